Background: an optimization exercise with open tools, aiming at a short achievable clock period and few clock cycles. Do not read the settings as production practice. RTL that was checked went through simulation tests only; none was proved equivalent to the original. The runs stand in the order in which they began. Some may have run side by side, so a run need not build on the results above it, and the first need not be the original design. Not every run is shown, and edits may drop behaviour that the tests do not exercise. The RTL of runs 2 and 3 was laid out without a check of its function. No activity file was given, so power comes from the tool's default toggle rates.

## config.mk

```make
export PLATFORM = sky130hd
export DESIGN_NAME = cpu_top
export DESIGN_NICKNAME = cpu_top
export VERILOG_FILES = /design/flow/design.v
export SDC_FILE = /design/flow/constraint.sdc
export NUM_CORES = 4
export LEC_CHECK = 0
export ABC_CLOCK_PERIOD_IN_PS = 6000
export CAP_MARGIN = 20
export CORE_MARGIN = 2
export CORE_UTILIZATION = 40
export SETUP_SLACK_MARGIN = 4.0
export SLEW_MARGIN = 20
```

## constraint.sdc

```tcl
create_clock -name core_clock -period 12.0 [get_ports {clk}]
set_input_delay 2.4000 -clock core_clock [delete_from_list [all_inputs] [get_ports {clk}]]
set_output_delay 2.4000 -clock core_clock [all_outputs]
set_load 0.01 [all_outputs]
```

## design.v

```verilog
package cpu_pkg;
  typedef struct packed {
    logic [3:0] opcode;
    logic [3:0] rd;
    logic [3:0] rs;
    logic [3:0] rt;
  } r_fmt_t;
  typedef struct packed {
    logic [3:0] opcode;
    logic [3:0] rd;
    logic [7:0] imm8;
  } i_fmt_t;
  typedef struct packed {
    logic [3:0] opcode;
    logic [2:0] cond;
    logic [8:0] imm9;
  } b_fmt_t;
  typedef union packed {
    r_fmt_t r_fmt;
    i_fmt_t i_fmt;
    b_fmt_t b_fmt;
  } instr_t;
  typedef struct packed {
    logic zr;
    logic ne;
    logic ov;
  } flags_t;
  typedef enum logic [2:0] {
    FUNC_ADD = 3'b000,
    FUNC_LHB = 3'b001,
    FUNC_SUB = 3'b010,
    FUNC_AND = 3'b011,
    FUNC_NOR = 3'b100,
    FUNC_SLL = 3'b101,
    FUNC_SRL = 3'b110,
    FUNC_SRA = 3'b111
  } alu_func_t;
  typedef struct packed {
    logic [3:0]  p0_addr;
    logic [3:0]  p1_addr;
    logic [3:0]  dst_addr;
    logic        re0;
    logic        re1;
    logic        we;
    alu_func_t   func;
    logic [3:0]  shamt;
    logic        src1_imm;
    logic [15:0] imm;
    logic        set_flags;
    logic        mem_rd;
    logic        mem_wr;
    logic        link;
    logic        jump_reg;
    logic        branch_taken;
    logic [15:0] branch_off;
    logic        hlt;
  } ctrl_t;
endpackage
`timescale 1ns/1ps
module instr_decode (
  input  cpu_pkg::instr_t instr,
  input  cpu_pkg::flags_t flags,
  output cpu_pkg::ctrl_t  ctrl
);
  logic cond_met;
  always_comb begin
    case (instr.b_fmt.cond)
      3'b000:    cond_met = !flags.zr;
      3'b001:     cond_met = flags.zr;
      3'b010:     cond_met = !(flags.zr || flags.ne);
      3'b011:     cond_met = flags.ne;
      3'b100:    cond_met = flags.zr || !flags.ne;
      3'b101:    cond_met = flags.ne || flags.zr;
      3'b110:   cond_met = flags.ov;
      3'b111: cond_met = 1'b1;
      default:      cond_met = 1'b0;
    endcase
  end
  always_comb begin
    ctrl          = '0;
    ctrl.p0_addr  = instr.r_fmt.rs;
    ctrl.p1_addr  = instr.r_fmt.rt;
    ctrl.dst_addr = instr.r_fmt.rd;
    ctrl.func     = cpu_pkg::FUNC_ADD;
    ctrl.shamt    = instr.r_fmt.rt;
    case (instr.r_fmt.opcode)
      4'b0000, 4'b0010, 4'b0011, 4'b0100: begin
        ctrl.func      = cpu_pkg::alu_func_t'(instr.r_fmt.opcode[2:0]);
        ctrl.re0       = 1'b1;
        ctrl.re1       = 1'b1;
        ctrl.we        = 1'b1;
        ctrl.set_flags = 1'b1;
      end
      4'b0001: begin
        ctrl.func      = cpu_pkg::FUNC_ADD;
        ctrl.re0       = 1'b1;
        ctrl.re1       = 1'b1;
        ctrl.we        = 1'b1;
        ctrl.dst_addr  = flags.zr ? instr.r_fmt.rd : 4'd0;
        ctrl.set_flags = flags.zr;
      end
      4'b0101, 4'b0110, 4'b0111: begin
        ctrl.func      = cpu_pkg::alu_func_t'(instr.r_fmt.opcode[2:0]);
        ctrl.p1_addr   = instr.r_fmt.rs;
        ctrl.re1       = 1'b1;
        ctrl.we        = 1'b1;
        ctrl.set_flags = 1'b1;
      end
      4'b1000: begin
        ctrl.re0      = 1'b1;
        ctrl.we       = 1'b1;
        ctrl.src1_imm = 1'b1;
        ctrl.imm      = {{12{instr.r_fmt.rt[3]}}, instr.r_fmt.rt};
        ctrl.mem_rd   = 1'b1;
      end
      4'b1001: begin
        ctrl.p1_addr  = instr.r_fmt.rd;
        ctrl.re0      = 1'b1;
        ctrl.re1      = 1'b1;
        ctrl.src1_imm = 1'b1;
        ctrl.imm      = {{12{instr.r_fmt.rt[3]}}, instr.r_fmt.rt};
        ctrl.mem_wr   = 1'b1;
      end
      4'b1010: begin
        ctrl.func     = cpu_pkg::FUNC_LHB;
        ctrl.p0_addr  = instr.i_fmt.rd;
        ctrl.re0      = 1'b1;
        ctrl.we       = 1'b1;
        ctrl.src1_imm = 1'b1;
        ctrl.imm      = {instr.i_fmt.imm8, 8'h00};
      end
      4'b1011: begin
        ctrl.func     = cpu_pkg::FUNC_SRA;
        ctrl.shamt    = 4'd8;
        ctrl.we       = 1'b1;
        ctrl.src1_imm = 1'b1;
        ctrl.imm      = {instr.i_fmt.imm8, 8'h00};
      end
      4'b1100: begin
        ctrl.branch_taken = cond_met;
        ctrl.branch_off   = {{7{instr.b_fmt.imm9[8]}}, instr.b_fmt.imm9};
      end
      4'b1101: begin
        ctrl.link         = 1'b1;
        ctrl.branch_taken = 1'b1;
        ctrl.branch_off   = {{4{instr.i_fmt.rd[3]}}, instr.i_fmt.rd, instr.i_fmt.imm8};
        ctrl.dst_addr     = 4'd15;
        ctrl.we           = 1'b1;
      end
      4'b1110: begin
        ctrl.re0      = 1'b1;
        ctrl.jump_reg = 1'b1;
      end
      4'b1111: begin
        ctrl.hlt = 1'b1;
      end
      default: begin
        ctrl.hlt = 1'b0;
      end
    endcase
  end
endmodule
`timescale 1ns/1ps
module fetch_pc (
  input  logic           clk,
  input  logic           arst_n,
  input  cpu_pkg::ctrl_t ctrl,
  input  logic [15:0]    jr_target,
  output logic [15:0]    pc,
  output logic [15:0]    pc_next_seq,
  output logic           halted
);
  logic [15:0] branch_target;
  logic [15:0] pc_next;
  assign pc_next_seq = pc + 16'd1;
  assign branch_target = pc_next_seq + ctrl.branch_off;
  always_comb begin
    if (halted || ctrl.hlt) begin
      pc_next = pc;
    end else if (ctrl.jump_reg) begin
      pc_next = jr_target;
    end else if (ctrl.branch_taken) begin
      pc_next = branch_target;
    end else begin
      pc_next = pc_next_seq;
    end
  end
  always_ff @(posedge clk or negedge arst_n) begin
    if (!arst_n) begin
      pc <= 16'd0;
    end else begin
      pc <= pc_next;
    end
  end
  always_ff @(posedge clk or negedge arst_n) begin
    if (!arst_n) begin
      halted <= 1'b0;
    end else if (ctrl.hlt) begin
      halted <= 1'b1;
    end
  end
endmodule
`timescale 1ns/1ps
module alu (
  input  logic           clk,
  input  logic           arst_n,
  input  cpu_pkg::ctrl_t ctrl,
  input  logic [15:0]    src0,
  input  logic [15:0]    src1,
  output logic [15:0]    result,
  output cpu_pkg::flags_t flags
);
  logic [15:0] op_b;
  logic [15:0] sum;
  logic [15:0] diff;
  logic        sum_ov;
  logic        diff_ov;
  logic        ov_now;
  logic        arith;
  assign op_b = ctrl.src1_imm ? ctrl.imm : src1;
  assign sum  = src0 + op_b;
  assign diff = src0 - op_b;
  assign sum_ov  = (src0[15] == op_b[15]) && (sum[15] != src0[15]);
  assign diff_ov = (src0[15] != op_b[15]) && (diff[15] != src0[15]);
  assign arith = (ctrl.func == cpu_pkg::FUNC_ADD) || (ctrl.func == cpu_pkg::FUNC_SUB);
  always_comb begin
    ov_now = 1'b0;
    case (ctrl.func)
      cpu_pkg::FUNC_ADD: begin
        ov_now = sum_ov;
        result = sum_ov ? (src0[15] ? 16'h8000 : 16'h7fff) : sum;
      end
      cpu_pkg::FUNC_SUB: begin
        ov_now = diff_ov;
        result = diff_ov ? (src0[15] ? 16'h8000 : 16'h7fff) : diff;
      end
      cpu_pkg::FUNC_AND: result = src0 & op_b;
      cpu_pkg::FUNC_NOR: result = ~(src0 | op_b);
      cpu_pkg::FUNC_SLL: result = op_b << ctrl.shamt;
      cpu_pkg::FUNC_SRL: result = op_b >> ctrl.shamt;
      cpu_pkg::FUNC_SRA: result = $signed(op_b) >>> ctrl.shamt;
      cpu_pkg::FUNC_LHB: result = {op_b[15:8], src0[7:0]};
      default:  result = sum;
    endcase
  end
  always_ff @(posedge clk or negedge arst_n) begin
    if (!arst_n) begin
      flags <= '0;
    end else if (ctrl.set_flags) begin
      flags.zr <= (result == 16'd0);
      if (arith) begin
        flags.ne <= result[15];
        flags.ov <= ov_now;
      end
    end
  end
endmodule
`timescale 1ns/1ps
module reg_file (
  input  logic           clk,
  input  logic           arst_n,
  input  cpu_pkg::ctrl_t ctrl,
  input  logic [15:0]    wdata,
  output logic [15:0]    rdata0,
  output logic [15:0]    rdata1
);
  logic [15:0] regs [16];
  assign rdata0 = (ctrl.re0 && (ctrl.p0_addr != 4'd0)) ? regs[ctrl.p0_addr] : 16'd0;
  assign rdata1 = (ctrl.re1 && (ctrl.p1_addr != 4'd0)) ? regs[ctrl.p1_addr] : 16'd0;
  always_ff @(posedge clk or negedge arst_n) begin
    if (!arst_n) begin
      for (int i = 0; i < 16; i++) begin
        regs[i] <= 16'd0;
      end
    end else if (ctrl.we && (ctrl.dst_addr != 4'd0)) begin
      regs[ctrl.dst_addr] <= wdata;
    end
  end
endmodule
`timescale 1ns/1ps
module cpu_top (
  input  logic            clk,
  input  logic            arst_n,
  output logic [15:0]     instr_addr,
  input  logic [15:0]     instr,
  output logic [15:0]     mem_addr,
  output logic [15:0]     mem_wdata,
  output logic            mem_we,
  input  logic [15:0]     mem_rdata,
  output logic            halted
);
  cpu_pkg::ctrl_t       dec_ctrl;
  cpu_pkg::ctrl_t       exe_ctrl;
  cpu_pkg::flags_t      flags;
  logic [15:0] pc;
  logic [15:0] pc_next_seq;
  logic [15:0] rdata0;
  logic [15:0] rdata1;
  logic [15:0] alu_result;
  logic [15:0] wb_lw;
  logic [15:0] wb_jal;
  logic [15:0] wb_alu;
  logic [15:0] wb_data;
  cpu_pkg::instr_t instr_word;
  assign instr_word = instr;
  instr_decode u_instr_decode (
    .instr (instr_word),
    .flags (flags),
    .ctrl  (dec_ctrl)
  );
  always_comb begin
    exe_ctrl = dec_ctrl;
    if (halted) begin
      exe_ctrl.we           = 1'b0;
      exe_ctrl.mem_wr       = 1'b0;
      exe_ctrl.set_flags    = 1'b0;
      exe_ctrl.branch_taken = 1'b0;
      exe_ctrl.jump_reg     = 1'b0;
      exe_ctrl.hlt          = 1'b1;
    end
  end
  fetch_pc u_fetch_pc (
    .clk         (clk),
    .arst_n      (arst_n),
    .ctrl        (exe_ctrl),
    .jr_target   (rdata0),
    .pc          (pc),
    .pc_next_seq (pc_next_seq),
    .halted      (halted)
  );
  alu u_alu (
    .clk    (clk),
    .arst_n (arst_n),
    .ctrl   (exe_ctrl),
    .src0   (rdata0),
    .src1   (rdata1),
    .result (alu_result),
    .flags  (flags)
  );
  reg_file u_reg_file (
    .clk    (clk),
    .arst_n (arst_n),
    .ctrl   (exe_ctrl),
    .wdata  (wb_data),
    .rdata0 (rdata0),
    .rdata1 (rdata1)
  );
  assign instr_addr = pc;
  assign mem_addr  = alu_result;
  assign mem_wdata = rdata1;
  assign mem_we    = exe_ctrl.mem_wr;
  assign wb_lw  = mem_rdata;
  assign wb_jal = pc_next_seq;
  assign wb_alu = alu_result;
  assign wb_data = exe_ctrl.mem_rd ? wb_lw :
                   exe_ctrl.link   ? wb_jal : wb_alu;
endmodule
```

## run.sh

```bash
#!/bin/bash
# synth_recipe.tcl (not shown) runs the flow's synth.tcl, then flattens the netlist and writes it again
# the make line also repeats each setting of config.mk as NAME=value (left out here)
make -C /OpenROAD-flow-scripts/flow DESIGN_CONFIG=/design/flow/config.mk WORK_HOME=/design/flow/orfs CLKGATE_MAP_FILE= SYNTH_SCRIPT=/design/flow/synth_recipe.tcl finish
```

==> metrics.yaml, run 1 <==
max-cap-violations: 0
drc: 0
cpMostUsedCell: "nor2_1"
arrival_ns: 9.03
synthCells: 2492
timing_hold_violations_final: 0
timing.rr.start: "u_reg_file.regs[5][3]$_DFFE_PN0P_"
crit_path_end: "mem_addr[6]"
finalWorstSetupSlack_ns: 0.575
worst_path_max_delay_cell: "fa_2"
routed_wl_mm: 122
power_mw: 4.88
portBuffers: 83
drt_iter0_drc: 3346
max-slew-margin-rel_pct: 19.9
crit_start: "instr[15]"
p_int_mw: 2.85
design.core.area_um2: 51500
synth_enable_flop_cells: 0
grt_pass1_vias: 23970
worstSetupEndpointType: "output pin"
die-area_um2: 54100
ys.flop_type: "dfrtp_1"
grt-ovfl-total: 0
fin_crit_ns: 11.43
power_density_nw_per_um2: 163
die_w_um: 233
detail-route-antenna-nets: 0
pwr-share-comb_pct: 50.9
hp-class: "reg2reg"
n_antenna_cell: 0
whs_ns: 0.500
start_kind: "primary input"
reg2reg_to: "u_reg_file.regs[10][0]$_DFFE_PN0P_"
max_clock_freq_mhz: 87.5
grt_max_degree: 165
ys_ff_latch: 260
worstSkewPairLatency_ns: 0.65
seq_area_frac_synth_pct: 31.1
reg2regPathDepth: 35
path_clk_slew_ns: 0.06
p_leak_nw: 13.3
clock_tree.buffer_depth: 3
r2r_slack_ns: 5.31
rsz0062_at_grt: "yes"
slowest_delay_ns: 0.49
synth_area_um2: 20900
cp.required_ns: 9.60
finalCritPeriodShare_pct: 95.2
yosys.cell_types.count: 96
numCtsBuffers: 31
routed_via_density: 6.72
skew_ns: 0.0588
areaGrowthSynthToFinish_pct: 43.2
pwr-share-clk_pct: 20.7
pin_count: 84
final_nets: 3102
setup_viol: 0
p_seq_share_pct: 28.4
setup_tns_ns: 0
drv_slew: 0
peakVddDrop_mv: 0.122
start_util_pct: 40.6
hpwlAfterDp_mm: 87.6
syn_avg_cell_area_um2: 8.39
clock-sinks: 260
status: "no timing/DRC/antenna violations"
clockRootBuffer: "clkbuf_16"
drive_above_1_share_pct: 37.2
path_class: "in2out"
layout_commonest_cell: "buf_4"
fin_util_pct: 58.1
syn_nets: 2593
antenna_found_initial: 2
grt_first_pass_wirelength_mm: 172
die_h_um: 233
track_usage_pct: 43.9
synth_warnings: 6
nFillCells: 4651
async_flop_share_pct: 100
dr_total_vias: 24899
worst-path-max-fanout: 11
routedWlPerCell_um: 33.0
p_sw_mw: 2.04
final_cell_mix: "buf_4 (480), nand2_1 (272), dfrtp_1 (260)"
cts_tree: "done"
worst_pin_slew_ns: 1.20
place_ws_ns: -0.568
h-tree-depth: 1
firstDrtPassIters: 7
rows: 83
switching_share_pct: 41.7
gp_congestion: 1.02
## worst min-delay path by stage
stage                                                  from                                end  slack, ns  cells after the start
after floorplan                  u_alu.flags[0]$_DFFE_PN0P_         u_alu.flags[0]$_DFFE_PN0P_       0.46                      1
after global placement           u_alu.flags[0]$_DFFE_PN0P_         u_alu.flags[0]$_DFFE_PN0P_       0.49                      1
after detailed placement  u_reg_file.regs[3][9]$_DFFE_PN0P_  u_reg_file.regs[3][9]$_DFFE_PN0P_       0.50                      2
after CTS                 u_reg_file.regs[3][9]$_DFFE_PN0P_  u_reg_file.regs[3][9]$_DFFE_PN0P_       0.51                      2
after global routing      u_reg_file.regs[3][9]$_DFFE_PN0P_  u_reg_file.regs[3][9]$_DFFE_PN0P_       0.55                      2
final                     u_reg_file.regs[3][9]$_DFFE_PN0P_  u_reg_file.regs[3][9]$_DFFE_PN0P_       0.50                      2
## cell families after synthesis
family	after synthesis	synth area share [%]
compound gates	905	29.5
simple gates	718	16.7
buf+inv	304	6.21
flops	260	31.1
mux	186	10.1
fa+ha+maj	67	4.15
xor+xnor	52	2.18
## through the flow
| stage | instances | area, um^2 |
|---|---|---|
| after floorplan | 2492 | 21200 |
| after global placement | 3502 | 25600 |
| after detailed placement | 3502 | 25600 |
| after CTS | 3671 | 28500 |
| after global routing | 3705 | 29900 |
| final | 3705 | 29900 |
## layout make-up
| class | instances | area (um^2) | area share [%] |
|---|---|---|---|
| clock buffers | 36 | 815 | 2.72 |
| clock inverters | 21 | 255 | 0.853 |
| inverters | 90 | 344 | 1.15 |
| multi-input cells | 1929 | 14900 | 49.7 |
| flip-flops and latches | 260 | 6510 | 21.7 |
| well taps | 680 | 851 | 2.84 |
| repair buffers | 689 | 6270 | 21.0 |
## synthesized netlist by cell type (all sizes together), types with 9 or more instances
library cell  number  area, um^2
and3              21         136
o31ai             43         328
inv               88         330
o21ai            244        1230
nand4b             9        78.8
a22o              21         184
a32oi              9         101
a21o              17         128
mux2i             20         200
a22oi            110         826
o21bai            13        97.6
o21a              12        90.1
nor2b             19         121
nor4b              9        78.8
a211oi            43         355
o22ai             11        68.8
nand3             74         375
a221oi            30         269
or3               11        68.8
xor2              14         123
nor2             131         509
nand2b            16         100
o2111ai           11        96.3
a222oi            24         240
buf               64         398
mux2             163        1840
xnor2             38         333
nand2            280        1050
o31a               9        78.8
nor3              40         211
and2              11        68.8
a21oi            163         831
ha                63         788
o211ai            37         298
o32ai             11         123
nor4bb            12         120
clkbuf           150         563
a31oi             29         194
nand4             54         338
dfrtp            260        6510
## repair_timing
action                                  4_1_cts  5_1_grt
gates cloned                                  9        5
resized for setup                           320      256
setup buffers                               103       29
endpoints found under the setup margin      275      271
pin swaps                                    83       63
hold buffers                                  0        0
hold endpoints to repair                      0        0
## sequential cells by signal, indices dropped and copies added, names as in the netlist
register,flops
u_fetch_pc.halted,1
u_fetch_pc.pc,16
u_reg_file.regs,240
u_alu.flags,3
## worst max-delay path: cells and delay by family
family                   cells  cell delay (ns)
AND/OR/NAND/NOR             10             1.19
AO/OA/AOI/OAI               12             2.66
buffers and inverters       11             1.73
multiplexers                 1             0.32
adder cells (fa/ha/maj)      2             0.72
## power groups by stage
stage | registers [mW] | clock network (mW) | logic (mW)
floorplan | 1.28 | 0 | 1.00
global placement | 1.37 | 0 | 1.82
detailed placement | 1.37 | 0 | 1.84
CTS | 1.36 | 1.01 | 2.16
global route | 1.40 | 1.05 | 2.60
finish | 1.39 | 1.01 | 2.48
## metal layers
layer	up-vias	wire, um	share of wire (%)	GRT usage [%]
met4	2	11400	9.3	32.0
met5	-	12	0.0098	0
li1	10459	-	-	-
met3	527	13400	11	9.72
met1	12160	45700	37	55.2
met2	1751	51700	42	66.4
Testbench counts, summed over its fixed seeds: cycles 40,404.
==> run 2, diff against run 1 <==
==> design.v (replaced) <==
package cpu_pkg;
  typedef struct packed {
    logic [3:0] opcode;
    logic [3:0] rd;
    logic [3:0] rs;
    logic [3:0] rt;
  } r_fmt_t;
  typedef struct packed {
    logic [3:0] opcode;
    logic [3:0] rd;
    logic [7:0] imm8;
  } i_fmt_t;
  typedef struct packed {
    logic [3:0] opcode;
    logic [2:0] cond;
    logic [8:0] imm9;
  } b_fmt_t;
  typedef union packed {
    r_fmt_t r_fmt;
    i_fmt_t i_fmt;
    b_fmt_t b_fmt;
  } instr_t;
  typedef struct packed {
    logic zr;
    logic ne;
    logic ov;
  } flags_t;
  typedef enum logic [2:0] {
    FUNC_ADD = 3'b000,
    FUNC_LHB = 3'b001,
    FUNC_SUB = 3'b010,
    FUNC_AND = 3'b011,
    FUNC_NOR = 3'b100,
    FUNC_SLL = 3'b101,
    FUNC_SRL = 3'b110,
    FUNC_SRA = 3'b111
  } alu_func_t;
  typedef struct packed {
    logic [3:0]  p0_addr;
    logic [3:0]  p1_addr;
    logic [3:0]  dst_addr;
    logic        re0;
    logic        re1;
    logic        we;
    alu_func_t   func;
    logic [3:0]  shamt;
    logic        src1_imm;
    logic [15:0] imm;
    logic        set_flags;
    logic        mem_rd;
    logic        mem_wr;
    logic        link;
    logic        jump_reg;
    logic        branch_taken;
    logic [15:0] branch_off;
    logic        hlt;
  } ctrl_t;
endpackage
`timescale 1ns/1ps
module cpu_top (
  input  logic            clk,
  input  logic            arst_n,
  output logic [15:0]     instr_addr,
  input  logic [15:0]     instr,
  output logic [15:0]     mem_addr,
  output logic [15:0]     mem_wdata,
  output logic            mem_we,
  input  logic [15:0]     mem_rdata,
  output logic            halted
);
  logic [15:0] pc;
  logic [15:0] rf [1:15];
  logic        x_valid;
  logic [3:0]  x_op;
  logic [3:0]  x_rd;
  logic [7:0]  x_imm;
  logic [15:0] x_a, x_b, x_c;
  logic [15:0] x_pc1;
  logic [15:0] x_mask;    
  logic        m_wen;
  logic        m_lw;
  logic [3:0]  m_rd;
  logic [15:0] m_result;
  logic        m_we;
  logic [15:0] m_addr;
  logic [15:0] m_wdata;
  logic        f_zr, f_ne, f_ov;
  logic        halt_q;
  logic [15:0] sum, diff, addr_sum, imm4_sext;
  logic        add_ov, sub_ov, addr_ov;
  logic [15:0] add_sat, sub_sat, addr_sat;
  logic [15:0] x_result;
  logic        x_wen;
  logic        x_arith, x_logic, x_set;
  logic        x_zr_n, x_ne_n, x_ov_n;
  logic        nf_zr, nf_ne, nf_ov;
  assign sum  = x_a + x_b;
  assign diff = x_a - x_b;
  assign add_ov = (x_a[15] == x_b[15]) && (sum[15] != x_a[15]);
  assign sub_ov = (x_a[15] != x_b[15]) && (diff[15] != x_a[15]);
  assign add_sat = add_ov ? (x_a[15] ? 16'h8000 : 16'h7fff) : sum;
  assign sub_sat = sub_ov ? (x_a[15] ? 16'h8000 : 16'h7fff) : diff;
  assign imm4_sext = {{12{x_imm[3]}}, x_imm[3:0]};
  assign addr_sum = x_a + imm4_sext;
  assign addr_ov  = (x_a[15] == imm4_sext[15]) && (addr_sum[15] != x_a[15]);
  assign addr_sat = addr_ov ? (x_a[15] ? 16'h8000 : 16'h7fff) : addr_sum;
  always_comb begin
    case (x_op)
      4'h0, 4'h1: x_result = add_sat;
      4'h2:       x_result = sub_sat;
      4'h3:       x_result = x_a & x_b;
      4'h4:       x_result = ~(x_a | x_b);
      4'h5:       x_result = x_a << x_imm[3:0];
      4'h6:       x_result = x_a >> x_imm[3:0];
      4'h7:       x_result = $signed(x_a) >>> x_imm[3:0];
      4'hA:       x_result = {x_imm, x_c[7:0]};
      4'hB:       x_result = {{8{x_imm[7]}}, x_imm};
      default:    x_result = x_pc1;    
    endcase
  end
  always_comb begin
    case (x_op)
      4'h0, 4'h2, 4'h3, 4'h4, 4'h5, 4'h6, 4'h7,
      4'h8, 4'hA, 4'hB, 4'hD: x_wen = 1'b1;
      4'h1:                   x_wen = f_zr;
      default:                x_wen = 1'b0;
    endcase
    x_wen = x_wen && x_valid && (x_rd != 4'd0);
  end
  assign x_arith = x_valid && ((x_op == 4'h0) || (x_op == 4'h2) || ((x_op == 4'h1) && f_zr));
  assign x_logic = x_valid && (x_op >= 4'h3) && (x_op <= 4'h7);
  assign x_set   = x_arith || x_logic;
  logic [15:0] ab_x, ab_o;
  logic        zr_add, zr_sub, zr_and, zr_nor, zr_sh, zr_fast;
  assign ab_x   = x_a ^ x_b;
  assign ab_o   = x_a | x_b;
  assign zr_add = !ab_x[0] && (ab_o[14:0] == ab_x[15:1]) && !(x_a == 16'h8000 && x_b == 16'h8000);
  assign zr_sub = (ab_x == 16'd0);
  assign zr_and = ((x_a & x_b) == 16'd0);
  assign zr_nor = (ab_o == 16'hffff);
  assign zr_sh  = ((x_a & x_mask) == 16'd0);
  always_comb begin
    case (x_op)
      4'h0, 4'h1: zr_fast = zr_add;
      4'h2:       zr_fast = zr_sub;
      4'h3:       zr_fast = zr_and;
      4'h4:       zr_fast = zr_nor;
      default:    zr_fast = zr_sh;
    endcase
  end
  assign nf_zr = x_set   ? zr_fast : f_zr;
  assign nf_ne = x_arith ? x_result[15] : f_ne;
  assign nf_ov = x_arith ? ((x_op == 4'h2) ? sub_ov : add_ov) : f_ov;
  logic [3:0]  op, rd, rs, rt;
  logic        uses_rs, uses_rt, uses_rd;
  logic        stall;
  logic [15:0] va, vb, vc;
  logic [15:0] m_val;
  logic [15:0] pc1, br_target, jal_target;
  logic        cond;
  logic [15:0] pc_next;
  assign op = instr[15:12];
  assign rd = instr[11:8];
  assign rs = instr[7:4];
  assign rt = instr[3:0];
  assign uses_rs = (op <= 4'h9) || (op == 4'hE);
  assign uses_rt = (op <= 4'h4);
  assign uses_rd = (op == 4'h9) || (op == 4'hA);
  logic stall_lw, stall_flags, stall_jr, x_quick;
  assign stall_lw = x_valid && (x_op == 4'h8) && (x_rd != 4'd0) &&
                    ((uses_rs && rs == x_rd) || (uses_rt && rt == x_rd) || (uses_rd && rd == x_rd));
  assign stall_flags = (op == 4'hC) && (instr[11:9] >= 3'd2) && (instr[11:9] <= 3'd6) && x_arith;
  assign x_quick  = (x_op == 4'hA) || (x_op == 4'hB) || (x_op == 4'hD);
  assign stall_jr = (op == 4'hE) && x_wen && (x_rd == rs) && !x_quick;
  assign stall = stall_lw || stall_flags || stall_jr;
  assign m_val = m_lw ? mem_rdata : m_result;
  function automatic logic [15:0] rd_port(input logic [3:0] a);
    if (a == 4'd0)                rd_port = 16'd0;
    else if (x_wen && x_rd == a)  rd_port = x_result;
    else if (m_wen && m_rd == a)  rd_port = m_val;
    else                          rd_port = rf[a];
  endfunction
  logic [15:0] x_qval, jr_val;
  always_comb begin
    case (x_op)
      4'hA:    x_qval = {x_imm, x_c[7:0]};
      4'hB:    x_qval = {{8{x_imm[7]}}, x_imm};
      default: x_qval = x_pc1;
    endcase
  end
  always_comb begin
    if (rs == 4'd0)                 jr_val = 16'd0;
    else if (x_wen && x_rd == rs)   jr_val = x_qval;
    else if (m_wen && m_rd == rs)   jr_val = m_val;
    else                            jr_val = rf[rs];
  end
  assign va = rd_port(rs);
  assign vb = rd_port(rt);
  assign vc = rd_port(rd);
  always_comb begin
    case (instr[11:9])
      3'd0: cond = !nf_zr;
      3'd1: cond = nf_zr;
      3'd2: cond = !(nf_zr || f_ne);
      3'd3: cond = f_ne;
      3'd4: cond = nf_zr || !f_ne;
      3'd5: cond = f_ne || nf_zr;
      3'd6: cond = f_ov;
      default: cond = 1'b1;
    endcase
  end
  assign pc1        = pc + 16'd1;
  logic [9:0]  br_lo;
  logic [12:0] jal_lo;
  logic [6:0]  br_hi0, br_hip, br_him;
  logic [3:0]  jal_hi0, jal_hip, jal_him;
  assign br_lo   = {1'b0, pc1[8:0]} + {1'b0, instr[8:0]};
  assign br_hi0  = pc1[15:9];
  assign br_hip  = pc1[15:9] + 7'd1;
  assign br_him  = pc1[15:9] - 7'd1;
  assign jal_lo  = {1'b0, pc1[11:0]} + {1'b0, instr[11:0]};
  assign jal_hi0 = pc1[15:12];
  assign jal_hip = pc1[15:12] + 4'd1;
  assign jal_him = pc1[15:12] - 4'd1;
  always_comb begin
    case ({instr[8], br_lo[9]})
      2'b01:   br_target[15:9] = br_hip;
      2'b10:   br_target[15:9] = br_him;
      default: br_target[15:9] = br_hi0;
    endcase
    br_target[8:0] = br_lo[8:0];
    case ({instr[11], jal_lo[12]})
      2'b01:   jal_target[15:12] = jal_hip;
      2'b10:   jal_target[15:12] = jal_him;
      default: jal_target[15:12] = jal_hi0;
    endcase
    jal_target[11:0] = jal_lo[11:0];
  end
  always_comb begin
    if (halt_q || stall || op == 4'hF) pc_next = pc;
    else if (op == 4'hE)               pc_next = jr_val;
    else if (op == 4'hD)               pc_next = jal_target;
    else if (op == 4'hC && cond)       pc_next = br_target;
    else                               pc_next = pc1;
  end
  assign instr_addr = pc;
  always_ff @(posedge clk or negedge arst_n) begin
    if (!arst_n) begin
      pc      <= 16'd0;
      x_valid <= 1'b0;
      x_op    <= 4'd0;
      x_rd    <= 4'd0;
      x_imm   <= 8'd0;
      x_a     <= 16'd0;
      x_b     <= 16'd0;
      x_c     <= 16'd0;
      x_pc1   <= 16'd0;
      x_mask  <= 16'd0;
      m_wen   <= 1'b0;
      m_lw    <= 1'b0;
      m_rd    <= 4'd0;
      m_result <= 16'd0;
      m_we    <= 1'b0;
      m_addr  <= 16'd0;
      m_wdata <= 16'd0;
      f_zr    <= 1'b0;
      f_ne    <= 1'b0;
      f_ov    <= 1'b0;
      halt_q  <= 1'b0;
    end else begin
      pc <= pc_next;
      x_valid <= !(halt_q || stall);
      x_op    <= op;
      x_rd    <= (op == 4'hD) ? 4'd15 : rd;
      x_imm   <= instr[7:0];
      x_a     <= va;
      x_b     <= vb;
      x_c     <= vc;
      x_pc1   <= pc1;
      x_mask  <= (op == 4'h5) ? (16'hffff >> instr[3:0]) : (16'hffff << instr[3:0]);
      m_wen    <= x_wen;
      m_lw     <= x_valid && (x_op == 4'h8);
      m_rd     <= x_rd;
      m_result <= x_result;
      m_we     <= x_valid && (x_op == 4'h9) && !halt_q;
      m_addr   <= addr_sat;
      m_wdata  <= x_c;
      f_zr <= nf_zr;
      f_ne <= nf_ne;
      f_ov <= nf_ov;
      if (x_valid && x_op == 4'hF) halt_q <= 1'b1;
    end
  end
  always_ff @(posedge clk or negedge arst_n) begin
    if (!arst_n) begin
      for (int i = 1; i < 16; i++) rf[i] <= 16'd0;
    end else if (m_wen) begin
      rf[m_rd] <= m_val;
    end
  end
  assign mem_addr  = m_addr;
  assign mem_wdata = m_wdata;
  assign mem_we    = m_we;
  assign halted    = halt_q;
endmodule
==> flow/run.sh (new file) <==
#!/bin/bash
set -euo pipefail
bash standard.sh SETUP_SLACK_MARGIN=8.5 finish > standard_flow.log 2>&1
==> standard.sh (new file) <==
#!/bin/bash
# synth_recipe.tcl (not shown) runs the flow's synth.tcl, then flattens the netlist and writes it again
# the make line also repeats each setting of config.mk as NAME=value (left out here)
make -C /OpenROAD-flow-scripts/flow DESIGN_CONFIG=/design/flow/config.mk WORK_HOME=/design/flow/orfs CLKGATE_MAP_FILE= SYNTH_SCRIPT=/design/flow/synth_recipe.tcl "${@:-finish}"
--- a/config.mk
+++ b/config.mk
@@ -5,9 +5,9 @@
 export SDC_FILE = /design/flow/constraint.sdc
 export NUM_CORES = 4
 export LEC_CHECK = 0
-export ABC_CLOCK_PERIOD_IN_PS = 6000
+export ABC_CLOCK_PERIOD_IN_PS = 3000
 export CAP_MARGIN = 20
 export CORE_MARGIN = 2
 export CORE_UTILIZATION = 40
-export SETUP_SLACK_MARGIN = 4.0
+export SETUP_SLACK_MARGIN = 5.0
 export SLEW_MARGIN = 20
removed: run.sh
==> metrics.yaml, run 2 <==
drive_above_1_share_pct: 26.0
synthCells: 3099
areaGrowthSynthToFinish_pct: 32.1
numCtsBuffers: 47
layout_commonest_cell: "dfrtp_1"
drc: 0
clockRootBuffer: "clkbuf_16"
grt_pass1_vias: 28142
synthMuxAreaShare_pct: 3.78
fin_util_pct: 53.4
start_util_pct: 40.4
setup_tns_ns: 0
clock-sinks: 412
max_clock_freq_mhz: 190
clock_tree.buffer_depth: 3
p_int_mw: 4.55
worstSetupEndpointType: "flip-flop"
reg2regPathDepth: 19
antenna_found_initial: 5
rsz0062_at_grt: "yes"
yosysMostFrequentCell: "dfrtp_1"
yosys.cell_types.count: 96
finalCritPeriodShare_pct: 44.0
ys_top_cells_by_count: "dfrtp_1 (412), a21oi_1 (357), nor2_1 (331), clkbuf_1 (234), a22oi_1 (212)"
final_cell_mix: "dfrtp_1 (384), a21oi_1 (315), nor2_1 (293)"
ys.flop_type: "dfrtp_1"
routed_via_density: 6.90
hp-start: "x_c[15]$_DFF_PN0_"
path_class: "in2reg"
synth_area_um2: 26600
portBuffers: 83
drv_slew: 0
synth-xor-area-share_pct: 3.35
peakVddDrop_mv: 0.133
worst_pin_slew_ns: 1.06
skew_ns: 0.0200
synth_top_cell_area_share_pct: 38.7
grt-ovfl-total: 0
largest_reg_flops: 240
cp.required_ns: 12.49
arrival_ns: 5.76
largest_register: "rf"
pin_count: 84
worstSkewPairLatency_ns: 0.61
r2r_slack_ns: 7.26
final_nets: 3446
pwr-share-comb_pct: 50.2
synth_area_leaders: "dfrtp_1 (39%), a21oi_1 (6.7%), a22oi_1 (6.0%), nor2_1 (4.7%), ha_1 (3.9%)"
routed_wl_mm: 138
dr_total_vias: 29161
multi_input_area_um2: 17200
async_flop_share_pct: 100
h-tree-depth: 2
syn_avg_cell_area_um2: 8.59
yosys.area_share.simple_pct: 15.4
detail-route-antenna-nets: 0
max-slew-margin-rel_pct: 27.6
path_clk_slew_ns: 0.06
design.core.area_um2: 65900
p_seq_share_pct: 31.6
synth_compound_area_share_pct: 29.4
yosysTopAreaCell: "dfrtp_1"
worst-path-max-fanout: 3
p_sw_mw: 3.78
cts_tree: "done"
grt_first_pass_wirelength_mm: 198
pwr-share-clk_pct: 18.2
synth_warnings: 2
reg2reg_to: "x_c[14]$_DFF_PN0_"
setup_viol: 0
synth_enable_flop_cells: 0
power_density_nw_per_um2: 237
die_h_um: 262
syn_nets: 3222
switching_share_pct: 45.4
hp-class: "reg2reg"
hpwlAfterDp_mm: 85.9
timing.rr.start: "x_a[4]$_DFF_PN0_"
die-area_um2: 68700
seqCellArea_um2: 10400
status: "no timing/DRC/antenna violations"
routedWlPerCell_um: 32.7
rows: 94
synth_fa_ha_area_share_pct: 4.39
die_w_um: 262
synth_comb_area_leader: "compound AO/OA/AOI/OAI gates"
grt_max_degree: 191
power_mw: 8.34
min_to: "m_wdata[15]$_DFF_PN0_"
timing_hold_violations_final: 0
fin_crit_ns: 5.28
min_path_cells: 0
track_usage_pct: 39.5
seq_area_frac_synth_pct: 38.7
nFillCells: 5976
drt_iter0_drc: 4679
ys_ff_latch: 412
firstDrtPassIters: 14
p_leak_nw: 14.2
gp_congestion: 1.03
start_kind: "primary input"
max-cap-violations: 0
==> run 2: changes by cell type in the layout (fill, tap and decap cells not counted), moves of 43 or more <==
| cell | change |
|---|---|
| buf_4 | -269 |
| a21oi_1 | +186 |
| mux2i_1 | +43 |
| mux2_2 | -100 |
| mux2_4 | -49 |
| dfrtp_1 | +124 |
| nand2_1 | -79 |
| nor2_1 | +176 |
| a22oi_1 | +101 |
==> run 2: cell type report <==
type | instances | area share (%)
multi-input cells | 2342 | 48.7
flip-flops and latches | 412 | 29.4
repair buffers | 425 | 13.0
clock buffers | 68 | 4.14
well taps | 864 | 3.07
inverters | 95 | 1.12
clock inverters | 18 | 0.462
diodes | 2 | 0.0142
==> run 2: worst max path at each step <==
stage | from | end | slack, ns | depth (start not counted)
after floorplan | instr[1] | pc[15]$_DFFE_PN0N_ | 6.43 | 17
after global placement | instr[6] | pc[15]$_DFFE_PN0N_ | 5.46 | 17
after detailed placement | instr[0] | pc[15]$_DFFE_PN0N_ | 5.43 | 21
after CTS | instr[0] | pc[15]$_DFFE_PN0N_ | 6.73 | 21
after global routing | instr[0] | pc[15]$_DFFE_PN0N_ | 6.57 | 21
final | instr[0] | pc[13]$_DFFE_PN0N_ | 6.72 | 21
==> run 2: metrics by stage <==
step | worst slack, ns | std cells | hold WS [ns] | instance area [um^2]
6_report | 6.72 | 4226 | 0.345 | 35200
5_1_grt | 6.57 | 4224 | 0.352 | 35200
4_1_cts | 6.73 | 4172 | 0.351 | 34300
3_5_place_dp | 5.43 | 3898 | 0.340 | 29300
3_3_place_gp | 5.46 | 3898 | 0.341 | 29300
2_1_floorplan | 6.43 | 3099 | 0.331 | 28200
==> run 2: layer usage <==
metal / vias up / track usage [%] / share of wire, %
met3: 773 / 11.1 / 12
met5: - / 0 / 0.018
met4: 4 / 26.7 / 8.9
met1: 14068 / 48.5 / 36
li1: 12056 / - / -
met2: 2260 / 60.6 / 43
==> run 2: timing repair <==
item / 4_1_cts / 5_1_grt
cloned: 12 / 2
pin swaps: 153 / 104
setup buffers: 176 / 50
gates resized for setup: 625 / 102
endpoints found under the setup margin: 234 / 263
hold buffers: 0 / 0
==> run 2: kinds of logic after synthesis <==
| group | count (synthesis) |
|---|---|
| AO/OA/AOI/OAI | 1196 |
| AND/OR/NAND/NOR | 872 |
| XOR/XNOR | 99 |
| multiplexers | 85 |
| adder cells (fa/ha/maj) | 90 |
| buffers and inverters | 345 |
| flip-flops | 412 |
==> run 2: critical path, cell delays in order <==
cell and delay [ns]:
buf_6 0.10, buf_12 0.12, ha_4 0.15, fa_2 0.33
a21o_1 0.17, a21oi_2 0.16, o21bai_1 0.10, a21oi_2 0.19
o21ai_2 0.09, a31oi_2 0.23, o21bai_1 0.10, a21oi_1 0.16
ha_2 0.25, buf_6 0.11, inv_4 0.03, fa_2 0.52
mux2i_1 0.06, o21ai_1 0.19, nor2_1 0.07, mux2i_1 0.15
a21oi_1 0.08
==> run 2: power by group through the flow <==
stage	clock [mW]	combinational, mW	sequential (mW)
finish	1.52	4.18	2.64
global route	1.58	4.42	2.66
CTS	1.53	3.84	2.58
detailed placement	0	3.17	2.64
global placement	0	3.14	2.63
floorplan	0	2.14	2.37
==> run 3, diff against run 2 <==
==> run.sh (new file) <==
#!/bin/bash
# synth_recipe.tcl (not shown) runs the flow's synth.tcl, then flattens the netlist and writes it again
# the make line also repeats each setting of config.mk as NAME=value (left out here)
make -C /OpenROAD-flow-scripts/flow DESIGN_CONFIG=/design/flow/config.mk WORK_HOME=/design/flow/orfs CLKGATE_MAP_FILE= SYNTH_SCRIPT=/design/flow/synth_recipe.tcl finish
removed: flow/run.sh
removed: standard.sh
==> metrics.yaml, run 3 <==
status: "no timing/DRC/antenna violations"
numCtsBuffers: 49
instances_no_fill: 4009
dp_cells: 3917
peakVddDrop_mv: 0.148
path_clk_slew_ns: 0.06
setup_viol: 0
grt_max_degree: 175
die_w_um: 262
h-tree-depth: 2
yosysTopAreaCell: "dfrtp_1"
crit_start: "instr[1]"
cts_setup_buffers: 0
hp-start: "x_c[15]$_DFF_PN0_"
yosysMostFrequentCell: "dfrtp_1"
finalCritPeriodShare_pct: 55.2
worst_pin_slew_ns: 1.20
timing_hold_violations_final: 0
grt_pass1_vias: 26854
syn_nets: 3222
largest_reg_flops: 240
synth_top_cell_area_share_pct: 38.7
synth_area_leaders: "dfrtp_1 (39%), a21oi_1 (6.7%), a22oi_1 (6.0%), nor2_1 (4.7%), ha_1 (3.9%)"
arrival_ns: 7.16
rsz0062_at_grt: "no"
die_h_um: 262
max-slew-margin-rel_pct: 18.0
areaGrowthSynthToFinish_pct: 14.9
synth_area_um2: 26600
synth_warnings: 2
clockRootBuffer: "clkbuf_16"
skew_ns: 0.0265
rows: 94
synthCells: 3099
cts_resized: 0
detail-route-antenna-nets: 0
routed_via_density: 6.90
cts_hold_buf: 0
worst-path-max-fanout: 38
cp.required_ns: 12.53
final_nets: 3227
grt_first_pass_wirelength_mm: 188
start_kind: "primary input"
routedWlPerCell_um: 32.5
syn_avg_cell_area_um2: 8.59
ys_top_cells_by_count: "dfrtp_1 (412), a21oi_1 (357), nor2_1 (331), clkbuf_1 (234), a22oi_1 (212)"
max-cap-violations: 0
async_flop_share_pct: 100
drc: 0
yosys.cell_types.count: 96
setup_tns_ns: 0
start_util_pct: 40.4
synth_enable_flop_cells: 0
gp_congestion: 1.09
r2r_slack_ns: 5.87
clock_tree.buffer_depth: 3
drv_slew: 0
cts_tree: "done"
drt_iter0_drc: 4341
worstSkewPairLatency_ns: 0.62
path_class: "in2reg"
hp-class: "reg2reg"
firstDrtPassIters: 14
clock-sinks: 412
dr_total_vias: 27665
antenna_found_initial: 3
ys_ff_latch: 412
design.core.area_um2: 65900
drive_above_1_share_pct: 9.76
hpwlAfterDp_mm: 86.9
max_clock_freq_mhz: 151
power_density_nw_per_um2: 244
p_leak_nw: 12.3
portBuffers: 83
track_usage_pct: 37.6
routed_wl_mm: 130
ys.flop_type: "dfrtp_1"
timing.rr.start: "x_a[2]$_DFF_PN0_"
die-area_um2: 68700
fin_crit_ns: 6.63
pin_count: 84
seq_area_frac_synth_pct: 38.7
worstSetupEndpointType: "flip-flop"
grt-ovfl-total: 0
largest_register: "rf"
layout_commonest_cell: "dfrtp_1"
final_cell_mix: "dfrtp_1 (411), a21oi_1 (357), nor2_1 (313)"
[run 3: cell counts after synthesis]
Identical to the previous run, type by type.
[run 3: per-layer routing]
layer | track usage (%) | wire length (um) | vias up
met4 | 24.5 | 10400 | 0
li1 | - | - | 11588
met5 | 0 | 0 | -
met2 | 58.2 | 57300 | 2038
met1 | 46.8 | 48700 | 13435
met3 | 9.17 | 13900 | 604
[run 3: kinds of logic after synthesis]
logic type      Yosys count  synth area share, %
mux                      85                 3.78
compound gates         1196                 29.4
xor+xnor                 99                 3.35
fa+ha+maj                90                 4.39
simple gates            872                 15.4
buf+inv                 345                 4.98
flops                   412                 38.7
[run 3: path summary, 6_finish.rpt]
check / end / cells past startpoint
hold / removal: m_wdata[15]$_DFF_PN0_ / 0
max in group asynchronous: rf[12][3]$_DFFE_PN0P_ / 2
hold reg to reg: m_wdata[15]$_DFF_PN0_ / 0
setup reg to reg: x_c[14]$_DFF_PN0_ / 20
setup / recovery: pc[15]$_DFFE_PN0N_ / 18
min in group asynchronous: m_addr[2]$_DFF_PN0_ / 1
[run 3: layout make-up]
type                       count  area (um^2)
clock inverter                24          349
antenna                        1         2.50
sequential                   412        10300
clock buffer                  67         1420
fill                        6388        35300
multi-input combinational   2342        15300
inverter                      95          359
tap                          864         1080
timing repair buffer         204         1760
[run 3: stage by stage]
stage          utilization, %  power [mW]  area [um^2]  worst slack, ns  hold WS [ns]
3_5_place_dp             43.8        5.69        28800             4.46         0.335
3_3_place_gp             43.8        5.66        28800             4.56         0.336
2_1_floorplan               -        4.31        26600             6.01         0.331
4_1_cts                  46.4        7.35        30600             5.10         0.348
6_report                 46.5        7.47        30600             5.37         0.347
5_1_grt                  46.5        7.81        30600             5.10         0.354
[run 3: power by group]
group	leakage, nW	internal, mW	switching, mW
sequential	4.65	1.91	0.674
clock	0.861	0.998	0.647
combinational	6.81	1.20	2.04
[run 3: critical path, cell delays in order]
cell and delay [ns]:
clkdlybuf4s50_1 0.47, buf_6 0.35, ha_1 0.32, a21o_1 0.16, a21oi_1 0.23, o21bai_1 0.13, a41o_1 0.29, a31oi_2 0.34
ha_2 0.39, xor2_1 0.18, ha_1 0.23, inv_1 0.08, o41a_1 0.43, nor3b_2 0.18, a31oi_1 0.08, o311a_1 0.34
or3_1 0.40, a21oi_2 0.12
==> run 4, diff against run 3 <==
==> design.v (replaced) <==
package cpu_pkg;
  typedef struct packed {
    logic [3:0] opcode;
    logic [3:0] rd;
    logic [3:0] rs;
    logic [3:0] rt;
  } r_fmt_t;
  typedef struct packed {
    logic [3:0] opcode;
    logic [3:0] rd;
    logic [7:0] imm8;
  } i_fmt_t;
  typedef struct packed {
    logic [3:0] opcode;
    logic [2:0] cond;
    logic [8:0] imm9;
  } b_fmt_t;
  typedef union packed {
    r_fmt_t r_fmt;
    i_fmt_t i_fmt;
    b_fmt_t b_fmt;
  } instr_t;
  typedef struct packed {
    logic zr;
    logic ne;
    logic ov;
  } flags_t;
  typedef enum logic [2:0] {
    FUNC_ADD = 3'b000,
    FUNC_LHB = 3'b001,
    FUNC_SUB = 3'b010,
    FUNC_AND = 3'b011,
    FUNC_NOR = 3'b100,
    FUNC_SLL = 3'b101,
    FUNC_SRL = 3'b110,
    FUNC_SRA = 3'b111
  } alu_func_t;
  typedef struct packed {
    logic [3:0]  p0_addr;
    logic [3:0]  p1_addr;
    logic [3:0]  dst_addr;
    logic        re0;
    logic        re1;
    logic        we;
    alu_func_t   func;
    logic [3:0]  shamt;
    logic        src1_imm;
    logic [15:0] imm;
    logic        set_flags;
    logic        mem_rd;
    logic        mem_wr;
    logic        link;
    logic        jump_reg;
    logic        branch_taken;
    logic [15:0] branch_off;
    logic        hlt;
  } ctrl_t;
endpackage
`timescale 1ns/1ps
module cpu_top (
  input  logic            clk,
  input  logic            arst_n,
  output logic [15:0]     instr_addr,
  input  logic [15:0]     instr,
  output logic [15:0]     mem_addr,
  output logic [15:0]     mem_wdata,
  output logic            mem_we,
  input  logic [15:0]     mem_rdata,
  output logic            halted
);
  function automatic logic [16:0] ks16(input logic [15:0] a, input logic [15:0] b, input logic cin);
    logic [15:0] p, gg, pp, g2, p2;
    logic [16:0] c;
    p  = a ^ b;
    gg = a & b;
    pp = p;
    gg[0] = gg[0] | (p[0] & cin);
    for (int d = 1; d < 16; d = d * 2) begin
      g2 = gg;
      p2 = pp;
      for (int i = d; i < 16; i++) begin
        g2[i] = gg[i] | (pp[i] & gg[i-d]);
        p2[i] = pp[i] & pp[i-d];
      end
      gg = g2;
      pp = p2;
    end
    c[0] = cin;
    c[16:1] = gg;
    ks16 = {c[16], p ^ c[15:0]};
  endfunction
  localparam int BTB_N = 8;
  logic [15:0] fetch_addr;    
  logic [15:0] pc_n;          
  logic [15:0] pc;
  logic [15:0] rf [1:15];
  logic        btb_v   [BTB_N];
  logic [12:0] btb_tag [BTB_N];
  logic [15:0] btb_tgt [BTB_N];
  logic        d_valid;
  logic [15:0] d_ir;
  logic [15:0] d_pc;
  logic        d_pred;
  logic [15:0] d_pc1;     
  logic [6:0]  d_bhp, d_bhm;   
  logic [3:0]  d_jhp, d_jhm;   
  logic        x_valid;
  logic [3:0]  x_op;
  logic [3:0]  x_rd;
  logic [7:0]  x_imm;
  logic [15:0] x_a, x_b, x_c;
  logic [15:0] x_pc1;
  logic [15:0] x_mask;
  logic        m_wen;
  logic        m_lw;
  logic [3:0]  m_rd;
  logic [15:0] m_result;
  logic        m_we;
  logic [15:0] m_addr;
  logic [15:0] m_wdata;
  logic        f_zr, f_ne, f_ov;
  logic        halt_q;      
  logic        stopped;     
  logic [16:0] sum_c, diff_c, addr_c;
  logic [15:0] sum, diff, addr_sum, imm4_sext;
  logic        add_ov, sub_ov, addr_ov;
  logic [15:0] add_sat, sub_sat, addr_sat;
  logic [15:0] x_qres, x_result;
  logic        x_wen, x_quick;
  logic        x_arith, x_logic, x_set;
  logic        nf_zr, nf_ne, nf_ov;
  assign sum_c  = ks16(x_a, x_b, 1'b0);
  assign diff_c = ks16(x_a, ~x_b, 1'b1);
  assign sum    = sum_c[15:0];
  assign diff   = diff_c[15:0];
  assign add_ov = (x_a[15] == x_b[15]) && (sum[15] != x_a[15]);
  assign sub_ov = (x_a[15] != x_b[15]) && (diff[15] != x_a[15]);
  assign add_sat = add_ov ? (x_a[15] ? 16'h8000 : 16'h7fff) : sum;
  assign sub_sat = sub_ov ? (x_a[15] ? 16'h8000 : 16'h7fff) : diff;
  assign imm4_sext = {{12{x_imm[3]}}, x_imm[3:0]};
  assign addr_c    = ks16(x_a, imm4_sext, 1'b0);
  assign addr_sum  = addr_c[15:0];
  assign addr_ov   = (x_a[15] == imm4_sext[15]) && (addr_sum[15] != x_a[15]);
  assign addr_sat  = addr_ov ? (x_a[15] ? 16'h8000 : 16'h7fff) : addr_sum;
  always_comb begin
    case (x_op)
      4'h3:    x_qres = x_a & x_b;
      4'h4:    x_qres = ~(x_a | x_b);
      4'h5:    x_qres = x_a << x_imm[3:0];
      4'h6:    x_qres = x_a >> x_imm[3:0];
      4'h7:    x_qres = $signed(x_a) >>> x_imm[3:0];
      4'hA:    x_qres = {x_imm, x_c[7:0]};
      4'hB:    x_qres = {{8{x_imm[7]}}, x_imm};
      default: x_qres = x_pc1;    
    endcase
  end
  always_comb begin
    case (x_op)
      4'h0, 4'h1: x_result = add_sat;
      4'h2:       x_result = sub_sat;
      default:    x_result = x_qres;
    endcase
  end
  assign x_quick = !((x_op == 4'h0) || (x_op == 4'h1) || (x_op == 4'h2) || (x_op == 4'h8));
  always_comb begin
    case (x_op)
      4'h0, 4'h2, 4'h3, 4'h4, 4'h5, 4'h6, 4'h7,
      4'h8, 4'hA, 4'hB, 4'hD: x_wen = 1'b1;
      4'h1:                   x_wen = f_zr;
      default:                x_wen = 1'b0;
    endcase
    x_wen = x_wen && x_valid && (x_rd != 4'd0);
  end
  assign x_arith = x_valid && ((x_op == 4'h0) || (x_op == 4'h2) || ((x_op == 4'h1) && f_zr));
  assign x_logic = x_valid && (x_op >= 4'h3) && (x_op <= 4'h7);
  assign x_set   = x_arith || x_logic;
  logic [15:0] ab_x, ab_o;
  logic        zr_add, zr_sub, zr_and, zr_nor, zr_sh, zr_fast;
  assign ab_x   = x_a ^ x_b;
  assign ab_o   = x_a | x_b;
  assign zr_add = !ab_x[0] && (ab_o[14:0] == ab_x[15:1]) && !(x_a == 16'h8000 && x_b == 16'h8000);
  assign zr_sub = (ab_x == 16'd0);
  assign zr_and = ((x_a & x_b) == 16'd0);
  assign zr_nor = (ab_o == 16'hffff);
  assign zr_sh  = ((x_a & x_mask) == 16'd0);
  always_comb begin
    case (x_op)
      4'h0, 4'h1: zr_fast = zr_add;
      4'h2:       zr_fast = zr_sub;
      4'h3:       zr_fast = zr_and;
      4'h4:       zr_fast = zr_nor;
      default:    zr_fast = zr_sh;
    endcase
  end
  assign nf_zr = x_set   ? zr_fast : f_zr;
  assign nf_ne = x_arith ? x_result[15] : f_ne;
  assign nf_ov = x_arith ? ((x_op == 4'h2) ? sub_ov : add_ov) : f_ov;
  logic [3:0]  op, rd, rs, rt;
  logic        is_b, is_jal, is_jr, is_hlt;
  logic        uses_rs, uses_rt, uses_rd;
  logic        stall, stall_reg, stall_flags, issue;
  logic [15:0] va, vb, vc;
  logic [15:0] m_val;
  logic [16:0] br_c, jal_c;
  logic [15:0] br_t, jal_t, target;
  logic        cond, taken;
  logic        redirect;
  logic [15:0] redirect_pc;
  assign op = d_ir[15:12];
  assign rd = d_ir[11:8];
  assign rs = d_ir[7:4];
  assign rt = d_ir[3:0];
  assign is_b   = (op == 4'hC);
  assign is_jal = (op == 4'hD);
  assign is_jr  = (op == 4'hE);
  assign is_hlt = (op == 4'hF);
  assign uses_rs = (op <= 4'h9) || is_jr;
  assign uses_rt = (op <= 4'h4);
  assign uses_rd = (op == 4'h9) || (op == 4'hA);
  function automatic logic late(input logic [3:0] a);
    late = x_wen && !x_quick && (x_rd == a);
  endfunction
  assign stall_reg   = (uses_rs && late(rs)) || (uses_rt && late(rt)) || (uses_rd && late(rd)) ||
                       (is_jr && m_lw && m_wen && (m_rd == rs));
  assign stall_flags = is_b && (d_ir[11:9] >= 3'd2) && (d_ir[11:9] <= 3'd6) && x_arith;
  assign stall = d_valid && (stall_reg || stall_flags);
  assign issue = d_valid && !stall && !stopped;
  assign m_val = m_lw ? mem_rdata : m_result;
  function automatic logic [15:0] rd_port(input logic [3:0] a);
    if (a == 4'd0)                rd_port = 16'd0;
    else if (x_wen && x_rd == a)  rd_port = x_qres;
    else if (m_wen && m_rd == a)  rd_port = m_val;
    else                          rd_port = rf[a];
  endfunction
  logic [15:0] jr_val;
  always_comb begin
    if (rs == 4'd0)                    jr_val = 16'd0;
    else if (x_wen && x_rd == rs)      jr_val = x_qres;
    else if (m_wen && m_rd == rs)      jr_val = m_result;
    else                               jr_val = rf[rs];
  end
  assign va = rd_port(rs);
  assign vb = rd_port(rt);
  assign vc = rd_port(rd);
  always_comb begin
    case (d_ir[11:9])
      3'd0: cond = !nf_zr;
      3'd1: cond = nf_zr;
      3'd2: cond = !(nf_zr || f_ne);
      3'd3: cond = f_ne;
      3'd4: cond = nf_zr || !f_ne;
      3'd5: cond = f_ne || nf_zr;
      3'd6: cond = f_ov;
      default: cond = 1'b1;
    endcase
  end
  assign br_c  = ks16({7'd0, d_pc1[8:0]},  {7'd0, d_ir[8:0]},  1'b0);
  assign jal_c = ks16({4'd0, d_pc1[11:0]}, {4'd0, d_ir[11:0]}, 1'b0);
  always_comb begin
    case ({d_ir[8], br_c[9]})
      2'b01:   br_t[15:9] = d_bhp;
      2'b10:   br_t[15:9] = d_bhm;
      default: br_t[15:9] = d_pc1[15:9];
    endcase
    br_t[8:0] = br_c[8:0];
    case ({d_ir[11], jal_c[12]})
      2'b01:   jal_t[15:12] = d_jhp;
      2'b10:   jal_t[15:12] = d_jhm;
      default: jal_t[15:12] = d_pc1[15:12];
    endcase
    jal_t[11:0] = jal_c[11:0];
  end
  assign target = is_jal ? jal_t : br_t;
  assign taken   = is_jal || (is_b && cond);
  always_comb begin
    redirect    = 1'b0;
    redirect_pc = d_pc1;
    if (is_hlt) begin
      redirect    = 1'b1;
      redirect_pc = d_pc;
    end else if (is_jr) begin
      redirect    = 1'b1;
      redirect_pc = jr_val;
    end else if (taken) begin
      redirect    = !d_pred;
      redirect_pc = target;
    end else begin
      redirect    = d_pred;
      redirect_pc = d_pc1;
    end
    redirect = redirect && issue;
  end
  logic [2:0]  bi;
  logic        hit;
  logic [16:0] pc1_c, t_c;
  logic [15:0] pc_next;
  logic [6:0]  f_bhp, f_bhm;
  logic [3:0]  f_jhp, f_jhm;
  assign bi  = pc[2:0];
  assign hit = btb_v[bi] && (btb_tag[bi] == pc[15:3]);
  assign pc1_c = ks16(pc, 16'd0, 1'b1);
  always_comb begin
    t_c = ks16({9'd0, pc1_c[15:9]}, 16'd0, 1'b1);      f_bhp = t_c[6:0];
    t_c = ks16({9'd0, pc1_c[15:9]}, 16'hffff, 1'b0);   f_bhm = t_c[6:0];
    t_c = ks16({12'd0, pc1_c[15:12]}, 16'd0, 1'b1);    f_jhp = t_c[3:0];
    t_c = ks16({12'd0, pc1_c[15:12]}, 16'hffff, 1'b0); f_jhm = t_c[3:0];
  end
  always_comb begin
    if (redirect)            pc_next = redirect_pc;
    else if (stall || stopped) pc_next = pc;
    else if (hit)            pc_next = btb_tgt[bi];
    else                     pc_next = pc1_c[15:0];
  end
  assign pc         = ~pc_n;
  assign instr_addr = fetch_addr;
  always_ff @(posedge clk or negedge arst_n) begin
    if (!arst_n) begin
      fetch_addr <= 16'd0;
      pc_n     <= 16'hffff;
      d_valid  <= 1'b0;
      d_ir     <= 16'd0;
      d_pc     <= 16'd0;
      d_pred   <= 1'b0;
      d_pc1    <= 16'd0;
      d_bhp    <= 7'd0;
      d_bhm    <= 7'd0;
      d_jhp    <= 4'd0;
      d_jhm    <= 4'd0;
      x_valid  <= 1'b0;
      x_op     <= 4'd0;
      x_rd     <= 4'd0;
      x_imm    <= 8'd0;
      x_a      <= 16'd0;
      x_b      <= 16'd0;
      x_c      <= 16'd0;
      x_pc1    <= 16'd0;
      x_mask   <= 16'd0;
      m_wen    <= 1'b0;
      m_lw     <= 1'b0;
      m_rd     <= 4'd0;
      m_result <= 16'd0;
      m_we     <= 1'b0;
      m_addr   <= 16'd0;
      m_wdata  <= 16'd0;
      f_zr     <= 1'b0;
      f_ne     <= 1'b0;
      f_ov     <= 1'b0;
      halt_q   <= 1'b0;
      stopped  <= 1'b0;
    end else begin
      fetch_addr <= pc_next;
      pc_n       <= ~pc_next;
      if (redirect || stopped) begin
        d_valid <= 1'b0;
      end else if (!stall) begin
        d_valid <= 1'b1;
      end
      if (!stall) begin
        d_ir    <= instr;
        d_pc    <= pc;
        d_pred  <= hit;
        d_pc1   <= pc1_c[15:0];
        d_bhp   <= f_bhp;
        d_bhm   <= f_bhm;
        d_jhp   <= f_jhp;
        d_jhm   <= f_jhm;
      end
      x_valid <= issue;
      x_op    <= op;
      x_rd    <= is_jal ? 4'd15 : rd;
      x_imm   <= d_ir[7:0];
      x_a     <= va;
      x_b     <= vb;
      x_c     <= vc;
      x_pc1   <= d_pc1;
      x_mask  <= (op == 4'h5) ? (16'hffff >> d_ir[3:0]) : (16'hffff << d_ir[3:0]);
      m_wen    <= x_wen;
      m_lw     <= x_valid && (x_op == 4'h8);
      m_rd     <= x_rd;
      m_result <= x_result;
      m_we     <= x_valid && (x_op == 4'h9);
      m_addr   <= addr_sat;
      m_wdata  <= x_c;
      f_zr <= nf_zr;
      f_ne <= nf_ne;
      f_ov <= nf_ov;
      if (x_valid && x_op == 4'hF) halt_q <= 1'b1;
      if (issue && is_hlt) stopped <= 1'b1;
    end
  end
  always_ff @(posedge clk or negedge arst_n) begin
    if (!arst_n) begin
      for (int i = 0; i < BTB_N; i++) btb_v[i] <= 1'b0;
    end else if (issue && (is_b || is_jal)) begin
      btb_v[d_pc[2:0]] <= taken;
    end
  end
  always_ff @(posedge clk) begin
    if (issue && (is_b || is_jal)) begin
      btb_tag[d_pc[2:0]] <= d_pc[15:3];
      btb_tgt[d_pc[2:0]] <= target;
    end
  end
  always_ff @(posedge clk or negedge arst_n) begin
    if (!arst_n) begin
      for (int i = 1; i < 16; i++) rf[i] <= 16'd0;
    end else if (m_wen) begin
      rf[m_rd] <= m_val;
    end
  end
  assign mem_addr  = m_addr;
  assign mem_wdata = m_wdata;
  assign mem_we    = m_we;
  assign halted    = halt_q;
endmodule
==> flow/run.sh (new file) <==
#!/bin/bash
set -euo pipefail
bash standard.sh ADDER_MAP_FILE= SETUP_SLACK_MARGIN=8.5 finish > standard_flow.log 2>&1
==> standard.sh (new file) <==
#!/bin/bash
# synth_recipe.tcl (not shown) runs the flow's synth.tcl, then flattens the netlist and writes it again
# the make line also repeats each setting of config.mk as NAME=value (left out here)
make -C /OpenROAD-flow-scripts/flow DESIGN_CONFIG=/design/flow/config.mk WORK_HOME=/design/flow/orfs CLKGATE_MAP_FILE= SYNTH_SCRIPT=/design/flow/synth_recipe.tcl "${@:-finish}"
removed: run.sh
==> metrics.yaml, run 4 <==
cp_num_buf_inv: 1
detail-route-antenna-nets: 0
clockRootBuffer: "clkbuf_16"
synth_enable_flop_cells: 232
power_density_nw_per_um2: 244
rsz0062_at_grt: "yes"
yosysTopAreaCell: "dfrtp_1"
syn_avg_cell_area_um2: 10.1
cts_hold_buf: 0
worstSkewPairLatency_ns: 0.68
synth_warnings: 3
async_flop_share_pct: 68.6
die_h_um: 317
slowest_delay_ns: 0.43
start_kind: "flip-flop"
drv_slew: 0
synth_area_leaders: "dfrtp_1 (31%), edfxtp_1 (18%), a21oi_1 (5.1%), nor2_1 (4.9%), mux4_2 (4.5%)"
synthCells: 3889
status: "no timing/DRC/antenna violations"
hp-class: "reg2reg"
reg2reg_to: "pc_n[11]$_DFF_PN1_"
portBuffers: 83
antenna_found_initial: 6
timing.rr.start: "x_a[15]$_DFF_PN0_"
clock_tree.buffer_depth: 3
drt_iter0_drc: 6060
largest_register: "rf"
synth_top_cell_area_share_pct: 31.3
final_nets: 4019
fin_util_pct: 48.8
grt_first_pass_wirelength_mm: 228
fin_crit_ns: 3.67
ys.flop_type: "dfrtp_1"
setup_tns_ns: 0
arrival_ns: 1.27
r2r_slack_ns: 8.40
reg2regPathDepth: 12
seq_area_frac_synth_pct: 50.2
synth_area_um2: 39200
areaGrowthSynthToFinish_pct: 20.6
finalCritPeriodShare_pct: 30.6
dr_total_vias: 35031
ys_top_cells_by_count: "nor2_1 (508), dfrtp_1 (491), a21oi_1 (401), nand2_1 (260), clkbuf_1 (253)"
largest_reg_flops: 240
routed_via_density: 6.57
path_delay_family: "flip-flops"
multi_input_area_um2: 19700
yosys.cell_types.count: 92
path_class: "reg2out"
max-cap-violations: 0
worstSetupEndpointType: "output pin"
grt-ovfl-total: 0
numCtsBuffers: 83
clock-sinks: 739
min_to: "m_wdata[8]$_DFF_PN0_"
path_clk_slew_ns: 0.06
path_cells: "buf_2"
gp_congestion: 0.995
min_path_cells: 0
grt_max_degree: 145
max-slew-margin-rel_pct: 21.0
start_util_pct: 40.4
pin_count: 84
firstDrtPassIters: 14
layout_commonest_cell: "nor2_1"
die_w_um: 317
peakVddDrop_mv: 0.137
worst_path_max_delay_cell: "dfrtp_1"
cp.required_ns: 9.60
nFillCells: 8833
yosysMostFrequentCell: "nor2_1"
skew_ns: 0.0370
setup_viol: 0
routed_wl_mm: 160
grt_pass1_vias: 32634
crit_start: "fetch_addr[1]$_DFF_PN0_"
timing_hold_violations_final: 0
worst_pin_slew_ns: 1.18
drc: 0
syn_nets: 3923
ys_ff_latch: 739
final_cell_mix: "nor2_1 (462), dfrtp_1 (449), a21oi_1 (386)"
p_leak_nw: 17.5
worst-path-max-fanout: 1
track_usage_pct: 30.9
routedWlPerCell_um: 30.0
cts_tree: "done"
design.core.area_um2: 97000
rows: 114
hpwlAfterDp_mm: 99.3
seqCellArea_um2: 19800
max_clock_freq_mhz: 272
die-area_um2: 101000
drive_above_1_share_pct: 21.7
hp-start: "x_c[8]$_DFF_PN0_"
h-tree-depth: 3
## run 4: changes by cell type after synthesis, sizes merged, moves of 25 or more
cell and delta:
edfxtp +232, nor2 +179, buf +63, mux2i +28
ha -83, inv -48, o21ai +25, xnor2 +47
nand2 +54, dfrtp +79, mux4 +67, a21oi +44
mux2 +45
## run 4: cell type report
cell class | count | share of cell area (%)
clock inverter | 32 | 0.844
inverter | 45 | 0.373
sequential | 739 | 41.8
multi-input combinational | 2781 | 41.6
antenna | 2 | 0.0106
clock buffer | 118 | 5.01
tap | 1276 | 3.37
timing repair buffer | 335 | 6.99
## run 4: kinds of logic after synthesis
kind of cell	count (synthesis)	synth area share (%)
simple gates	1139	13.1
fa+ha+maj	23	0.593
buf+inv	374	3.78
mux	225	8.44
flops	739	50.2
compound gates	1238	20.5
xor+xnor	151	3.43
## run 4: repair_timing
action,in CTS,in global routing
endpoints found under the hold margin,0,0
setup buffers,43,67
cloned,10,5
endpoints found under the setup margin,550,354
pin swaps,19,37
gates resized for setup,407,186
## run 4: worst max path at each step
stage / end / slack [ns] / cells past startpoint
final: instr_addr[1] / 8.33 / 1
after global routing: instr_addr[1] / 8.30 / 1
after CTS: instr_addr[1] / 8.29 / 1
after detailed placement: x_imm[0]$_DFF_PN0_ / 7.23 / 3
after global placement: x_imm[0]$_DFF_PN0_ / 7.28 / 3
after floorplan: btb_v[7]$_DFFE_PN0P_ / 8.15 / 12
## run 4: metrics by stage
step           hold WS (ns)  instances  cell area [um^2]  total power [mW]  setup WS (ns)
2_1_floorplan         0.331       3889             39300              6.61           8.15
3_3_place_gp          0.335       5051             41700              8.17           7.28
3_5_place_dp          0.335       5051             41700              8.20           7.23
4_1_cts               0.346       5254             45700              11.1           8.29
5_1_grt               0.360       5326             47300              12.0           8.30
6_report              0.346       5328             47300              11.5           8.33
## run 4: power by group
group          internal (mW)  switching, mW  leakage, nW
Clock                   1.50           1.11         1.34
Combinational           1.82           2.51         8.43
Sequential              3.48           1.10         7.69
## run 4: metal layers
layer / GRT usage, % / vias to the layer above / wire, um
met5: 0.0947 / - / 32
met4: 14.4 / 6 / 9100
met3: 8.68 / 580 / 17700
met2: 45.4 / 2334 / 68500
met1: 42.2 / 17343 / 64300
li1: - / 14768 / -
Testbench counts for the RTL of run 4, summed over its fixed seeds: cycles 46,269.
==> run 5, diff against run 4 <==
--- a/design.v
+++ b/design.v
@@ -305,12 +305,21 @@
     t_c = ks16({12'd0, pc1_c[15:12]}, 16'd0, 1'b1);    f_jhp = t_c[3:0];
     t_c = ks16({12'd0, pc1_c[15:12]}, 16'hffff, 1'b0); f_jhm = t_c[3:0];
   end
-  always_comb begin
-    if (redirect)            pc_next = redirect_pc;
-    else if (stall || stopped) pc_next = pc;
-    else if (hit)            pc_next = btb_tgt[bi];
-    else                     pc_next = pc1_c[15:0];
-  end
+  logic [5:0]  s_lo;
+  logic        s_taken;
+  static_pred u_static_pred (
+    .instr   (instr),
+    .pc1_lo  (pc1_c[5:0]),
+    .taken   (s_taken),
+    .tgt_lo  (s_lo)
+  );
+  logic        hold, use_static;
+  logic [15:0] pc_early, pc_norm;
+  assign hold       = stall || stopped;
+  assign pc_early   = hold ? pc : (hit ? btb_tgt[bi] : pc1_c[15:0]);
+  assign use_static = s_taken && !hit && !hold;
+  assign pc_norm    = {pc_early[15:6], use_static ? s_lo : pc_early[5:0]};
+  assign pc_next    = redirect ? redirect_pc : pc_norm;
   assign pc         = ~pc_n;
   assign instr_addr = fetch_addr;
   always_ff @(posedge clk or negedge arst_n) begin
@@ -358,7 +367,7 @@
       if (!stall) begin
         d_ir    <= instr;
         d_pc    <= pc;
-        d_pred  <= hit;
+        d_pred  <= hit || use_static;
         d_pc1   <= pc1_c[15:0];
         d_bhp   <= f_bhp;
         d_bhm   <= f_bhm;
@@ -413,3 +422,35 @@
   assign mem_we    = m_we;
   assign halted    = halt_q;
 endmodule
+module static_pred (
+  input  logic [15:0] instr,
+  input  logic [5:0]  pc1_lo,
+  output logic        taken,
+  output logic [5:0]  tgt_lo
+);
+  logic [5:0] g, p, gg, pp, g2, p2;
+  logic       c6, fit_b, fit_j;
+  always_comb begin
+    p  = pc1_lo ^ instr[5:0];
+    g  = pc1_lo & instr[5:0];
+    gg = g;
+    pp = p;
+    for (int d = 1; d < 6; d = d * 2) begin
+      g2 = gg;
+      p2 = pp;
+      for (int i = d; i < 6; i++) begin
+        g2[i] = gg[i] | (pp[i] & gg[i-d]);
+        p2[i] = pp[i] & pp[i-d];
+      end
+      gg = g2;
+      pp = p2;
+    end
+  end
+  assign tgt_lo = p ^ {gg[4:0], 1'b0};
+  assign c6     = gg[5];
+  assign fit_b  = (instr[8:5] == 4'b0000) || (instr[8:5] == 4'b1111);
+  assign fit_j  = (instr[11:5] == 7'd0) || (instr[11:5] == 7'h7f);
+  assign taken  = (c6 == instr[5]) &&
+                  (((instr[15:12] == 4'hD) && fit_j) ||
+                   ((instr[15:12] == 4'hC) && fit_b && ((instr[11:9] == 3'd7) || instr[8])));
+endmodule
==> metrics.yaml, run 5 <==
slowest_delay_ns: 0.36
synth_comb_area_leader: "compound AO/OA/AOI/OAI gates"
grt_max_degree: 171
fin_util_pct: 48.3
pin_count: 84
status: "no timing/DRC/antenna violations"
start_util_pct: 40.2
synth-xor-area-share_pct: 3.50
routedWlPerCell_um: 29.6
power_density_nw_per_um2: 247
p_sw_mw: 4.84
setup_tns_ns: 0
gp_congestion: 0.988
grt-ovfl-total: 0
synth_area_leaders: "dfrtp_1 (31%), edfxtp_1 (17%), a21oi_1 (4.9%), nor2_1 (4.3%), a22oi_1 (3.9%)"
synth_compound_area_share_pct: 20.4
rows: 116
syn_avg_cell_area_um2: 9.95
drt_iter0_drc: 6081
ys_top_cells_by_count: "dfrtp_1 (491), nor2_1 (462), a21oi_1 (393), clkbuf_1 (300), nand2_1 (295)"
async_flop_share_pct: 68.6
drive_above_1_share_pct: 21.8
track_usage_pct: 30.7
portBuffers: 83
fin_crit_ns: 3.83
cp.required_ns: 12.58
max-cap-violations: 0
p_int_mw: 7.07
synth_top_cell_area_share_pct: 30.6
numCtsBuffers: 83
final_cell_mix: "dfrtp_1 (464), nor2_1 (417), a21oi_1 (381)"
cp_num_buf_inv: 2
worst_pin_slew_ns: 1.09
start_kind: "primary input"
yosysTopAreaCell: "dfrtp_1"
die-area_um2: 103000
routed_via_density: 6.53
hpwlAfterDp_mm: 101
setup_viol: 0
p_seq_share_pct: 37.9
dr_total_vias: 35671
firstDrtPassIters: 12
peakVddDrop_mv: 0.132
finalInstanceArea_um2: 48200
dpl_cell_area_um2: 42700
synth_area_um2: 40200
largest_register: "rf"
worstSetupEndpointType: "flip-flop"
synth_warnings: 4
routed_wl_mm: 161
drv_slew: 0
synth_enable_flop_cells: 232
design.core.area_um2: 99900
layout_commonest_cell: "dfrtp_1"
yosys.cell_types.count: 100
finalCritPeriodShare_pct: 31.9
ys.flop_type: "dfrtp_1"
yosysMostFrequentCell: "dfrtp_1"
path_class: "in2reg"
yosys.area_share.simple_pct: 13.9
cts_hold_buf: 0
die_h_um: 321
reg2regPathDepth: 13
power_mw: 11.9
synthCells: 4036
largest_reg_flops: 240
grt_first_pass_wirelength_mm: 236
max-slew-margin-rel_pct: 27.3
worst-path-max-fanout: 7
clock-sinks: 739
arrival_ns: 4.41
pwr-share-comb_pct: 39.0
max_clock_freq_mhz: 261
cts_tree: "done"
skew_ns: 0.0389
timing_hold_violations_final: 0
ys_ff_latch: 739
worst_path_max_delay_cell: "and4_4"
instances_no_fill: 5461
synthMuxAreaShare_pct: 8.59
die_w_um: 321
detail-route-antenna-nets: 0
rsz0062_at_grt: "yes"
clock_tree.buffer_depth: 3
hp-class: "reg2reg"
areaGrowthSynthToFinish_pct: 20.0
antenna_found_initial: 9
min_path_cells: 0
seq_area_frac_synth_pct: 49.0
synth_fa_ha_area_share_pct: 0.623
path_clk_slew_ns: 0.06
syn_nets: 4070
path_delay_family: "compound AO/OA/AOI/OAI gates"
h-tree-depth: 3
clockRootBuffer: "clkbuf_16"
drc: 0
dp_cells: 5190
path_depth: 12
p_leak_nw: 18.0
pwr-share-clk_pct: 23.1
grt_pass1_vias: 33859
worstSkewPairLatency_ns: 0.68
path_cells: "buf_8 -> nor2b_4 -> maj3_2 -> o21ai_4 -> o2111ai_2 -> nand3_2 -> mux2i_1 -> and4_4 -> buf_6 -> o2bb2ai_2 -> nor4_2 -> a41o_1"
switching_share_pct: 40.6
final_nets: 4125
## run 5: per-layer routing
layer  track usage [%]  vias to the layer above  routed length (um)
li1                  -                    15206                   -
met1              41.6                    17504               63700
met2              44.7                     2330               69000
met3              8.73                      619               18700
met4              16.4                       12                9930
met5                 0                        -                 103
## run 5: path summary, 6_finish.rpt
check / startpoint / to / slack [ns]
setup / recovery: instr[0] / pc_n[2]$_DFF_PN1_ / 8.17
hold / removal: x_c[12]$_DFF_PN0_ / m_wdata[12]$_DFF_PN0_ / 0.35
setup reg to reg: pc_n[0]$_DFF_PN1_ / pc_n[2]$_DFF_PN1_ / 8.32
hold reg to reg: x_c[12]$_DFF_PN0_ / m_wdata[12]$_DFF_PN0_ / 0.35
max in group asynchronous: arst_n / rf[14][0]$_DFFE_PN0P_ / 8.66
min in group asynchronous: arst_n / m_addr[6]$_DFF_PN0_ / 1.72
## run 5: metrics by stage
step / setup WS, ns / hold slack [ns]
after floorplan: 7.79 / 0.331
after global placement: 6.27 / 0.333
after detailed placement: 6.26 / 0.335
after CTS: 8.25 / 0.348
after global routing: 8.13 / 0.353
final: 8.17 / 0.347
## run 5: cells by family after synthesis
| family | Yosys count |
|---|---|
| AO/OA/AOI/OAI | 1255 |
| XOR/XNOR | 159 |
| adder cells (fa/ha/maj) | 25 |
| buffers and inverters | 409 |
| flip-flops | 739 |
| multiplexers | 252 |
| AND/OR/NAND/NOR | 1197 |
## run 5: worst register-to-register path, cell delays in order (launching register included)
cell       delay, ns
dfstp_4         0.63
buf_12          0.14
buf_12          0.11
buf_16          0.12
mux4_2          0.53
mux2i_4         0.20
xnor2_2         0.18
nand2_1         0.10
or4_4           0.58
and4_4          0.28
buf_6           0.14
o2bb2ai_2       0.11
nor4_2          0.34
a41o_1          0.16
## run 5: layout make-up
type / instances / area, um^2
fillers: 9105 / 51600
multi-input cells: 2891 / 20700
flip-flops and latches: 739 / 19700
repair buffers: 328 / 2970
clock buffers: 116 / 2440
well taps: 1298 / 1620
clock inverters: 37 / 510
inverters: 48 / 183
diodes: 4 / 10.0
## run 5: power groups by stage
stage / logic, mW / registers, mW / clock network (mW)
after floorplan: 2.83 / 3.99 / 0
after global placement: 3.84 / 4.52 / 0
after detailed placement: 3.88 / 4.52 / 0
after CTS: 4.36 / 4.44 / 2.78
after global routing: 4.98 / 4.57 / 2.88
final: 4.65 / 4.52 / 2.75
## run 5: timing repair
item / in CTS / in global routing
resized for setup: 512 / 134
setup endpoints to repair: 609 / 278
pin swaps: 49 / 49
gates cloned: 7 / 1
setup buffers: 78 / 28
Testbench counts for the RTL of run 5, summed over its fixed seeds: cycles 44,380.
==> run 6, diff against run 5 <==
--- a/design.v
+++ b/design.v
@@ -101,6 +101,12 @@
   logic [15:0] d_ir;
   logic [15:0] d_pc;
   logic        d_pred;
+  logic        d_rp;      
+  logic [15:0] d_rtgt;    
+  logic [15:0] ras;       
+  logic        x_rp;
+  logic [15:0] x_rtgt;
+  logic        xredirect;
   logic [15:0] d_pc1;     
   logic [6:0]  d_bhp, d_bhm;   
   logic [3:0]  d_jhp, d_jhm;   
@@ -203,7 +209,7 @@
   logic [15:0] m_val;
   logic [16:0] br_c, jal_c;
   logic [15:0] br_t, jal_t, target;
-  logic        cond, taken;
+  logic        taken;
   logic        redirect;
   logic [15:0] redirect_pc;
   assign op = d_ir[15:12];
@@ -224,7 +230,7 @@
                        (is_jr && m_lw && m_wen && (m_rd == rs));
   assign stall_flags = is_b && (d_ir[11:9] >= 3'd2) && (d_ir[11:9] <= 3'd6) && x_arith;
   assign stall = d_valid && (stall_reg || stall_flags);
-  assign issue = d_valid && !stall && !stopped;
+  assign issue = d_valid && !stall && !stopped && !xredirect;
   assign m_val = m_lw ? mem_rdata : m_result;
   function automatic logic [15:0] rd_port(input logic [3:0] a);
     if (a == 4'd0)                rd_port = 16'd0;
@@ -242,18 +248,6 @@
   assign va = rd_port(rs);
   assign vb = rd_port(rt);
   assign vc = rd_port(rd);
-  always_comb begin
-    case (d_ir[11:9])
-      3'd0: cond = !nf_zr;
-      3'd1: cond = nf_zr;
-      3'd2: cond = !(nf_zr || f_ne);
-      3'd3: cond = f_ne;
-      3'd4: cond = nf_zr || !f_ne;
-      3'd5: cond = f_ne || nf_zr;
-      3'd6: cond = f_ov;
-      default: cond = 1'b1;
-    endcase
-  end
   assign br_c  = ks16({7'd0, d_pc1[8:0]},  {7'd0, d_ir[8:0]},  1'b0);
   assign jal_c = ks16({4'd0, d_pc1[11:0]}, {4'd0, d_ir[11:0]}, 1'b0);
   always_comb begin
@@ -271,25 +265,40 @@
     jal_t[11:0] = jal_c[11:0];
   end
   assign target = is_jal ? jal_t : br_t;
-  assign taken   = is_jal || (is_b && cond);
-  always_comb begin
-    redirect    = 1'b0;
-    redirect_pc = d_pc1;
+  function automatic logic [17:0] d_decide(input logic zr);
+    logic c, t, r;
+    logic [15:0] rpc;
+    case (d_ir[11:9])
+      3'd0: c = !zr;
+      3'd1: c = zr;
+      3'd2: c = !(zr || f_ne);
+      3'd3: c = f_ne;
+      3'd4: c = zr || !f_ne;
+      3'd5: c = f_ne || zr;
+      3'd6: c = f_ov;
+      default: c = 1'b1;
+    endcase
+    t   = is_jal || (is_b && c);
+    r   = 1'b0;
+    rpc = d_pc1;
     if (is_hlt) begin
-      redirect    = 1'b1;
-      redirect_pc = d_pc;
+      r   = 1'b1;
+      rpc = d_pc;
     end else if (is_jr) begin
-      redirect    = 1'b1;
-      redirect_pc = jr_val;
-    end else if (taken) begin
-      redirect    = !d_pred;
-      redirect_pc = target;
+      r   = !d_rp;
+      rpc = jr_val;
+    end else if (t) begin
+      r   = !d_pred;
+      rpc = target;
     end else begin
-      redirect    = d_pred;
-      redirect_pc = d_pc1;
+      r   = d_pred;
     end
-    redirect = redirect && issue;
-  end
+    d_decide = {t, r && issue, rpc};
+  endfunction
+  logic [17:0] dec0, dec1;
+  assign dec0 = d_decide(1'b0);
+  assign dec1 = d_decide(1'b1);
+  assign {taken, redirect, redirect_pc} = nf_zr ? dec1 : dec0;
   logic [2:0]  bi;
   logic        hit;
   logic [16:0] pc1_c, t_c;
@@ -305,21 +314,20 @@
     t_c = ks16({12'd0, pc1_c[15:12]}, 16'd0, 1'b1);    f_jhp = t_c[3:0];
     t_c = ks16({12'd0, pc1_c[15:12]}, 16'hffff, 1'b0); f_jhm = t_c[3:0];
   end
-  logic [5:0]  s_lo;
-  logic        s_taken;
-  static_pred u_static_pred (
-    .instr   (instr),
-    .pc1_lo  (pc1_c[5:0]),
-    .taken   (s_taken),
-    .tgt_lo  (s_lo)
-  );
-  logic        hold, use_static;
-  logic [15:0] pc_early, pc_norm;
-  assign hold       = stall || stopped;
-  assign pc_early   = hold ? pc : (hit ? btb_tgt[bi] : pc1_c[15:0]);
-  assign use_static = s_taken && !hit && !hold;
-  assign pc_norm    = {pc_early[15:6], use_static ? s_lo : pc_early[5:0]};
-  assign pc_next    = redirect ? redirect_pc : pc_norm;
+  logic ret_in;
+  assign ret_in = (instr[15:12] == 4'hE) && (instr[7:4] == 4'hF) && !hit;
+  assign xredirect = x_valid && x_rp && (x_a != x_rtgt);
+  logic [15:0] pc_other, pc_next0, pc_next1;
+  always_comb begin
+    if (xredirect)             pc_other = x_a;
+    else if (stall || stopped) pc_other = pc;
+    else if (hit)              pc_other = btb_tgt[bi];
+    else if (ret_in)           pc_other = ras;
+    else                       pc_other = pc1_c[15:0];
+  end
+  assign pc_next0 = dec0[16] ? dec0[15:0] : pc_other;
+  assign pc_next1 = dec1[16] ? dec1[15:0] : pc_other;
+  assign pc_next  = nf_zr ? pc_next1 : pc_next0;
   assign pc         = ~pc_n;
   assign instr_addr = fetch_addr;
   always_ff @(posedge clk or negedge arst_n) begin
@@ -330,6 +338,11 @@
       d_ir     <= 16'd0;
       d_pc     <= 16'd0;
       d_pred   <= 1'b0;
+      d_rp     <= 1'b0;
+      d_rtgt   <= 16'd0;
+      ras      <= 16'd0;
+      x_rp     <= 1'b0;
+      x_rtgt   <= 16'd0;
       d_pc1    <= 16'd0;
       d_bhp    <= 7'd0;
       d_bhm    <= 7'd0;
@@ -359,7 +372,7 @@
     end else begin
       fetch_addr <= pc_next;
       pc_n       <= ~pc_next;
-      if (redirect || stopped) begin
+      if (xredirect || redirect || stopped) begin
         d_valid <= 1'b0;
       end else if (!stall) begin
         d_valid <= 1'b1;
@@ -367,7 +380,9 @@
       if (!stall) begin
         d_ir    <= instr;
         d_pc    <= pc;
-        d_pred  <= hit || use_static;
+        d_pred  <= hit;
+        d_rp    <= ret_in;
+        d_rtgt  <= ras;
         d_pc1   <= pc1_c[15:0];
         d_bhp   <= f_bhp;
         d_bhm   <= f_bhm;
@@ -375,6 +390,9 @@
         d_jhm   <= f_jhm;
       end
       x_valid <= issue;
+      x_rp    <= is_jr && d_rp;
+      x_rtgt  <= d_rtgt;
+      if (issue && is_jal) ras <= d_pc1;
       x_op    <= op;
       x_rd    <= is_jal ? 4'd15 : rd;
       x_imm   <= d_ir[7:0];
@@ -422,35 +440,3 @@
   assign mem_we    = m_we;
   assign halted    = halt_q;
 endmodule
-module static_pred (
-  input  logic [15:0] instr,
-  input  logic [5:0]  pc1_lo,
-  output logic        taken,
-  output logic [5:0]  tgt_lo
-);
-  logic [5:0] g, p, gg, pp, g2, p2;
-  logic       c6, fit_b, fit_j;
-  always_comb begin
-    p  = pc1_lo ^ instr[5:0];
-    g  = pc1_lo & instr[5:0];
-    gg = g;
-    pp = p;
-    for (int d = 1; d < 6; d = d * 2) begin
-      g2 = gg;
-      p2 = pp;
-      for (int i = d; i < 6; i++) begin
-        g2[i] = gg[i] | (pp[i] & gg[i-d]);
-        p2[i] = pp[i] & pp[i-d];
-      end
-      gg = g2;
-      pp = p2;
-    end
-  end
-  assign tgt_lo = p ^ {gg[4:0], 1'b0};
-  assign c6     = gg[5];
-  assign fit_b  = (instr[8:5] == 4'b0000) || (instr[8:5] == 4'b1111);
-  assign fit_j  = (instr[11:5] == 7'd0) || (instr[11:5] == 7'h7f);
-  assign taken  = (c6 == instr[5]) &&
-                  (((instr[15:12] == 4'hD) && fit_j) ||
-                   ((instr[15:12] == 4'hC) && fit_b && ((instr[11:9] == 3'd7) || instr[8])));
-endmodule
==> metrics.yaml, run 6 <==
worst_pin_slew_ns: 1.25
power_density_nw_per_um2: 245
max_clock_freq_mhz: 269
drt_iter0_drc: 6516
portBuffers: 83
path_class: "reg2out"
reg2regPathDepth: 10
setup_viol: 0
max-slew-margin-rel_pct: 16.1
clockRootBuffer: "clkbuf_16"
pin_count: 84
layout_commonest_cell: "dfrtp_1"
cp_num_buf_inv: 1
p_leak_nw: 19.1
hpwlAfterDp_mm: 106
synth_warnings: 3
reg2reg_to: "fetch_addr[11]$_DFF_PN0_"
start_util_pct: 40.5
setup_tns_ns: 0
peakVddDrop_mv: 0.124
firstDrtPassIters: 10
min_path_cells: 0
max-cap-violations: 0
die_h_um: 328
fin_crit_ns: 3.71
slowest_delay_ns: 0.47
cts_tree: "done"
routed_via_density: 6.58
path_cells: "buf_6"
clock-sinks: 789
worst-path-max-fanout: 1
design.core.area_um2: 104000
areaGrowthSynthToFinish_pct: 18.4
grt-ovfl-total: 0
routedWlPerCell_um: 30.7
seqCellArea_um2: 21000
grt_pass1_vias: 34616
synthCells: 4108
routed_wl_mm: 173
die_w_um: 328
skew_ns: 0.0743
final_cell_mix: "dfrtp_1 (511), nor2_1 (463), a21oi_1 (338)"
timing_hold_violations_final: 0
gp_congestion: 0.969
hp-start: "x_c[8]$_DFF_PN0_"
status: "no timing/DRC/antenna violations"
worstSkewPairLatency_ns: 0.72
ys_top_cells_by_count: "dfrtp_1 (541), nor2_1 (499), a21oi_1 (343), nand2_1 (308), clkbuf_1 (239)"
path_clk_slew_ns: 0.06
synth_area_leaders: "dfrtp_1 (32%), edfxtp_1 (17%), nor2_1 (4.5%), a21oi_1 (4.1%), mux4_2 (3.4%)"
seq_area_frac_synth_pct: 49.7
drive_above_1_share_pct: 20.7
h-tree-depth: 3
yosysTopAreaCell: "dfrtp_1"
min_to: "m_wdata[8]$_DFF_PN0_"
dpl_cell_area_um2: 44500
multi_input_area_um2: 20700
synth_enable_flop_cells: 232
die-area_um2: 108000
dr_total_vias: 37038
ys_ff_latch: 789
numCtsBuffers: 89
rsz0062_at_grt: "yes"
antenna_found_initial: 5
drv_slew: 0
nFillCells: 9578
worst_path_max_delay_cell: "dfrtp_2"
synth_area_um2: 42100
hp-class: "reg2reg"
syn_nets: 4142
final_nets: 4211
grt_first_pass_wirelength_mm: 247
clock_tree.buffer_depth: 3
finalCritPeriodShare_pct: 30.9
yosys.cell_types.count: 115
grt_max_degree: 172
cp.required_ns: 9.60
async_flop_share_pct: 70.6
yosysMostFrequentCell: "dfrtp_1"
drc: 0
ys.flop_type: "dfrtp_1"
path_delay_family: "flip-flops"
finalInstanceArea_um2: 49800
arrival_ns: 1.31
worstSetupEndpointType: "output pin"
syn_avg_cell_area_um2: 10.2
largest_reg_flops: 240
detail-route-antenna-nets: 0
largest_register: "rf"
synth_top_cell_area_share_pct: 32.2
start_kind: "flip-flop"
r2r_slack_ns: 8.33
track_usage_pct: 31.2
timing.rr.start: "d_ir[4]$_DFFE_PN0N_"
rows: 118
-- run 6: area by class of cell --
cell class              instances  share of cell area [%]
inverters                      49                   0.394
multi-input cells            2913                    41.6
clock buffers                 122                    4.99
clock inverters                43                   0.882
well taps                    1380                    3.47
diodes                          1                 0.00503
flip-flops and latches        789                    42.1
repair buffers                335                    6.54
-- run 6: what timing repair did --
| action | CTS | global route |
|---|---|---|
| hold buffers | 0 | 0 |
| endpoints found under the setup margin | 542 | 395 |
| resized for setup | 427 | 143 |
| hold endpoints to repair | 0 | 0 |
| gates cloned | 9 | 7 |
| pin swaps | 35 | 47 |
| setup buffers | 69 | 32 |
-- run 6: how the worst max path moves through the flow --
stage	startpoint	depth (start not counted)	end	slack, ns
finish	fetch_addr[2]$_DFF_PN0_	1	instr_addr[2]	8.29
global route	fetch_addr[9]$_DFF_PN0_	1	instr_addr[9]	8.26
CTS	fetch_addr[9]$_DFF_PN0_	1	instr_addr[9]	8.24
detailed placement	instr[5]	8	pc_n[4]$_DFF_PN1_	6.71
global placement	instr[7]	8	pc_n[4]$_DFF_PN1_	6.71
floorplan	instr[6]	8	pc_n[4]$_DFF_PN1_	7.94
-- run 6: kinds of logic after synthesis --
logic type / count (synthesis) / synth area share [%]
AO/OA/AOI/OAI: 1247 / 19.9
XOR/XNOR: 167 / 3.56
adder cells (fa/ha/maj): 25 / 0.619
buffers and inverters: 412 / 4.26
flip-flops: 789 / 49.7
multiplexers: 284 / 8.93
AND/OR/NAND/NOR: 1184 / 13.0
-- run 6: metal layers --
layer  vias to the layer above  part of all wire (%)  GRT usage, %
met4                        10                   5.7          14.8
met5                         -                  0.13         0.222
met2                      2650                    42          45.8
met3                       694                    12          8.67
li1                      15478                     -             -
met1                     18206                    40          42.5
-- run 6: per-stage QoR --
step	utilization [%]	cells	hold WS, ns	setup slack, ns	total power, mW
floorplan	-	4108	0.331	7.94	7.14
global placement	42.8	5349	0.333	6.71	8.79
detailed placement	42.8	5349	0.335	6.71	8.83
CTS	46.9	5592	0.348	8.24	11.8
global route	47.9	5631	0.359	8.26	12.7
finish	47.9	5632	0.345	8.29	12.2
-- run 6: worst reg2reg max path: stages, from the launching register on --
cell	delay (ns)
dfrtp_1	0.38
buf_8	0.32
and4bb_2	0.57
a22oi_1	0.30
nand4_1	0.18
o31ai_1	0.81
o21bai_1	0.22
a21oi_1	0.20
a2111oi_1	0.39
a21oi_2	0.07
o311a_1	0.15
-- run 6: where the power goes --
part / leakage (nW) / internal, mW / switching (mW)
registers: 8.33 / 3.71 / 1.11
logic: 9.32 / 1.87 / 2.76
clock network: 1.42 / 1.57 / 1.18
total: 19.1 / 7.15 / 5.06
Testbench counts for the RTL of run 6, summed over its fixed seeds: cycles 45,551.
==> run 7, diff against run 6 <==
--- a/design.v
+++ b/design.v
@@ -224,9 +224,10 @@
   assign uses_rt = (op <= 4'h4);
   assign uses_rd = (op == 4'h9) || (op == 4'hA);
   function automatic logic late(input logic [3:0] a);
-    late = x_wen && !x_quick && (x_rd == a);
+    late = x_wen && (x_op == 4'h8) && (x_rd == a);
   endfunction
   assign stall_reg   = (uses_rs && late(rs)) || (uses_rt && late(rt)) || (uses_rd && late(rd)) ||
+                       (is_jr && x_wen && !x_quick && (x_rd == rs)) ||
                        (is_jr && m_lw && m_wen && (m_rd == rs));
   assign stall_flags = is_b && (d_ir[11:9] >= 3'd2) && (d_ir[11:9] <= 3'd6) && x_arith;
   assign stall = d_valid && (stall_reg || stall_flags);
@@ -234,7 +235,7 @@
   assign m_val = m_lw ? mem_rdata : m_result;
   function automatic logic [15:0] rd_port(input logic [3:0] a);
     if (a == 4'd0)                rd_port = 16'd0;
-    else if (x_wen && x_rd == a)  rd_port = x_qres;
+    else if (x_wen && x_rd == a)  rd_port = x_result;
     else if (m_wen && m_rd == a)  rd_port = m_val;
     else                          rd_port = rf[a];
   endfunction
==> metrics.yaml, run 7 <==
p_sw_mw: 5.43
portBuffers: 83
cts_tree: "done"
drive_above_1_share_pct: 22.8
rsz0062_at_grt: "yes"
whs_ns: 0.345
status: "no timing/DRC/antenna violations"
h-tree-depth: 3
place_ws_ns: 6.83
die-area_um2: 109000
timing.rr.start: "x_a[5]$_DFF_PN0_"
drv_slew: 0
start_util_pct: 40.3
hpwlAfterDp_mm: 115
min_to: "m_wdata[13]$_DFF_PN0_"
reg2reg_to: "pc_n[11]$_DFF_PN1_"
finalCritPeriodShare_pct: 30.7
drc: 0
pwr-share-comb_pct: 40.1
die_w_um: 330
pwr-share-clk_pct: 21.7
hp-class: "reg2reg"
areaGrowthSynthToFinish_pct: 20.9
yosys.cell_types.count: 93
grt_first_pass_wirelength_mm: 262
max-cap-violations: 0
fin_util_pct: 48.7
gp_congestion: 0.989
min_path_cells: 0
die_h_um: 330
grt_max_degree: 127
numCtsBuffers: 88
clockRootBuffer: "clkbuf_16"
synth_enable_flop_cells: 232
final_cell_mix: "dfrtp_1 (498), nor2_1 (376), nand2_1 (328)"
p_int_mw: 7.46
clock-sinks: 789
path_class: "reg2out"
power_density_nw_per_um2: 251
dr_total_vias: 38448
drt_iter0_drc: 6580
async_flop_share_pct: 70.6
firstDrtPassIters: 8
synthCells: 4222
setup_viol: 0
crit_start: "fetch_addr[7]$_DFF_PN0_"
path_cells: "buf_6"
antenna_found_initial: 7
hp-start: "x_c[13]$_DFF_PN0_"
largest_register: "rf"
max-slew-margin-rel_pct: 14.7
fin_crit_ns: 3.69
synth_top_cell_area_share_pct: 31.9
arrival_ns: 1.29
timing_hold_violations_final: 0
ys_ff_latch: 789
p_seq_share_pct: 38.2
ys_top_cells_by_count: "dfrtp_1 (541), nor2_1 (412), a21oi_1 (333), nand2_1 (331), clkbuf_1 (310)"
synth_warnings: 3
start_kind: "flip-flop"
path_delay_family: "flip-flops"
max_clock_freq_mhz: 271
rows: 119
routed_wl_mm: 184
clock_tree.buffer_depth: 3
worst-path-max-fanout: 1
cts_hold_buf: 0
slowest_delay_ns: 0.45
synth_area_leaders: "dfrtp_1 (32%), edfxtp_1 (16%), a21oi_1 (3.9%), nor2_1 (3.6%), o21ai_0 (3.5%)"
reg2regPathDepth: 13
finalWorstSetupSlack_ns: 8.31
r2r_slack_ns: 8.34
worst_path_max_delay_cell: "dfrtp_1"
grt_pass1_vias: 36623
routed_via_density: 6.66
syn_nets: 4256
setup_tns_ns: 0
peakVddDrop_mv: 0.124
routedWlPerCell_um: 31.8
worstSetupEndpointType: "output pin"
yosysTopAreaCell: "dfrtp_1"
seq_area_frac_synth_pct: 49.4
worstSkewPairLatency_ns: 0.69
grt-ovfl-total: 0
cp.required_ns: 9.60
ys.flop_type: "dfrtp_1"
skew_ns: 0.0337
switching_share_pct: 42.1
layout_commonest_cell: "dfrtp_1"
yosysMostFrequentCell: "dfrtp_1"
path_clk_slew_ns: 0.06
syn_avg_cell_area_um2: 10.0
largest_reg_flops: 240
synth_area_um2: 42400
worst_pin_slew_ns: 1.28
final_nets: 4342
cp_num_buf_inv: 1
track_usage_pct: 33.2
detail-route-antenna-nets: 0
p_leak_nw: 19.5
design.core.area_um2: 105000
pin_count: 84
run 7: changes by cell type in the layout (fill, tap and decap cells not counted), moves of 17 or more:
cell	change
a21oi_1	-20
o21ai_0	+52
nor2_1	-87
nand2_1	+31
nand3_1	+19
a22oi_1	-17
a211oi_1	-25
xor2_1	-22
nand2b_1	+19
nand4_1	-18
nor3_1	+45
run 7: area by class of cell:
class / count / area, um^2
Sequential cell: 789 / 21000
Timing Repair Buffer: 363 / 3680
Inverter: 62 / 250
Antenna cell: 3 / 7.51
Clock inverter: 43 / 543
Timing Repair inverter: 1 / 5.00
Tap cell: 1391 / 1740
Clock buffer: 117 / 2430
Multi-Input combinational cell: 3003 / 21600
Fill cell: 9540 / 54000
run 7: stage by stage:
stage	instances	power (mW)	area, um^2
global route	5769	13.4	51300
floorplan	4222	7.27	42400
global placement	5466	9.13	44900
detailed placement	5466	9.18	44900
CTS	5730	12.4	50000
finish	5772	12.9	51300
run 7: kinds of logic (layout without fill, tap and decap cells):
| logic type | count (synthesis) | in the layout | synth area share [%] |
|---|---|---|---|
| fa+ha+maj | 18 | 18 | 0.425 |
| mux | 282 | 282 | 8.81 |
| flops | 789 | 789 | 49.4 |
| compound gates | 1324 | 1324 | 20.8 |
| other cells | 0 | 3 | 0 |
| simple gates | 1214 | 1218 | 13.3 |
| buf+inv | 434 | 586 | 3.98 |
| xor+xnor | 161 | 161 | 3.33 |
run 7: worst max path at each step:
stage,to,slack (ns),cells past startpoint
CTS,instr_addr[7],8.28,1
detailed placement,d_pc[7]$_DFFE_PN0N_,6.83,3
finish,instr_addr[7],8.31,1
floorplan,btb_v[7]$_DFFE_PN0P_,8.12,11
global placement,d_pc1[7]$_DFFE_PN0N_,6.86,3
global route,pc_n[0]$_DFF_PN1_,8.27,11
run 7: power groups by stage:
stage	clock (mW)	combinational (mW)	sequential, mW
6_report	2.80	5.16	4.93
5_1_grt	2.94	5.47	4.98
4_1_cts	2.82	4.72	4.84
3_5_place_dp	0	4.28	4.89
3_3_place_gp	0	4.24	4.89
2_1_floorplan	0	2.98	4.29
run 7: what timing repair did:
item / CTS / global route
resized for setup: 515 / 184
gates cloned: 12 / 5
endpoints found under the setup margin: 734 / 368
setup buffers: 92 / 34
pin swaps: 49 / 49
run 7: per-layer routing:
layer | GRT usage (%) | share of wire, % | up-vias
li1 | - | - | 16008
met1 | 44.6 | 39 | 18815
met2 | 47.5 | 42 | 2860
met3 | 10.6 | 13 | 757
met4 | 17.5 | 6.3 | 8
met5 | 0.348 | 0.044 | -
Testbench counts for the RTL of run 7, summed over its fixed seeds: cycles 45,218.

-- what the ideal ports hide --
How much do the figures lean on ideal ports? The routed layouts below were timed once more, with nothing changed but the port constraints. Step 1 assumes that a clkbuf_16 drives the clock port and a buf_2 every other input. Step 2 moves the port delays by t, midway between the first and last clock arrival at a register: inputs arrive t later, outputs are due t later. That takes back most of the time a late clock gives input paths. Three values: ideal ports, drivers, drivers and shift; two values: the first two.
| run | shift t [ns] | setup slack, ns | latest minus earliest clock arrival (ns) |
|---|---|---|---|
| run 1 | 0.676 | 0.575 / 0.533 / 0.534 | 0.058 / 0.059 |
| run 2 | 0.671 | 6.723 / 6.753 / 6.081 | 0.023 / 0.023 |
| run 3 | 0.667 | 5.374 / 5.408 / 4.741 | 0.030 / 0.029 |
| run 4 | 0.726 | 8.329 / 8.262 / 7.810 | 0.037 / 0.037 |
| run 5 | 0.726 | 8.170 / 8.130 / 7.405 | 0.045 / 0.045 |
| run 6 | 0.752 | 8.288 / 8.219 / 7.644 | 0.075 / 0.075 |
| run 7 | 0.742 | 8.314 / 8.246 / 7.656 | 0.036 / 0.035 |
After both steps setup and hold are still met in every run listed. The setup slack of run 5, which loses most, moves by -0.040 ns with the drivers and by -0.765 ns with both steps.
